This design comes from an exercise in tuning for small area and a short achievable clock period on the open sky130 flow, not from production work.
RTL that was checked went through simulation tests only; none was proved equivalent to the original.
Runs are listed by start time; runs that overlapped did not see each other's results, and the first one shown may already differ from the original design.
Some runs may be left out. An edit can pass the tests and still lose a function that they never use.
The RTL of runs 2 and 3 was laid out without a check of its function.
Power figures rest on the tool's default switching activity, not on a simulated workload.

[flow/config.mk]
export PLATFORM = sky130hd
export DESIGN_NAME = executeUnit
export DESIGN_NICKNAME = executeUnit
export VERILOG_FILES = /design/flow/design.v
export SDC_FILE = /design/flow/constraint.sdc
export NUM_CORES = 4
export LEC_CHECK = 0
export CAP_MARGIN = 20
export CORE_MARGIN = 2
export CORE_UTILIZATION = 30
export SLEW_MARGIN = 20
[flow/run.sh]
#!/bin/bash
# synth_recipe.tcl (not shown) runs the flow's synth.tcl, then flattens the netlist and writes it again
# the make line also repeats each setting of config.mk as NAME=value (left out here)
make -C /OpenROAD-flow-scripts/flow DESIGN_CONFIG=/design/flow/config.mk WORK_HOME=/design/flow/orfs CLKGATE_MAP_FILE= SYNTH_SCRIPT=/design/flow/synth_recipe.tcl finish
[flow/design.v]
`timescale 1ns/1ps
package exPkg;
    localparam int xlen = 64;
    localparam int addrW = 32;
    localparam int regAddrW = 5;
    localparam int pidW = 2;
    localparam int shamtW = 6;
    localparam int opW = 7;
    localparam int f3W = 3;
    localparam int f7W = 7;
    localparam int sizeW = 4;
    localparam logic [opW-1:0] opOpImm = 7'b0010011;
    localparam logic [opW-1:0] opOp = 7'b0110011;
    localparam logic [opW-1:0] opOpImm32 = 7'b0011011;
    localparam logic [opW-1:0] opOp32 = 7'b0111011;
    localparam logic [opW-1:0] opLui = 7'b0110111;
    localparam logic [opW-1:0] opAuipc = 7'b0010111;
    localparam logic [opW-1:0] opJal = 7'b1101111;
    localparam logic [opW-1:0] opJalr = 7'b1100111;
    localparam logic [opW-1:0] opBranch = 7'b1100011;
    localparam logic [opW-1:0] opLoad = 7'b0000011;
    localparam logic [opW-1:0] opStore = 7'b0100011;
    localparam logic [f7W-1:0] f7Base = 7'b0000000;
    localparam logic [f7W-1:0] f7Alt = 7'b0100000;
    localparam logic [f3W-1:0] f3Sb = 3'b000;
    localparam logic [f3W-1:0] f3Sh = 3'b001;
    localparam logic [f3W-1:0] f3Sw = 3'b010;
    localparam logic [f3W-1:0] f3Sd = 3'b011;
    localparam logic [f3W-1:0] f3Beq = 3'b000;
    localparam logic [f3W-1:0] f3Bne = 3'b001;
    localparam logic [f3W-1:0] f3Blt = 3'b100;
    localparam logic [f3W-1:0] f3Bge = 3'b101;
    localparam logic [f3W-1:0] f3Bltu = 3'b110;
    localparam logic [f3W-1:0] f3Bgeu = 3'b111;
    typedef logic [sizeW-1:0] sizeCodeT;
    typedef struct packed {
        logic                valid;
        logic                rdWriteEnable;
        logic [regAddrW-1:0] rdAddr;
        logic [xlen-1:0]     rdData;
        logic [pidW-1:0]     pId;
    } wbPayloadT;
    typedef struct packed {
        logic [addrW-1:0] readAddr;
        logic [addrW-1:0] writeAddr;
        logic [xlen-1:0]  writeData;
        sizeCodeT         writeMask;
        logic [f3W-1:0]   funct3;
    } memPayloadT;
    typedef struct packed {
        logic             jumpFlag;
        logic [addrW-1:0] jumpAddr;
    } jumpPayloadT;
endpackage
`timescale 1ns/1ps
module exAlu (
    input  logic [exPkg::opW-1:0]    opCode_i,
    input  logic [exPkg::f3W-1:0]    funct3_i,
    input  logic [exPkg::f7W-1:0]    funct7_i,
    input  logic [exPkg::shamtW-1:0] shamt_i,
    input  logic [exPkg::xlen-1:0]   imm_i,
    input  logic [exPkg::xlen-1:0]   rs1Data_i,
    input  logic [exPkg::xlen-1:0]   rs2Data_i,
    input  logic [exPkg::addrW-1:0]  instAddr_i,
    output logic [exPkg::xlen-1:0]   rdData_o
);
    logic                     isReg;
    logic                     isWord;
    logic                     kBase;
    logic                     kAlt;
    logic [5:0]               shAmt;
    logic [exPkg::xlen-1:0]   opB;
    logic [exPkg::xlen-1:0]   sum;
    logic [exPkg::xlen-1:0]   diff;
    logic [exPkg::xlen-1:0]   sra;
    logic [31:0]              sraW;
    logic [31:0]              sllW;
    logic [31:0]              srlW;
    logic [31:0]              immUp32;
    logic [exPkg::xlen-1:0]   immUp;
    logic [exPkg::xlen-1:0]   linkAddr;
    assign isReg = (opCode_i == exPkg::opOp) || (opCode_i == exPkg::opOp32);
    assign isWord = (opCode_i == exPkg::opOpImm32) || (opCode_i == exPkg::opOp32);
    assign opB = isReg ? rs2Data_i : imm_i;
    assign shAmt = isReg ? rs2Data_i[5:0] : shamt_i;
    assign sum = rs1Data_i + opB;
    assign diff = rs1Data_i - opB;
    assign sra = $signed(rs1Data_i) >>> shAmt;
    assign sraW = $signed(rs1Data_i[31:0]) >>> shAmt[4:0];
    assign sllW = rs1Data_i[31:0] << shAmt[4:0];
    assign srlW = rs1Data_i[31:0] >> shAmt[4:0];
    assign immUp32 = {imm_i[19:0], 12'b0};
    assign immUp = {{32{immUp32[31]}}, immUp32};
    assign linkAddr = {{(exPkg::xlen - exPkg::addrW){1'b0}}, instAddr_i} + 64'd4;
    always_comb begin
        kBase = 1'b1;
        kAlt = 1'b0;
        if (isReg || (isWord && (funct3_i == 3'b001 || funct3_i == 3'b101))) begin
            kBase = funct7_i == exPkg::f7Base;
            kAlt = funct7_i == exPkg::f7Alt;
        end else if (funct3_i == 3'b001 || funct3_i == 3'b101) begin
            kBase = funct7_i[6:1] == exPkg::f7Base[6:1];
            kAlt = funct7_i[6:1] == exPkg::f7Alt[6:1];
        end
    end
    always_comb begin
        rdData_o = '0;
        case (opCode_i)
            exPkg::opOpImm, exPkg::opOp: begin
                case (funct3_i)
                    3'b000: rdData_o = (isReg && kAlt) ? diff : (kBase ? sum : '0);
                    3'b001: rdData_o = kBase ? rs1Data_i << shAmt : '0;
                    3'b010: rdData_o = kBase ? {63'b0, $signed(rs1Data_i) < $signed(opB)} : '0;
                    3'b011: rdData_o = kBase ? {63'b0, rs1Data_i < opB} : '0;
                    3'b100: rdData_o = kBase ? rs1Data_i ^ opB : '0;
                    3'b101: rdData_o = kAlt ? sra : (kBase ? rs1Data_i >> shAmt : '0);
                    3'b110: rdData_o = kBase ? rs1Data_i | opB : '0;
                    default: rdData_o = kBase ? rs1Data_i & opB : '0;
                endcase
            end
            exPkg::opOpImm32, exPkg::opOp32: begin
                case (funct3_i)
                    3'b000: rdData_o = (isReg && kAlt) ? {{32{diff[31]}}, diff[31:0]}
                                     : (kBase ? {{32{sum[31]}}, sum[31:0]} : '0);
                    3'b001: rdData_o = kBase ? {{32{sllW[31]}}, sllW} : '0;
                    3'b101: rdData_o = kAlt ? {{32{sraW[31]}}, sraW}
                                     : (kBase ? {{32{srlW[31]}}, srlW} : '0);
                    default: rdData_o = '0;
                endcase
            end
            exPkg::opLui: rdData_o = immUp;
            exPkg::opAuipc: rdData_o = {{(exPkg::xlen - exPkg::addrW){1'b0}}, instAddr_i}
                                      + (imm_i << 12);
            exPkg::opJal, exPkg::opJalr: rdData_o = linkAddr;
            default: rdData_o = '0;
        endcase
    end
endmodule
`timescale 1ns/1ps
module exBranch (
    input  logic [exPkg::opW-1:0]   opCode_i,
    input  logic [exPkg::f3W-1:0]   funct3_i,
    input  logic [exPkg::xlen-1:0]  imm_i,
    input  logic [exPkg::xlen-1:0]  rs1Data_i,
    input  logic [exPkg::xlen-1:0]  rs2Data_i,
    input  logic [exPkg::addrW-1:0] instAddr_i,
    input  logic                    valid_i,
    output exPkg::jumpPayloadT      jump_o
);
    logic [exPkg::xlen-1:0] jalrSum;
    logic                   taken;
    logic                   lt;
    logic                   ltu;
    assign jalrSum = rs1Data_i + imm_i;
    assign lt = $signed(rs1Data_i) < $signed(rs2Data_i);
    assign ltu = rs1Data_i < rs2Data_i;
    always_comb begin
        jump_o = '0;
        taken = 1'b0;
        case (opCode_i)
            exPkg::opJal: begin
                taken = 1'b1;
                jump_o.jumpAddr = instAddr_i + imm_i[exPkg::addrW-1:0];
            end
            exPkg::opJalr: begin
                taken = 1'b1;
                jump_o.jumpAddr = {jalrSum[exPkg::addrW-1:1], 1'b0};
            end
            exPkg::opBranch: begin
                jump_o.jumpAddr = instAddr_i + imm_i[exPkg::addrW-1:0];
                case (funct3_i)
                    exPkg::f3Beq: taken = rs1Data_i == rs2Data_i;
                    exPkg::f3Bne: taken = rs1Data_i != rs2Data_i;
                    exPkg::f3Blt: taken = lt;
                    exPkg::f3Bge: taken = !lt;
                    exPkg::f3Bltu: taken = ltu;
                    exPkg::f3Bgeu: taken = !ltu;
                    default: taken = 1'b0;
                endcase
            end
            default: taken = 1'b0;
        endcase
        jump_o.jumpFlag = valid_i && taken;
    end
endmodule
`timescale 1ns/1ps
module exMemReq (
    input  logic [exPkg::opW-1:0]  opCode_i,
    input  logic [exPkg::f3W-1:0]  funct3_i,
    input  logic [exPkg::xlen-1:0] imm_i,
    input  logic [exPkg::xlen-1:0] rs1Data_i,
    input  logic [exPkg::xlen-1:0] rs2Data_i,
    output exPkg::memPayloadT      mem_o
);
    logic [exPkg::xlen-1:0] effAddr;
    assign effAddr = rs1Data_i + imm_i;
    always_comb begin
        mem_o = '0;
        case (opCode_i)
            exPkg::opLoad: begin
                mem_o.readAddr = effAddr[exPkg::addrW-1:0];
                mem_o.funct3 = funct3_i;
            end
            exPkg::opStore: begin
                mem_o.writeAddr = effAddr[exPkg::addrW-1:0];
                mem_o.writeData = rs2Data_i;
                case (funct3_i)
                    exPkg::f3Sb: mem_o.writeMask = 4'b0001;
                    exPkg::f3Sh: mem_o.writeMask = 4'b0010;
                    exPkg::f3Sw: mem_o.writeMask = 4'b0100;
                    exPkg::f3Sd: mem_o.writeMask = 4'b1000;
                    default: mem_o.writeMask = '0;
                endcase
            end
            default: mem_o = '0;
        endcase
    end
endmodule
`timescale 1ns/1ps
module exPipeReg #(
    parameter int width = 1
) (
    input  logic             clk_i,
    input  logic             rstN_i,
    input  logic             en_i,
    input  logic [width-1:0] d_i,
    output logic [width-1:0] q_o
);
    always_ff @(posedge clk_i) begin
        if (!rstN_i) begin
            q_o <= '0;
        end else if (en_i) begin
            q_o <= d_i;
        end
    end
endmodule
`timescale 1ns/1ps
module executeUnit (
    input  logic                        clk_i,
    input  logic                        rstN_i,
    input  logic                        rdWriteEnable_i,
    input  logic [exPkg::regAddrW-1:0]  rdAddr_i,
    input  logic [exPkg::addrW-1:0]     instAddr_i,
    input  logic [exPkg::xlen-1:0]      rs1ReadData_i,
    input  logic [exPkg::xlen-1:0]      rs2ReadData_i,
    input  logic [exPkg::xlen-1:0]      imm_i,
    input  logic [exPkg::opW-1:0]       opCode_i,
    input  logic [exPkg::f3W-1:0]       funct3_i,
    input  logic [exPkg::f7W-1:0]       funct7_i,
    input  logic [exPkg::shamtW-1:0]    shamt_i,
    input  logic                        valid_i,
    input  logic                        ready_i,
    input  logic [exPkg::pidW-1:0]      way0PId_i,
    output logic                        rdWriteEnable_o,
    output logic [exPkg::regAddrW-1:0]  rdAddr_o,
    output logic [exPkg::xlen-1:0]      rdData_o,
    output logic                        valid_o,
    output logic                        ready_o,
    output logic [exPkg::pidW-1:0]      way0PId_o,
    output logic [exPkg::f3W-1:0]       funct3_o,
    output logic [exPkg::addrW-1:0]     readAddr_o,
    output logic [exPkg::addrW-1:0]     writeAddr_o,
    output logic [exPkg::xlen-1:0]      writeData_o,
    output logic [exPkg::sizeW-1:0]     writeMask_o,
    output logic                        jumpFlag_o,
    output logic [exPkg::addrW-1:0]     jumpAddr_o
);
    localparam int wbW = 2 + exPkg::regAddrW + exPkg::xlen + exPkg::pidW;
    localparam int memW = 2 * exPkg::addrW + exPkg::xlen + exPkg::sizeW + exPkg::f3W;
    localparam int jumpW = 1 + exPkg::addrW;
    exPkg::wbPayloadT   wbD;
    exPkg::wbPayloadT   wbQ;
    exPkg::memPayloadT  memD;
    exPkg::memPayloadT  memQ;
    exPkg::jumpPayloadT jumpD;
    exPkg::jumpPayloadT jumpQ;
    logic [exPkg::xlen-1:0] aluData;
    exAlu u_alu (
        .opCode_i(opCode_i), .funct3_i(funct3_i), .funct7_i(funct7_i), .shamt_i(shamt_i),
        .imm_i(imm_i), .rs1Data_i(rs1ReadData_i), .rs2Data_i(rs2ReadData_i),
        .instAddr_i(instAddr_i), .rdData_o(aluData)
    );
    exBranch u_branch (
        .opCode_i(opCode_i), .funct3_i(funct3_i), .imm_i(imm_i),
        .rs1Data_i(rs1ReadData_i), .rs2Data_i(rs2ReadData_i),
        .instAddr_i(instAddr_i), .valid_i(valid_i), .jump_o(jumpD)
    );
    exMemReq u_memReq (
        .opCode_i(opCode_i), .funct3_i(funct3_i), .imm_i(imm_i),
        .rs1Data_i(rs1ReadData_i), .rs2Data_i(rs2ReadData_i), .mem_o(memD)
    );
    assign wbD = {valid_i, rdWriteEnable_i, rdAddr_i, aluData, way0PId_i};
    exPipeReg #(.width(wbW)) u_wbReg (
        .clk_i(clk_i), .rstN_i(rstN_i), .en_i(ready_i), .d_i(wbD), .q_o(wbQ)
    );
    exPipeReg #(.width(memW)) u_memReg (
        .clk_i(clk_i), .rstN_i(rstN_i), .en_i(ready_i), .d_i(memD), .q_o(memQ)
    );
    exPipeReg #(.width(jumpW)) u_jumpReg (
        .clk_i(clk_i), .rstN_i(rstN_i), .en_i(ready_i), .d_i(jumpD), .q_o(jumpQ)
    );
    assign ready_o = ready_i;
    assign valid_o = wbQ.valid;
    assign rdWriteEnable_o = wbQ.rdWriteEnable;
    assign rdAddr_o = wbQ.rdAddr;
    assign rdData_o = wbQ.rdData;
    assign way0PId_o = wbQ.pId;
    assign funct3_o = memQ.funct3;
    assign readAddr_o = memQ.readAddr;
    assign writeAddr_o = memQ.writeAddr;
    assign writeData_o = memQ.writeData;
    assign writeMask_o = memQ.writeMask;
    assign jumpFlag_o = jumpQ.jumpFlag;
    assign jumpAddr_o = jumpQ.jumpAddr;
endmodule
[flow/constraint.sdc]
create_clock -name core_clock -period 7.5 [get_ports {clk_i}]
set_input_delay 1.5000 -clock core_clock [delete_from_list [all_inputs] [get_ports {clk_i}]]
set_output_delay 1.5000 -clock core_clock [all_outputs]
set_load 0.01 [all_outputs]
==> results of run 1 <==
[logic make-up (layout without fill, tap and decap cells)]
group	count (synthesis)	after routing	synth area share, %
AO/OA/AOI/OAI	2325	2325	37.78
AND/OR/NAND/NOR	1941	1941	22.44
buffers and inverters	748	1482	7.654
adder cells (fa/ha/maj)	344	344	10.96
flip-flops	241	241	12.18
multiplexers	204	204	5.257
XOR/XNOR	169	169	3.735
other	0	13	0
[power groups by stage]
| stage | clock network (mW) | logic (mW) | registers, mW |
|---|---|---|---|
| 2_1_floorplan | 0 | 1.74 | 1.33 |
| 3_3_place_gp | 0 | 3.56 | 1.33 |
| 3_5_place_dp | 0 | 3.53 | 1.33 |
| 4_1_cts | 1.96 | 3.54 | 1.30 |
| 5_1_grt | 2.00 | 3.82 | 1.30 |
| 6_report | 1.95 | 3.74 | 1.30 |
[layout make-up]
class                   instances  area [sq um]  area share, %
diodes                         13         32.53        0.06344
clock buffers                  47          1035          2.018
well taps                    1755          2196          4.282
repair buffers               1115          9852          19.21
clock inverters                19         219.0         0.4270
multi-input cells            4983         31980          62.37
flip-flops and latches        241          4825          9.408
inverters                     301          1140          2.223
[flip-flops by register name, summed over array words and instances (netlist names)]
register and flops:
u_memReg.q_o 135, u_wbReg.q_o 73, u_jumpReg.q_o 33
[critical path: stages]
cell and delay (ns):
clkdlybuf4s50_1 0.61, and3b_1 0.35, nand2_4 0.22, buf_12 0.23, o21ai_0 0.37, inv_1 0.12, ha_1 0.32, nand2_1 0.14
nor4_1 0.50, buf_4 0.20, o221ai_1 0.10, nor3_1 0.49, buf_4 0.22, o31ai_1 0.07, buf_4 0.17, buf_4 0.14
a22oi_1 0.22, a21oi_1 0.17, o31ai_2 0.62, o221ai_1 0.47, a221o_1 0.40
[metal layers]
layer	track usage, %	up-vias	share of wire (%)
met1	64.64	27820	41
met3	15.89	959	13
met4	22.98	46	6.0
li1	-	23590	-
met5	0	-	0.088
met2	66.69	4313	39
[cell usage in the layout (no fill, tap or decap), types with 26 or more instances in the layout]
cell type	count
a21oi_1	739
buf_4	593
nand2_1	589
nor2_1	552
clkdlybuf4s50_1	497
o21ai_0	490
ha_1	339
inv_1	295
nand3_1	242
dfxtp_1	241
mux2i_1	170
a211oi_1	157
nor3_1	156
xnor2_1	106
a21o_1	98
o211ai_1	77
a31oi_1	68
a22oi_1	65
a221oi_1	63
xor2_1	63
o221ai_1	62
nand2b_1	60
nor2b_1	60
nand4_1	57
and3_1	52
o22ai_1	48
o21bai_1	48
o31ai_1	46
clkbuf_16	38
nor4_1	37
mux2_2	33
or3_1	30
and2_1	26
a311oi_1	26
a2111oi_0	26
o21a_1	26
[worst max path at each step]
| stage | from | end | slack [ns] | cells after the start |
|---|---|---|---|---|
| global route | opCode_i[0] | u_wbReg.q_o[31] | 0.21 | 21 |
| detailed placement | opCode_i[0] | u_wbReg.q_o[31] | -0.41 | 21 |
| global placement | opCode_i[0] | u_wbReg.q_o[31] | -0.51 | 21 |
| CTS | opCode_i[0] | u_wbReg.q_o[31] | 0.22 | 21 |
| finish | opCode_i[0] | u_wbReg.q_o[31] | 0.33 | 21 |
| floorplan | opCode_i[4] | u_wbReg.q_o[62] | 0.95 | 25 |
[per-stage QoR]
step           area [sq um]  cells  utilization [%]  setup slack [ns]
3_3_place_gp          49950   8391            38.04           -0.5141
5_1_grt               51250   8461            39.03            0.2056
6_report              51280   8474            39.06            0.3255
3_5_place_dp          49970   8393            38.06           -0.4077
4_1_cts               51230   8459            39.01            0.2184
2_1_floorplan         39630   5972                -            0.9531
==> impl_metrics.json, run 1 <==
{
  "cts_tree": "built",
  "n_fill_cell": 14220,
  "drt_drc_violations_left": 0,
  "postRouteWirelength_um": 339100,
  "max_slew.worst_pin.slew_ns": 1.353,
  "clock_latency_on_the_worst_skew_pair_ns": 0.63,
  "synth-seq-area-share_pct": 12.18,
  "pwr_density_cell_mw_per_mm2": 136.4,
  "startpoint_types": "primary input",
  "most_used_standard_cell_by_instance_count_after_synthesis": "a21oi_1",
  "final-setup-viol-count": 0,
  "worst-path-max-fanout": 37,
  "grt_first_pass_wirelength_um": 451200,
  "pwr-share-seq_pct": 18.6,
  "clock_power_share_pct": 27.9,
  "worstRegToRegCells": 6,
  "cts_made_buffers": 37,
  "syn-num-nets": 6575,
  "first_iter_violations": 9529,
  "cap_viol_max_count": 0,
  "fin_hold_ws_ns": 0.4463,
  "synth.lib_cells_used.distinct": 104,
  "max_freq_mhz": 139.4,
  "cp-end-kind": "flop",
  "power.net_switching_mw": 3.409,
  "comb_power_share_pct": 53.5,
  "die-area_sq_mm": 0.1350,
  "detailed_place_hpwl_um": 276500,
  "tot_pwr_mw": 6.997,
  "max-slew-margin-rel_pct": 8.845,
  "antenna_left": 0,
  "min_path_cells": 2,
  "netlist_area_pre_place_sq_mm": 0.03963,
  "placementRows": 133,
  "max-vdd-ir-drop_uv": 201.0,
  "totalNegativeSetupSlack_ns": 0,
  "layout-drive-gt1-share_pct": 12.09,
  "first_pass_iters": 8,
  "synth_top_area_cell": "dfxtp_1",
  "route.detailed.vias_per_inst": 6.694,
  "postCtsHoldBufs": 0,
  "htreeDepth": 2,
  "synth_ff_type": "dfxtp_1",
  "power.leakage_nw": 20.94,
  "slew_viol_final": 0,
  "power.switching_fraction_pct": 48.72,
  "finish.net_count": 7282,
  "yosysWarnings": 6,
  "critPathArrivalTime_ns": 7.69,
  "grt_overflow": 0,
  "worst_setup_hold_path_clk_slew_ns": 0.06,
  "synthTopCellsByCount": "a21oi_1, nand2_1, nor2_1",
  "synth.area.top_cells": "dfxtp_1, ha_1, a21oi_1, o21ai_0, nand2_1",
  "die_w_um": 367.4,
  "wl_per_cell_um": 40.02,
  "synth_top_cell_area_share_pct": 12.18,
  "routabilityCongestion": 1.088,
  "min_to": "u_memReg.q_o[98]",
  "async_flop_share_pct": 0,
  "holdCritStartpoint": "u_memReg.q_o[98]",
  "r2r_start": "u_wbReg.q_o[44]",
  "crit_type": "primary input to flop",
  "regToRegEndpoint": "u_wbReg.q_o[44]",
  "initial_utilization_pct": 30.18,
  "synth_seq_cells": 241,
  "grt_max_degree": 106,
  "cts_setup_buffers": 0,
  "global_route.usage.total_pct": 47.63,
  "cts-root-buf": "clkbuf_16",
  "syn_avg_cell_area_sq_um": 6.635,
  "antenna_found_initial": 41,
  "reg2reg_slack_ns": 4.97,
  "portBuffers": 500,
  "design.core.area_sq_mm": 0.1313,
  "clock_sinks": 241,
  "number_of_global_route_vias_before_repair": 52030,
  "die-height_um": 367.4,
  "critical_path_required_ns": 8.02,
  "post_cts.resized_instances": 0,
  "internal_power_mw": 3.588,
  "outcome": "no timing/DRC/antenna violations",
  "ctsLongestPathBuffers": 3,
  "area_growth_syn_to_layout_pct": 29.41,
  "number_of_enable_type_register_cells_in_the_synthesized_netlist": 0,
  "final_number_of_hold_violating_endpoints": 0,
  "netlist_instances": 5972,
  "final_min_period_over_clock_period_pct": 95.66,
  "grt_setup_unrepaired": "false",
  "route.vias.total": 56720,
  "boundaryPins": 501,
  "worst_clock_skew_ns": 0,
  "min_period_ns": 7.174,
  "worstHoldPathType": "flop to flop"
}
==> run 2: changes to the inputs <==
==> flow/design.v (replaced) <==
`timescale 1ns/1ps
package exPkg;
    localparam int xlen = 64;
    localparam int addrW = 32;
    localparam int regAddrW = 5;
    localparam int pidW = 2;
    localparam int shamtW = 6;
    localparam int opW = 7;
    localparam int f3W = 3;
    localparam int f7W = 7;
    localparam int sizeW = 4;
    localparam logic [opW-1:0] opOpImm = 7'b0010011;
    localparam logic [opW-1:0] opOp = 7'b0110011;
    localparam logic [opW-1:0] opOpImm32 = 7'b0011011;
    localparam logic [opW-1:0] opOp32 = 7'b0111011;
    localparam logic [opW-1:0] opLui = 7'b0110111;
    localparam logic [opW-1:0] opAuipc = 7'b0010111;
    localparam logic [opW-1:0] opJal = 7'b1101111;
    localparam logic [opW-1:0] opJalr = 7'b1100111;
    localparam logic [opW-1:0] opBranch = 7'b1100011;
    localparam logic [opW-1:0] opLoad = 7'b0000011;
    localparam logic [opW-1:0] opStore = 7'b0100011;
    localparam logic [f7W-1:0] f7Base = 7'b0000000;
    localparam logic [f7W-1:0] f7Alt = 7'b0100000;
    localparam logic [f3W-1:0] f3Sb = 3'b000;
    localparam logic [f3W-1:0] f3Sh = 3'b001;
    localparam logic [f3W-1:0] f3Sw = 3'b010;
    localparam logic [f3W-1:0] f3Sd = 3'b011;
    localparam logic [f3W-1:0] f3Beq = 3'b000;
    localparam logic [f3W-1:0] f3Bne = 3'b001;
    localparam logic [f3W-1:0] f3Blt = 3'b100;
    localparam logic [f3W-1:0] f3Bge = 3'b101;
    localparam logic [f3W-1:0] f3Bltu = 3'b110;
    localparam logic [f3W-1:0] f3Bgeu = 3'b111;
    typedef logic [sizeW-1:0] sizeCodeT;
    typedef struct packed {
        logic                valid;
        logic                rdWriteEnable;
        logic [regAddrW-1:0] rdAddr;
        logic [xlen-1:0]     rdData;
        logic [pidW-1:0]     pId;
    } wbPayloadT;
    typedef struct packed {
        logic [addrW-1:0] readAddr;
        logic [addrW-1:0] writeAddr;
        logic [xlen-1:0]  writeData;
        sizeCodeT         writeMask;
        logic [f3W-1:0]   funct3;
    } memPayloadT;
    typedef struct packed {
        logic             jumpFlag;
        logic [addrW-1:0] jumpAddr;
    } jumpPayloadT;
endpackage
`timescale 1ns/1ps
`timescale 1ns/1ps
`timescale 1ns/1ps
`timescale 1ns/1ps
`timescale 1ns/1ps
module executeUnit (
    input  logic                        clk_i,
    input  logic                        rstN_i,
    input  logic                        rdWriteEnable_i,
    input  logic [exPkg::regAddrW-1:0]  rdAddr_i,
    input  logic [exPkg::addrW-1:0]     instAddr_i,
    input  logic [exPkg::xlen-1:0]      rs1ReadData_i,
    input  logic [exPkg::xlen-1:0]      rs2ReadData_i,
    input  logic [exPkg::xlen-1:0]      imm_i,
    input  logic [exPkg::opW-1:0]       opCode_i,
    input  logic [exPkg::f3W-1:0]       funct3_i,
    input  logic [exPkg::f7W-1:0]       funct7_i,
    input  logic [exPkg::shamtW-1:0]    shamt_i,
    input  logic                        valid_i,
    input  logic                        ready_i,
    input  logic [exPkg::pidW-1:0]      way0PId_i,
    output logic                        rdWriteEnable_o,
    output logic [exPkg::regAddrW-1:0]  rdAddr_o,
    output logic [exPkg::xlen-1:0]      rdData_o,
    output logic                        valid_o,
    output logic                        ready_o,
    output logic [exPkg::pidW-1:0]      way0PId_o,
    output logic [exPkg::f3W-1:0]       funct3_o,
    output logic [exPkg::addrW-1:0]     readAddr_o,
    output logic [exPkg::addrW-1:0]     writeAddr_o,
    output logic [exPkg::xlen-1:0]      writeData_o,
    output logic [exPkg::sizeW-1:0]     writeMask_o,
    output logic                        jumpFlag_o,
    output logic [exPkg::addrW-1:0]     jumpAddr_o
);
    logic [63:0] a;
    logic [63:0] b;
    logic [31:0] pc;
    logic [2:0]  f3;
    assign a = rs1ReadData_i;
    assign b = rs2ReadData_i;
    assign pc = instAddr_i;
    assign f3 = funct3_i;
    logic isOp, isOp32, isOpImm, isOpImm32, isLui, isAuipc, isJal, isJalr;
    logic isBranch, isLoad, isStore;
    logic isReg, isWord, isAlu, isAlu64;
    logic f3Sh, kBase, kAlt;
    assign isOp      = opCode_i == exPkg::opOp;
    assign isOp32    = opCode_i == exPkg::opOp32;
    assign isOpImm   = opCode_i == exPkg::opOpImm;
    assign isOpImm32 = opCode_i == exPkg::opOpImm32;
    assign isLui     = opCode_i == exPkg::opLui;
    assign isAuipc   = opCode_i == exPkg::opAuipc;
    assign isJal     = opCode_i == exPkg::opJal;
    assign isJalr    = opCode_i == exPkg::opJalr;
    assign isBranch  = opCode_i == exPkg::opBranch;
    assign isLoad    = opCode_i == exPkg::opLoad;
    assign isStore   = opCode_i == exPkg::opStore;
    assign isReg   = isOp | isOp32;
    assign isWord  = isOp32 | isOpImm32;
    assign isAlu64 = isOp | isOpImm;
    assign isAlu   = isAlu64 | isWord;
    assign f3Sh    = (f3 == 3'b001) || (f3 == 3'b101);
    always_comb begin
        kBase = 1'b1;
        kAlt = 1'b0;
        if (isReg || (isWord && f3Sh)) begin
            kBase = funct7_i == exPkg::f7Base;
            kAlt = funct7_i == exPkg::f7Alt;
        end else if (f3Sh) begin
            kBase = funct7_i[6:1] == exPkg::f7Base[6:1];
            kAlt = funct7_i[6:1] == exPkg::f7Alt[6:1];
        end
    end
    logic        useRs2, selPc, sub;
    logic [63:0] opA, opB, opBx;
    logic [64:0] sumC;
    logic [63:0] sum;
    logic        cout, ltu, lt;
    assign useRs2 = isReg | isBranch;
    assign selPc  = isAuipc | isJal;
    assign sub    = isBranch | (isAlu64 & f3[1] & ~f3[2])
                  | (isReg & (f3 == 3'b000) & kAlt);
    assign opA = selPc ? {32'b0, pc} : (isLui ? 64'b0 : a);
    always_comb begin
        if (useRs2)       opB = b;
        else if (isAuipc) opB = {imm_i[51:0], 12'b0};
        else if (isLui)   opB = {{32{imm_i[19]}}, imm_i[19:0], 12'b0};
        else if (isJal)   opB = 64'd4;
        else              opB = imm_i;
    end
    assign opBx = opB ^ {64{sub}};
    assign sumC = {1'b0, opA} + {1'b0, opBx} + {64'b0, sub};
    assign sum  = sumC[63:0];
    assign cout = sumC[64];
    assign ltu  = ~cout;
    assign lt   = (a[63] ^ opB[63]) ? a[63] : ltu;
    logic [63:0] xorV, orV, andV;
    logic        eq;
    assign xorV = a ^ opB;
    assign orV  = a | opB;
    assign andV = a & opB;
    assign eq   = ~|xorV;
    logic [31:0] tgtB;
    logic [32:0] tgt;
    assign tgtB = isJalr ? 32'd4 : imm_i[31:0];
    assign tgt  = {1'b0, pc} + {1'b0, tgtB};
    logic        left;
    logic [5:0]  shAmt;
    logic [63:0] shIn, shOut, shRes;
    logic        fill;
    assign left  = ~f3[2];
    assign shAmt = isReg ? {b[5] & ~isWord, b[4:0]} : {shamt_i[5] & ~isWord, shamt_i[4:0]};
    assign fill  = kAlt & ~left & (isWord ? a[31] : a[63]);
    always_comb begin
        for (int i = 0; i < 64; i++) begin
            if (left) shIn[i] = a[63 - i];
            else if (isWord && i >= 32) shIn[i] = fill;
            else shIn[i] = a[i];
        end
    end
    assign shOut = $signed({fill, shIn}) >>> shAmt;
    always_comb begin
        for (int i = 0; i < 64; i++) shRes[i] = left ? shOut[63 - i] : shOut[i];
    end
    logic selAdd, selSh, selSlt, selSltu, selXor, selOr, selAnd;
    logic [63:0] res;
    logic [31:0] resLo;
    assign selAdd  = (isAlu & (f3 == 3'b000) & (kBase | (isReg & kAlt)))
                   | isAuipc | isJal | isLui;
    assign selSh   = isAlu & f3Sh & (kBase | (f3[2] & kAlt));
    assign selSlt  = isAlu64 & (f3 == 3'b010) & kBase;
    assign selSltu = isAlu64 & (f3 == 3'b011) & kBase;
    assign selXor  = isAlu64 & (f3 == 3'b100) & kBase;
    assign selOr   = isAlu64 & (f3 == 3'b110) & kBase;
    assign selAnd  = isAlu64 & (f3 == 3'b111) & kBase;
    always_comb begin
        res = ({64{selAdd}} & sum)
            | ({64{selSh}} & shRes)
            | ({64{selXor}} & xorV)
            | ({64{selOr}} & orV)
            | ({64{selAnd}} & andV)
            | ({64{isJalr}} & {31'b0, tgt})
            | ({64{isStore}} & b);
        res[0] = res[0] | (selSlt & lt) | (selSltu & ltu);
        if (isWord) res[63:32] = {32{res[31]}};
    end
    logic taken;
    always_comb begin
        case (f3)
            3'b000: taken = eq;
            3'b001: taken = ~eq;
            3'b100: taken = lt;
            3'b101: taken = ~lt;
            3'b110: taken = ltu;
            3'b111: taken = ~ltu;
            default: taken = 1'b0;
        endcase
    end
    logic [31:0] addrD;
    assign addrD = (isJal | isBranch) ? tgt[31:0] : {sum[31:1], sum[0] & ~isJalr};
    logic [63:0] dataQ;
    logic [31:0] addrQ;
    logic [2:0]  f3Q;
    logic        rdQ, ldQ, stQ, jmpQ, jfQ, validQ, weQ;
    logic [4:0]  raQ;
    logic [1:0]  pidQ;
    always_ff @(posedge clk_i) begin
        if (ready_i) begin
            dataQ <= res;
            addrQ <= addrD;
            f3Q <= f3;
        end
    end
    always_ff @(posedge clk_i) begin
        if (!rstN_i) begin
            rdQ <= 1'b0;
            ldQ <= 1'b0;
            stQ <= 1'b0;
            jmpQ <= 1'b0;
            jfQ <= 1'b0;
            validQ <= 1'b0;
            weQ <= 1'b0;
            raQ <= '0;
            pidQ <= '0;
        end else if (ready_i) begin
            rdQ <= ~isStore;
            ldQ <= isLoad;
            stQ <= isStore;
            jmpQ <= isJal | isJalr | isBranch;
            jfQ <= valid_i & (isJal | isJalr | (isBranch & taken));
            validQ <= valid_i;
            weQ <= rdWriteEnable_i;
            raQ <= rdAddr_i;
            pidQ <= way0PId_i;
        end
    end
    assign ready_o = ready_i;
    assign valid_o = validQ;
    assign rdWriteEnable_o = weQ;
    assign rdAddr_o = raQ;
    assign way0PId_o = pidQ;
    assign rdData_o = dataQ & {64{rdQ}};
    assign writeData_o = dataQ & {64{stQ}};
    assign readAddr_o = addrQ & {32{ldQ}};
    assign writeAddr_o = addrQ & {32{stQ}};
    assign jumpAddr_o = addrQ & {32{jmpQ}};
    assign funct3_o = f3Q & {3{ldQ}};
    assign writeMask_o = {4{stQ}} & {f3Q == 3'b011, f3Q == 3'b010, f3Q == 3'b001, f3Q == 3'b000};
    assign jumpFlag_o = jfQ;
endmodule
==> impl_metrics.json, run 2 <==
{
  "worstRegToRegCells": 2,
  "netlist_instances": 3761,
  "placementRows": 109,
  "reg2reg_slack_ns": 6.17,
  "cts-root-buf": "clkbuf_16",
  "final_design_area_no_fill_sq_mm": 0.03556,
  "max_ffs_per_register": 64,
  "synthMuxAreaShare_pct": 6.830,
  "antenna_left": 0,
  "internal_power_mw": 2.178,
  "pwr-share-seq_pct": 19.6,
  "finish.net_count": 4846,
  "grt_max_degree": 101,
  "route.vias.total": 34600,
  "wl_per_cell_um": 32.75,
  "postRouteWirelength_um": 181600,
  "max_flop_register": "dataQ",
  "first_iter_violations": 4755,
  "tot_pwr_mw": 4.193,
  "slew_viol_final": 0,
  "groute.layer.met3.usage_pct": 11.71,
  "synth-seq-area-share_pct": 12.16,
  "comb_power_share_pct": 60.1,
  "synth.area.top_cells": "edfxtp_1, ha_1, and2_1, nand2_1, a21oi_1",
  "synth_seq_cells": 113,
  "startpoint_types": "primary input",
  "globalRouteMet1Util_pct": 51.30,
  "critical-path-slowest-cell": "or3_1",
  "synth_top_area_cell": "edfxtp_1",
  "ctsLongestPathBuffers": 2,
  "syn_avg_cell_area_sq_um": 7.111,
  "cts_made_buffers": 17,
  "worst-path-max-fanout": 16,
  "syn-num-nets": 4245,
  "cts_tree": "built",
  "worst_path_buf_inv": 5,
  "power.switching_fraction_pct": 48.07,
  "clock_power_share_pct": 20.3,
  "path_cells": "clkdlybuf4s50_1 > buf_4 > nand3b_1 > or3_1 > and2_1 > ha_1 > o21ai_0 > o21a_1 > nor3_1 > o21ai_0 > buf_4 > or4_1 > o211a_1 > o21ai_0 > o211ai_1 > xnor2_1 > a21oi_1 > buf_4 > o21ai_0 > buf_4",
  "cap_viol_max_count": 0,
  "n_fill_cell": 9223,
  "regToRegEndpoint": "rdQ",
  "initial_utilization_pct": 30.26,
  "yosys.area_share.adder_pct": 10.58,
  "number_of_global_route_vias_before_repair": 31240,
  "worstHoldPathType": "flop to flop",
  "netlist_area_pre_place_sq_mm": 0.02675,
  "number_of_enable_type_register_cells_in_the_synthesized_netlist": 99,
  "die_w_um": 302.6,
  "min_period_ns": 7.010,
  "cts_setup_buffers": 0,
  "min_to": "raQ[4]",
  "holdCritStartpoint": "raQ[4]",
  "yosys.area_share.simple_pct": 26.56,
  "power.net_switching_mw": 2.016,
  "r2r_start": "rdQ",
  "htreeDepth": 4,
  "drt_drc_violations_left": 0,
  "layout-drive-gt1-share_pct": 12.82,
  "antenna_found_initial": 19,
  "critical_path_required_ns": 7.75,
  "design.core.area_sq_mm": 0.08837,
  "min_path_cells": 2,
  "place_area_sq_mm": 0.03498,
  "routabilityCongestion": 1.064,
  "post_cts.resized_instances": 0,
  "async_flop_share_pct": 0,
  "grt-busiest-layer": "met2",
  "clock_latency_on_the_worst_skew_pair_ns": 0.47,
  "post_synth_xor_area_fraction_pct": 4.486,
  "die-area_sq_mm": 0.09156,
  "most_used_standard_cell_by_instance_count_after_synthesis": "nand2_1",
  "gr-usage-met2_pct": 54.15,
  "boundaryPins": 501,
  "final_min_period_over_clock_period_pct": 93.46,
  "die-height_um": 302.6,
  "mostFrequentLayoutCells": "clkdlybuf4s50_1, nand2_1, buf_4",
  "worst_setup_hold_path_clk_slew_ns": 0.06,
  "final-setup-viol-count": 0,
  "synth.lib_cells_used.distinct": 106,
  "area_growth_syn_to_layout_pct": 32.97,
  "max_slew.worst_pin.slew_ns": 1.105,
  "portBuffers": 500,
  "global_route.usage.total_pct": 37.95,
  "grt_setup_unrepaired": "false",
  "max-slew-margin-rel_pct": 25.78,
  "grt_overflow": 0,
  "max_freq_mhz": 142.7,
  "synth_ff_type": "edfxtp_1",
  "cp_num_cells": 20,
  "area.sequential_sq_mm": 0.003257,
  "cp-end-kind": "flop",
  "first_pass_iters": 8,
  "final_number_of_hold_violating_endpoints": 0,
  "layout.cells.most_common": "clkdlybuf4s50_1",
  "reg.largest.list": "dataQ: 64 flops, addrQ: 32 flops, raQ: 5 flops",
  "grt_first_pass_wirelength_um": 246200,
  "outcome": "no timing/DRC/antenna violations",
  "combinational_family_with_the_most_area_after_synthesis": "compound AO/OA/AOI/OAI gates",
  "totalNegativeSetupSlack_ns": 0,
  "synth_top_cell_area_share_pct": 11.12,
  "pwr_density_cell_mw_per_mm2": 117.9,
  "detailed_place_hpwl_um": 149000,
  "critPathArrivalTime_ns": 7.26,
  "max-vdd-ir-drop_uv": 185.0,
  "multiInputGateArea_sq_mm": 0.02164,
  "synth_compound_gate_area_share_pct": 32.02,
  "yosysWarnings": 1,
  "crit_type": "primary input to flop",
  "worst_clock_skew_ns": 0,
  "cpPeakStageDelay_ns": 0.67,
  "power.leakage_nw": 14.79,
  "postCtsHoldBufs": 0,
  "critical-path-top-delay-family": "simple AND/OR/NAND/NOR gates",
  "synthTopCellsByCount": "nand2_1, and2_1, a21oi_1, o21ai_0, nor2_1",
  "clock_sinks": 113,
  "route.detailed.vias_per_inst": 6.241
}
-- run 2: logic make-up (layout without fill, tap and decap cells) --
logic type,after synthesis,in the layout
other cells,0,4
buf+inv,475,1089
fa+ha+maj,225,225
compound gates,1259,1259
mux,151,151
xor+xnor,137,137
flops,113,113
simple gates,1401,1401
-- run 2: worst max-delay path by stage --
stage,from,end,slack [ns]
floorplan,opCode_i[5],dataQ[0],1.07
global placement,opCode_i[3],dataQ[0],0.31
detailed placement,opCode_i[3],dataQ[0],0.11
CTS,opCode_i[3],dataQ[0],0.66
global route,opCode_i[5],dataQ[30],0.30
finish,opCode_i[5],dataQ[30],0.49
-- run 2: power groups by stage --
stage	logic [mW]	clock network, mW	registers (mW)
CTS	2.42	0.876	0.822
global placement	2.43	0	0.833
finish	2.52	0.851	0.821
detailed placement	2.41	0	0.835
floorplan	1.25	0	0.798
global route	2.62	0.886	0.830
-- run 2: cell type report --
type                            instances  area share (%)
Sequential cell                       113           9.158
Multi-Input combinational cell       3173           60.86
Clock buffer                           17           1.196
Antenna cell                            4         0.02815
Timing Repair Buffer                  886           22.44
Inverter                              171           1.805
Tap cell                             1165           4.099
Clock inverter                         15          0.4187
-- run 2: layer usage --
layer / wire (um) / vias up
li1: - / 15110
met2: 73730 / 2449
met4: 9993 / 14
met1: 75030 / 16630
met3: 22720 / 393
met5: 101 / -
-- run 2: stage by stage --
step	cells	worst slack, ns	util, %	hold WS, ns
after floorplan	3761	1.072	-	0.5014
after global placement	5508	0.3144	39.58	0.4869
after detailed placement	5508	0.1127	39.58	0.5023
after CTS	5540	0.6590	40.23	0.5205
after global routing	5540	0.2986	40.23	0.5458
final	5544	0.4903	40.24	0.5186
-- run 2: worst register-to-register path, delay by kind of cell (launching register included) --
kind	cells	cell delay, ns
AO/OA/AOI/OAI	2	0.34
flip-flops	1	0.93
==> run 3: changes to the inputs <==
--- a/flow/design.v
+++ b/flow/design.v
@@ -53,9 +53,81 @@
     } jumpPayloadT;
 endpackage
 `timescale 1ns/1ps
+module exAdd #(
+    parameter int w = 64,
+    parameter int kind = 1
+) (
+    input  logic [w-1:0] a_i,
+    input  logic [w-1:0] b_i,
+    input  logic         c_i,
+    output logic [w-1:0] s_o,
+    output logic         c_o,
+    output logic [w-1:0] p_o,
+    output logic [w-1:0] g_o
+);
+    localparam int lg = $clog2(w);
+    localparam int nl = (kind == 2) ? 2 * lg - 1 : lg;
+    logic [w*(nl+1)-1:0] gl;
+    logic [w*(nl+1)-1:0] pl;
+    assign p_o = a_i ^ b_i;
+    assign g_o = a_i & b_i;
+    assign gl[w-1:0] = {g_o[w-1:1], g_o[0] | (p_o[0] & c_i)};
+    assign pl[w-1:0] = p_o;
+    genvar l, i;
+    generate
+        for (l = 1; l <= nl; l++) begin : lev
+            for (i = 0; i < w; i++) begin : bit_
+                localparam int j = (kind == 0) ? i - (1 << (l - 1))
+                                 : (kind == 1) ? (((i >> (l - 1)) & 1) ? ((i >> (l - 1)) << (l - 1)) - 1 : -1)
+                                 : (l <= lg) ? (((i + 1) % (1 << l) == 0) ? i - (1 << (l - 1)) : -1)
+                                 : (((i + 1) % (1 << (2 * lg - l)) == (1 << (2 * lg - l - 1)) && i >= (1 << (2 * lg - l)))
+                                      ? i - (1 << (2 * lg - l - 1)) : -1);
+                if (j >= 0) begin : op
+                    assign gl[l*w+i] = gl[(l-1)*w+i] | (pl[(l-1)*w+i] & gl[(l-1)*w+j]);
+                    assign pl[l*w+i] = pl[(l-1)*w+i] & pl[(l-1)*w+j];
+                end else begin : pass
+                    assign gl[l*w+i] = gl[(l-1)*w+i];
+                    assign pl[l*w+i] = pl[(l-1)*w+i];
+                end
+            end
+        end
+    endgenerate
+    assign s_o = p_o ^ {gl[nl*w+w-2:nl*w], c_i};
+    assign c_o = gl[nl*w+w-1];
+endmodule
 `timescale 1ns/1ps
 `timescale 1ns/1ps
 `timescale 1ns/1ps
+module exShift (
+    input  logic [63:0] a_i,
+    input  logic [5:0]  amt_i,
+    input  logic        left_i,
+    input  logic        word_i,
+    input  logic        arith_i,
+    output logic [63:0] r_o
+);
+    logic [63:0] shIn, shOut;
+    logic        fill;
+    assign fill = arith_i & ~left_i & (word_i ? a_i[31] : a_i[63]);
+    always_comb begin
+        for (int i = 0; i < 64; i++) begin
+            if (left_i) shIn[i] = a_i[63 - i];
+            else if (word_i && i >= 32) shIn[i] = fill;
+            else shIn[i] = a_i[i];
+        end
+    end
+    always_comb begin
+        logic [63:0] x;
+        x = shIn;
+        for (int k = 5; k >= 0; k--) begin
+            if (amt_i[k]) begin
+                for (int i = 0; i < 64; i++) x[i] = (i + (1 << k) < 64) ? x[i + (1 << k)] : fill;
+            end
+        end
+        shOut = x;
+    end
+    assign r_o = shOut;
+endmodule
 `timescale 1ns/1ps
 module executeUnit (
     input  logic                        clk_i,
@@ -87,6 +159,8 @@
     output logic                        jumpFlag_o,
     output logic [exPkg::addrW-1:0]     jumpAddr_o
 );
+    localparam int ADDK = 2;
+    localparam int TGTK = 2;
     logic [63:0] a;
     logic [63:0] b;
     logic [31:0] pc;
@@ -128,8 +202,7 @@
     end
     logic        useRs2, selPc, sub;
     logic [63:0] opA, opB, opBx;
-    logic [64:0] sumC;
-    logic [63:0] sum;
+    logic [63:0] sum, pV, gV;
     logic        cout, ltu, lt;
     assign useRs2 = isReg | isBranch;
     assign selPc  = isAuipc | isJal;
@@ -144,45 +217,41 @@
         else              opB = imm_i;
     end
     assign opBx = opB ^ {64{sub}};
-    assign sumC = {1'b0, opA} + {1'b0, opBx} + {64'b0, sub};
-    assign sum  = sumC[63:0];
-    assign cout = sumC[64];
+    exAdd #(.w(64), .kind(ADDK)) u_add (
+        .a_i(opA), .b_i(opBx), .c_i(sub), .s_o(sum), .c_o(cout), .p_o(pV), .g_o(gV)
+    );
     assign ltu  = ~cout;
     assign lt   = (a[63] ^ opB[63]) ? a[63] : ltu;
     logic [63:0] xorV, orV, andV;
     logic        eq;
-    assign xorV = a ^ opB;
-    assign orV  = a | opB;
-    assign andV = a & opB;
-    assign eq   = ~|xorV;
+    assign xorV = pV;
+    assign orV  = pV | gV;
+    assign andV = gV;
+    assign eq   = &pV;
     logic [31:0] tgtB;
     logic [32:0] tgt;
     assign tgtB = isJalr ? 32'd4 : imm_i[31:0];
-    assign tgt  = {1'b0, pc} + {1'b0, tgtB};
-    logic        left;
+    logic [31:0] tgtP, tgtG;
+    exAdd #(.w(32), .kind(TGTK)) u_tgt (
+        .a_i(pc), .b_i(tgtB), .c_i(1'b0), .s_o(tgt[31:0]), .c_o(tgt[32]), .p_o(tgtP), .g_o(tgtG)
+    );
     logic [5:0]  shAmt;
-    logic [63:0] shIn, shOut, shRes;
-    logic        fill;
-    assign left  = ~f3[2];
+    logic [63:0] shRes;
     assign shAmt = isReg ? {b[5] & ~isWord, b[4:0]} : {shamt_i[5] & ~isWord, shamt_i[4:0]};
-    assign fill  = kAlt & ~left & (isWord ? a[31] : a[63]);
-    always_comb begin
-        for (int i = 0; i < 64; i++) begin
-            if (left) shIn[i] = a[63 - i];
-            else if (isWord && i >= 32) shIn[i] = fill;
-            else shIn[i] = a[i];
-        end
-    end
-    assign shOut = $signed({fill, shIn}) >>> shAmt;
+    exShift u_shift (
+        .a_i(a), .amt_i(shAmt), .left_i(~f3[2]), .word_i(isWord), .arith_i(kAlt), .r_o(shRes)
+    );
+    logic [63:0] shRev;
     always_comb begin
-        for (int i = 0; i < 64; i++) shRes[i] = left ? shOut[63 - i] : shOut[i];
+        for (int i = 0; i < 64; i++) shRev[i] = shRes[63 - i];
     end
-    logic selAdd, selSh, selSlt, selSltu, selXor, selOr, selAnd;
+    logic selAdd, selSl, selSr, selSlt, selSltu, selXor, selOr, selAnd;
     logic [63:0] res;
     logic [31:0] resLo;
     assign selAdd  = (isAlu & (f3 == 3'b000) & (kBase | (isReg & kAlt)))
                    | isAuipc | isJal | isLui;
-    assign selSh   = isAlu & f3Sh & (kBase | (f3[2] & kAlt));
+    assign selSl   = isAlu & (f3 == 3'b001) & kBase;
+    assign selSr   = isAlu & (f3 == 3'b101) & (kBase | kAlt);
     assign selSlt  = isAlu64 & (f3 == 3'b010) & kBase;
     assign selSltu = isAlu64 & (f3 == 3'b011) & kBase;
     assign selXor  = isAlu64 & (f3 == 3'b100) & kBase;
@@ -190,7 +259,8 @@
     assign selAnd  = isAlu64 & (f3 == 3'b111) & kBase;
     always_comb begin
         res = ({64{selAdd}} & sum)
-            | ({64{selSh}} & shRes)
+            | ({64{selSr}} & shRes)
+            | ({64{selSl}} & shRev)
             | ({64{selXor}} & xorV)
             | ({64{selOr}} & orV)
             | ({64{selAnd}} & andV)
--- a/flow/config.mk
+++ b/flow/config.mk
@@ -8,4 +8,5 @@
 export CAP_MARGIN = 20
 export CORE_MARGIN = 2
 export CORE_UTILIZATION = 30
+export SETUP_SLACK_MARGIN = 1.5
 export SLEW_MARGIN = 20
==> impl_metrics.json, run 3 <==
{
  "outcome": "no timing/DRC/antenna violations",
  "worstHoldPathType": "flop to flop",
  "area.sequential_sq_mm": 0.003257,
  "postRouteWirelength_um": 135100,
  "worst_clock_skew_ns": 0,
  "dr.max_layer_used": "met5",
  "layout.cells.most_common": "clkdlybuf4s50_1",
  "synth_top_cell_area_share_pct": 12.80,
  "max-slew-margin-rel_pct": 21.97,
  "final_design_area_no_fill_sq_mm": 0.03289,
  "die_w_um": 282.3,
  "min_period_ns": 6.727,
  "synthTopCellsByCount": "nand2_1, o21ai_0, and2_1",
  "portBuffers": 500,
  "slew_viol_final": 0,
  "startpoint_types": "primary input",
  "final_min_period_over_clock_period_pct": 89.70,
  "final_number_of_hold_violating_endpoints": 0,
  "worst-path-max-fanout": 8,
  "route.detailed.vias_per_inst": 6.031,
  "global_route.usage.total_pct": 32.37,
  "synth_seq_cells": 113,
  "tot_pwr_mw": 3.748,
  "cts-root-buf": "clkbuf_16",
  "place_area_sq_mm": 0.03100,
  "routabilityCongestion": 1.071,
  "final-setup-viol-count": 0,
  "yosysWarnings": 2,
  "max_slew.worst_pin.slew_ns": 1.168,
  "boundaryPins": 501,
  "syn-num-nets": 3575,
  "first_pass_iters": 9,
  "antenna_found_initial": 15,
  "routedLengthMet1_um": 53330,
  "synth.area.top_cells": "edfxtp_1, ha_1, and2_1, o21ai_0, a21oi_1",
  "first_iter_violations": 4373,
  "grt_max_degree": 81,
  "max_ffs_per_register": 64,
  "crit_type": "primary input to flop",
  "number_of_enable_type_register_cells_in_the_synthesized_netlist": 99,
  "met2_wirelength_um": 56450,
  "max_freq_mhz": 148.6,
  "async_flop_share_pct": 0,
  "worst_setup_hold_path_clk_slew_ns": 0.06,
  "syn_avg_cell_area_sq_um": 7.471,
  "initial_utilization_pct": 30.13,
  "max-vdd-ir-drop_uv": 127.3,
  "synth_top_area_cell": "edfxtp_1",
  "htreeDepth": 4,
  "grt_overflow": 0,
  "area_growth_syn_to_layout_pct": 41.59,
  "synth-seq-area-share_pct": 14.00,
  "power.leakage_nw": 13.68,
  "number_of_global_route_vias_before_repair": 26570,
  "cp-end-kind": "flop",
  "n_fill_cell": 7870,
  "mostFrequentLayoutCells": "clkdlybuf4s50_1, buf_4, nand2_1",
  "design.core.area_sq_mm": 0.07708,
  "wl_met3_um": 15580,
  "ctsLongestPathBuffers": 2,
  "finish.net_count": 4169,
  "reg2reg_slack_ns": 5.88,
  "cts_made_buffers": 17,
  "grt_first_pass_wirelength_um": 188100,
  "pwr_density_cell_mw_per_mm2": 114.0,
  "grt_setup_unrepaired": "true",
  "detailed_place_hpwl_um": 107300,
  "reg.largest.list": "dataQ: 64 flops, addrQ: 32 flops, raQ: 5 flops",
  "die-area_sq_mm": 0.07967,
  "die-height_um": 282.3,
  "clock_latency_on_the_worst_skew_pair_ns": 0.46,
  "multiInputGateArea_sq_mm": 0.01912,
  "drt_drc_violations_left": 0,
  "max_flop_register": "dataQ",
  "netlist_area_pre_place_sq_mm": 0.02323,
  "synth_ff_type": "edfxtp_1",
  "wl_per_cell_um": 28.35,
  "critical_path_required_ns": 7.70,
  "critPathArrivalTime_ns": 6.93,
  "cts_tree": "built",
  "netlist_instances": 3109,
  "synth.lib_cells_used.distinct": 98,
  "layout-drive-gt1-share_pct": 17.22,
  "most_used_standard_cell_by_instance_count_after_synthesis": "nand2_1",
  "route.vias.total": 28740,
  "cap_viol_max_count": 0,
  "clock_sinks": 113,
  "antenna_left": 0,
  "placementRows": 102
}
run 3: cell count changes in the layout (fill, tap and decap cells not counted), moves of 31 or more:
| cell | delta |
|---|---|
| a211oi_1 | -74 |
| nor2_1 | -49 |
| nand2b_1 | -42 |
| ha_1 | -69 |
| or3_1 | -36 |
| inv_1 | +49 |
| a21oi_1 | -58 |
| a21oi_2 | +34 |
| a22oi_1 | -61 |
| nand2_1 | -138 |
| buf_4 | -86 |
| fa_1 | +31 |
| xor2_1 | -58 |
| nor3_1 | -77 |
run 3: layout make-up:
class / instances / area share, %
clock buffers: 17 / 1.293
multi-input cells: 2520 / 58.13
clock inverters: 15 / 0.4755
well taps: 1040 / 3.956
flip-flops and latches: 113 / 9.903
diodes: 9 / 0.06848
repair buffers: 831 / 23.62
inverters: 220 / 2.549
run 3: logic make-up after synthesis:
| group | share of synthesized area (%) |
|---|---|
| compound gates | 30.35 |
| buf+inv | 8.322 |
| fa+ha+maj | 12.74 |
| simple gates | 21.62 |
| xor+xnor | 3.620 |
| flops | 14.00 |
| mux | 9.340 |
run 3: worst max-delay path, stage by stage:
cell	delay (ns)
buf_6	0.09
or4_4	0.56
nor3b_4	0.22
nand3_2	0.11
or4b_4	0.50
and3_4	0.25
xnor2_4	0.20
inv_2	0.06
fa_2	0.40
nor2b_4	0.12
o21ai_2	0.07
a21oi_2	0.20
o31ai_4	0.10
and2_4	0.16
o21a_1	0.17
o21a_1	0.20
o21a_1	0.21
o21bai_1	0.18
a21oi_2	0.09
fa_2	0.34
a21o_1	0.17
nand2_2	0.09
o311ai_4	0.14
a221oi_2	0.26
o21ai_1	0.27
o32a_1	0.27
run 3: repair_timing:
action / in CTS / in global routing
cloned: 1 / 1
setup endpoints to repair: 71 / 69
pin swaps: 50 / 69
gates resized for setup: 131 / 91
setup buffers: 24 / 24
hold buffers: 0 / 0
run 3: final timing paths:
kind / startpoint / endpoint / depth (start not counted)
worst max-delay path: funct7_i[3] / dataQ[35] / 26
worst min-delay path: validQ / validQ / 2
worst max register to register: stQ / stQ / 3
worst min register to register: validQ / validQ / 2
run 3: per-layer routing:
metal | vias to the layer above | global-route usage, %
met2 | 1986 | 47.70
met5 | - | 0.3663
met4 | 10 | 19.89
met1 | 13750 | 42.07
met3 | 404 | 8.458
li1 | 12590 | -
run 3: report_power, final:
part	switching, mW	total (mW)	internal (mW)	leakage [nW]
logic	1.20	2.07	0.875	12.3
clock network	0.357	0.847	0.490	0.276
registers	0.0551	0.827	0.772	1.07
total	1.61	3.75	2.14	13.7
run 3: per-stage QoR:
stage | utilization, % | hold slack [ns] | TNS (ns) | std cells | setup slack (ns)
after floorplan | - | 0.5240 | 0 | 3109 | 0.6609
after detailed placement | 40.21 | 0.4877 | -2.819 | 4674 | -0.1992
after global placement | 40.20 | 0.4735 | -1.400 | 4673 | -0.1191
final | 42.67 | 0.4993 | 0 | 4765 | 0.7726
after global routing | 42.64 | 0.5263 | 0 | 4758 | 0.6478
after CTS | 41.83 | 0.5036 | 0 | 4731 | 0.7569
==> run 4: changes to the inputs <==
--- a/flow/design.v
+++ b/flow/design.v
@@ -65,7 +65,7 @@
     output logic [w-1:0] p_o,
     output logic [w-1:0] g_o
 );
-    localparam int lg = $clog2(w);
+    localparam int lg = (w > 32) ? 6 : (w > 16) ? 5 : (w > 8) ? 4 : 3;
     localparam int nl = (kind == 2) ? 2 * lg - 1 : lg;
     logic [w*(nl+1)-1:0] gl;
     logic [w*(nl+1)-1:0] pl;
@@ -200,22 +200,28 @@
             kAlt = funct7_i[6:1] == exPkg::f7Alt[6:1];
         end
     end
-    logic        useRs2, selPc, sub;
+    logic [6:0] op;
+    logic       fAlu, fReg, fWord, fRs2, fRs1, fPc, fImm, fUp, fFour;
+    assign op    = opCode_i;
+    assign fAlu  = op[4] & ~op[2];                   
+    assign fReg  = op[5];                            
+    assign fWord = op[4] & op[3] & ~op[2];           
+    assign fRs2  = ~op[2] & op[5] & (op[4] | op[6]);  
+    assign fRs1  = ~op[2] | (op[6] & ~op[3]);        
+    assign fPc   = op[2] & (op[3] | ~op[5]);         
+    assign fUp   = op[2] & op[4];                    
+    assign fFour = op[2] & op[3] & ~op[4];           
+    assign fImm  = (~op[2] & ~fRs2) | (op[2] & ~op[4] & ~op[3]);  
+    logic        sub;
     logic [63:0] opA, opB, opBx;
     logic [63:0] sum, pV, gV;
     logic        cout, ltu, lt;
-    assign useRs2 = isReg | isBranch;
-    assign selPc  = isAuipc | isJal;
-    assign sub    = isBranch | (isAlu64 & f3[1] & ~f3[2])
-                  | (isReg & (f3 == 3'b000) & kAlt);
-    assign opA = selPc ? {32'b0, pc} : (isLui ? 64'b0 : a);
-    always_comb begin
-        if (useRs2)       opB = b;
-        else if (isAuipc) opB = {imm_i[51:0], 12'b0};
-        else if (isLui)   opB = {{32{imm_i[19]}}, imm_i[19:0], 12'b0};
-        else if (isJal)   opB = 64'd4;
-        else              opB = imm_i;
-    end
+    assign sub = ~op[2] & (op[6] | (op[4] & ~f3[2] & (f3[1] | (~f3[0] & op[5] & funct7_i[5]))));
+    assign opA = ({64{fRs1}} & a) | ({64{fPc}} & {32'b0, pc});
+    logic [63:0] upImm;
+    assign upImm = {op[5] ? {32{imm_i[19]}} : imm_i[51:20], imm_i[19:0], 12'b0};
+    assign opB = ({64{fRs2}} & b) | ({64{fImm}} & imm_i) | ({64{fUp}} & upImm)
+               | {61'b0, fFour, 2'b0};
     assign opBx = opB ^ {64{sub}};
     exAdd #(.w(64), .kind(ADDK)) u_add (
         .a_i(opA), .b_i(opBx), .c_i(sub), .s_o(sum), .c_o(cout), .p_o(pV), .g_o(gV)
@@ -237,9 +243,9 @@
     );
     logic [5:0]  shAmt;
     logic [63:0] shRes;
-    assign shAmt = isReg ? {b[5] & ~isWord, b[4:0]} : {shamt_i[5] & ~isWord, shamt_i[4:0]};
+    assign shAmt = fReg ? {b[5] & ~op[3], b[4:0]} : {shamt_i[5] & ~op[3], shamt_i[4:0]};
     exShift u_shift (
-        .a_i(a), .amt_i(shAmt), .left_i(~f3[2]), .word_i(isWord), .arith_i(kAlt), .r_o(shRes)
+        .a_i(a), .amt_i(shAmt), .left_i(~f3[2]), .word_i(op[3]), .arith_i(funct7_i[5]), .r_o(shRes)
     );
     logic [63:0] shRev;
     always_comb begin
@@ -267,7 +273,7 @@
             | ({64{isJalr}} & {31'b0, tgt})
             | ({64{isStore}} & b);
         res[0] = res[0] | (selSlt & lt) | (selSltu & ltu);
-        if (isWord) res[63:32] = {32{res[31]}};
+        if (fWord) res[63:32] = {32{res[31]}};
     end
     logic taken;
     always_comb begin
@@ -283,35 +289,35 @@
     end
     logic [31:0] addrD;
     assign addrD = (isJal | isBranch) ? tgt[31:0] : {sum[31:1], sum[0] & ~isJalr};
-    logic [63:0] dataQ;
-    logic [31:0] addrQ;
-    logic [2:0]  f3Q;
-    logic        rdQ, ldQ, stQ, jmpQ, jfQ, validQ, weQ;
+    logic [63:0] dataQn;
+    logic [31:0] addrQn;
+    logic [2:0]  f3Qn;
+    logic        rdQn, ldQn, stQn, jmpQn, jfQ, validQ, weQ;
     logic [4:0]  raQ;
     logic [1:0]  pidQ;
     always_ff @(posedge clk_i) begin
         if (ready_i) begin
-            dataQ <= res;
-            addrQ <= addrD;
-            f3Q <= f3;
+            dataQn <= ~res;
+            addrQn <= ~addrD;
+            f3Qn <= ~f3;
         end
     end
     always_ff @(posedge clk_i) begin
         if (!rstN_i) begin
-            rdQ <= 1'b0;
-            ldQ <= 1'b0;
-            stQ <= 1'b0;
-            jmpQ <= 1'b0;
+            rdQn <= 1'b1;
+            ldQn <= 1'b1;
+            stQn <= 1'b1;
+            jmpQn <= 1'b1;
             jfQ <= 1'b0;
             validQ <= 1'b0;
             weQ <= 1'b0;
             raQ <= '0;
             pidQ <= '0;
         end else if (ready_i) begin
-            rdQ <= ~isStore;
-            ldQ <= isLoad;
-            stQ <= isStore;
-            jmpQ <= isJal | isJalr | isBranch;
+            rdQn <= isStore;
+            ldQn <= ~isLoad;
+            stQn <= ~isStore;
+            jmpQn <= ~(isJal | isJalr | isBranch);
             jfQ <= valid_i & (isJal | isJalr | (isBranch & taken));
             validQ <= valid_i;
             weQ <= rdWriteEnable_i;
@@ -324,12 +330,12 @@
     assign rdWriteEnable_o = weQ;
     assign rdAddr_o = raQ;
     assign way0PId_o = pidQ;
-    assign rdData_o = dataQ & {64{rdQ}};
-    assign writeData_o = dataQ & {64{stQ}};
-    assign readAddr_o = addrQ & {32{ldQ}};
-    assign writeAddr_o = addrQ & {32{stQ}};
-    assign jumpAddr_o = addrQ & {32{jmpQ}};
-    assign funct3_o = f3Q & {3{ldQ}};
-    assign writeMask_o = {4{stQ}} & {f3Q == 3'b011, f3Q == 3'b010, f3Q == 3'b001, f3Q == 3'b000};
+    assign rdData_o = ~(dataQn | {64{rdQn}});
+    assign writeData_o = ~(dataQn | {64{stQn}});
+    assign readAddr_o = ~(addrQn | {32{ldQn}});
+    assign writeAddr_o = ~(addrQn | {32{stQn}});
+    assign jumpAddr_o = ~(addrQn | {32{jmpQn}});
+    assign funct3_o = ~(f3Qn | {3{ldQn}});
+    assign writeMask_o = {4{~stQn}} & {f3Qn == 3'b100, f3Qn == 3'b101, f3Qn == 3'b110, f3Qn == 3'b111};
     assign jumpFlag_o = jfQ;
 endmodule
==> flow/flow/run.sh (new file) <==
#!/bin/bash
# The standard layout (standard.sh), with two changes:
#  - the port buffers use the smallest buffer (sky130_fd_sc_hd__buf_1)
#    instead of the default delay buffer; every port still gets one;
#  - the full and half adder cells are left out of synthesis's cell choice,
#    so ABC maps the adders itself (faster carry paths).
# Registers are untouched. standard.sh's output goes to standard.log; each
# ORFS step keeps its own log under orfs/logs.
set -euo pipefail
DU="$(grep -A60 '^export DONT_USE_CELLS' "$FLOW_HOME/platforms/sky130hd/config.mk" | sed '/^#/,$d' | grep -o 'sky130_fd_sc_hd__[a-z0-9_]*' | tr '\n' ' ')"
DU="$DU sky130_fd_sc_hd__fa_1 sky130_fd_sc_hd__fa_2 sky130_fd_sc_hd__fa_4 sky130_fd_sc_hd__ha_1 sky130_fd_sc_hd__ha_2 sky130_fd_sc_hd__ha_4"
echo "DONT_USE_CELLS=$DU" > run_settings.log
bash standard.sh "BUFFER_PORTS_ARGS=-buffer_cell sky130_fd_sc_hd__buf_1" "DONT_USE_CELLS=$DU" finish > standard.log 2>&1
==> flow/standard.sh (new file) <==
#!/bin/bash
# synth_recipe.tcl (not shown) runs the flow's synth.tcl, then flattens the netlist and writes it again
# the make line also repeats each setting of config.mk as NAME=value (left out here)
make -C /OpenROAD-flow-scripts/flow DESIGN_CONFIG=/design/flow/config.mk WORK_HOME=/design/flow/orfs CLKGATE_MAP_FILE= SYNTH_SCRIPT=/design/flow/synth_recipe.tcl "${@:-finish}"
removed: flow/run.sh
==> impl_metrics.json, run 4 <==
{
  "synth_top_area_cell": "edfxtp_1",
  "max-slew-margin-rel_pct": 17.80,
  "most_used_standard_cell_by_instance_count_after_synthesis": "nor2_1",
  "cpPeakStageDelay_ns": 0.44,
  "postCtsHoldBufs": 0,
  "area_growth_syn_to_layout_pct": 19.36,
  "grt_max_degree": 99,
  "route.vias.total": 33170,
  "route.detailed.vias_per_inst": 6.455,
  "final_design_area_no_fill_sq_mm": 0.02983,
  "critPathArrivalTime_ns": 6.20,
  "grt_first_pass_wirelength_um": 227500,
  "antenna_left": 0,
  "mostFrequentLayoutCells": "nor2_1, buf_1, nand2_1",
  "max_freq_mhz": 167.4,
  "first_iter_violations": 5355,
  "die-height_um": 292.6,
  "cap_viol_max_count": 0,
  "clock_latency_on_the_worst_skew_pair_ns": 0.48,
  "min_path_cells": 2,
  "max-vdd-ir-drop_uv": 145.2,
  "synth-seq-area-share_pct": 13.02,
  "synth_ff_type": "edfxtp_1",
  "worst_clock_skew_ns": 0,
  "netlist_area_pre_place_sq_mm": 0.02499,
  "cp-end-kind": "flop",
  "critical-path-slowest-cell": "a2111oi_0",
  "synth.lib_cells_used.distinct": 121,
  "critical_path_required_ns": 7.73,
  "number_of_global_route_vias_before_repair": 28500,
  "async_flop_share_pct": 0,
  "final_number_of_hold_violating_endpoints": 0,
  "finish.net_count": 4309,
  "number_of_enable_type_register_cells_in_the_synthesized_netlist": 99,
  "portBuffers": 500,
  "power.leakage_nw": 10.78,
  "n_fill_cell": 8993,
  "global_route.usage.total_pct": 37.33,
  "min_period_ns": 5.973,
  "syn-num-nets": 3904,
  "die-area_sq_mm": 0.08562,
  "initial_utilization_pct": 30.38,
  "grt_setup_unrepaired": "true",
  "place_area_sq_mm": 0.02858,
  "max_slew.worst_pin.slew_ns": 1.233,
  "multiInputGateArea_sq_mm": 0.02048,
  "antenna_found_initial": 16,
  "pwr_density_cell_mw_per_mm2": 160.3,
  "outcome": "no timing/DRC/antenna violations",
  "routabilityCongestion": 1.069,
  "worst_setup_hold_path_clk_slew_ns": 0.07,
  "grt-busiest-layer": "met2",
  "wl_per_cell_um": 32.74,
  "syn_avg_cell_area_sq_um": 6.855,
  "netlist_instances": 3645,
  "boundaryPins": 501,
  "htreeDepth": 4,
  "final-setup-viol-count": 0,
  "clock_sinks": 113,
  "grt_overflow": 0,
  "layout-drive-gt1-share_pct": 11.81,
  "globalRouteMet1Util_pct": 51.73,
  "post_layout_nonfiller_instances": 5138,
  "worstHoldPathType": "flop to flop",
  "ctsLongestPathBuffers": 2,
  "area.sequential_sq_mm": 0.003263,
  "die_w_um": 292.6,
  "totalNegativeSetupSlack_ns": 0,
  "power.net_switching_mw": 2.465,
  "synth_top_cell_area_share_pct": 11.90,
  "design.core.area_sq_mm": 0.08224,
  "layout.cells.most_common": "nor2_1",
  "detailed_place_hpwl_um": 135400,
  "startpoint_types": "primary input",
  "yosysWarnings": 2,
  "dpl.cell_count": 5077,
  "final_min_period_over_clock_period_pct": 79.65,
  "power.switching_fraction_pct": 51.57,
  "placementRows": 105,
  "postRouteWirelength_um": 168200,
  "critical_path.most_common_cell": "buf_4",
  "clock_power_share_pct": 18.7,
  "first_pass_iters": 9,
  "slew_viol_final": 0,
  "max_flop_register": "dataQn",
  "internal_power_mw": 2.315,
  "reg.largest.list": "dataQn: 64 flops, addrQn: 32 flops, raQ: 5 flops",
  "path_cells": "buf_4 > buf_12 > and4_2 > nand3_4 > a21oi_1 > o211a_1 > o21ai_0 > buf_4 > a2111oi_0 > buf_4 > nor2_1 > o221ai_1 > buf_4 > mux2i_1 > o2111a_1 > o211ai_1 > buf_12 > nand3_1 > or3_1 > and3_1",
  "crit_type": "primary input to flop",
  "max_ffs_per_register": 64,
  "synth_seq_cells": 113,
  "synth.area.top_cells": "edfxtp_1, nor2_1, xnor2_1, mux2i_1, a21oi_1",
  "fin_util_pct": 36.27,
  "cts-root-buf": "clkbuf_16",
  "pwr-share-seq_pct": 19.0,
  "comb_power_share_pct": 62.3,
  "gr-usage-met2_pct": 52.71,
  "worst-path-max-fanout": 25,
  "cts_made_buffers": 17,
  "worstRegToRegCells": 2,
  "drt_drc_violations_left": 0,
  "synthTopCellsByCount": "nor2_1, nand2_1, a21oi_1",
  "groute.layer.met3.usage_pct": 9.166,
  "cts_tree": "built"
}
==> run 4: cell count changes after synthesis, moves of 68 or more <==
cell | previous run | this run
nand2_1 | 277 | 350
and2_1 | 251 | 41
ha_1 | 159 | 0
o211ai_1 | 18 | 86
xnor2_1 | 79 | 192
nor2_1 | 198 | 536
clkbuf_1 | 176 | 245
inv_1 | 219 | 57
==> run 4: cells by family after synthesis <==
group / Yosys count / share of synthesized area (%)
simple gates: 1340 / 24.49
flops: 113 / 13.02
mux: 212 / 9.138
fa+ha+maj: 32 / 1.287
buf+inv: 417 / 6.965
compound gates: 1280 / 35.56
xor+xnor: 251 / 9.544
==> run 4: timing repair <==
item / in CTS / in global routing
setup buffers: 1 / 21
pin swaps: 3 / 20
setup endpoints to repair: 35 / 47
gates cloned: 1 / 1
resized for setup: 24 / 67
==> run 4: path summary, 6_finish.rpt <==
check | startpoint | to | slack (ns)
setup / recovery | opCode_i[5] | dataQn[35] | 1.53
hold / removal | validQ | validQ | 0.49
setup reg to reg | stQn | stQn | 6.16
hold reg to reg | validQ | validQ | 0.49
==> run 4: through the flow <==
stage	total power, mW	hold WS [ns]	worst slack (ns)
detailed placement	3.682	0.4834	0.5380
global route	4.937	0.5288	1.462
CTS	4.603	0.4947	1.504
global placement	3.694	0.4704	0.6442
finish	4.780	0.4941	1.527
floorplan	2.564	0.4467	1.810
==> run 4: metal layers <==
metal	share of wire, %	vias up
li1	-	14460
met1	41	15840
met2	40	2490
met3	13	374
met4	6.3	10
met5	0.040	-
==> run 4: critical path: cells and delay by family <==
family | cells | cell delay [ns]
buf+inv | 6 | 1.40
mux | 1 | 0.15
compound gates | 7 | 1.80
simple gates | 6 | 1.32
==> run 4: power by group through the flow <==
stage	Sequential [mW]	Clock, mW	Combinational, mW
global route	0.914	0.923	3.10
floorplan	0.849	0	1.71
detailed placement	0.919	0	2.76
global placement	0.918	0	2.78
CTS	0.906	0.908	2.79
finish	0.908	0.893	2.98
==> run 4: area by class of cell <==
class | instances | share of cell area (%)
diodes | 5 | 0.04195
clock buffers | 18 | 1.439
inverters | 63 | 0.8096
flip-flops and latches | 113 | 10.94
multi-input cells | 3115 | 68.66
well taps | 1070 | 4.489
repair buffers | 740 | 13.01
clock inverters | 14 | 0.6083
==> run 5: changes to the inputs <==
--- a/flow/config.mk
+++ b/flow/config.mk
@@ -5,8 +5,10 @@
 export SDC_FILE = /design/flow/constraint.sdc
 export NUM_CORES = 4
 export LEC_CHECK = 0
+export ABC_AREA = 1
 export CAP_MARGIN = 20
 export CORE_MARGIN = 2
-export CORE_UTILIZATION = 30
-export SETUP_SLACK_MARGIN = 1.5
+export CORE_UTILIZATION = 55
+export PLACE_DENSITY = 0.65
+export SETUP_SLACK_MARGIN = 2.0
 export SLEW_MARGIN = 20
==> impl_metrics.json, run 5 <==
{
  "worst-path-max-fanout": 17,
  "boundaryPins": 501,
  "postCtsHoldBufs": 0,
  "grt_first_pass_wirelength_um": 152000,
  "mostFrequentLayoutCells": "nand2_1, buf_1, nor2_1",
  "first_iter_violations": 5223,
  "totalNegativeSetupSlack_ns": 0,
  "synth_ff_type": "edfxtp_1",
  "critPathArrivalTime_ns": 5.67,
  "cts_made_buffers": 17,
  "placementRows": 70,
  "cts_tree": "built",
  "antenna_found_initial": 8,
  "synth_top_area_cell": "nand2_1",
  "netlist_area_pre_place_sq_mm": 0.02054,
  "cts-root-buf": "clkbuf_16",
  "number_of_global_route_vias_before_repair": 24240,
  "finish.net_count": 4379,
  "synth_top_cell_area_share_pct": 20.40,
  "final_min_period_over_clock_period_pct": 72.70,
  "grt_max_degree": 111,
  "max-vdd-ir-drop_uv": 97.72,
  "netlist_instances": 3761,
  "portBuffers": 500,
  "max-slew-margin-rel_pct": 23.15,
  "grt_setup_unrepaired": "false",
  "global_route.usage.total_pct": 52.44,
  "reg.largest.list": "dataQn: 64 flops, addrQn: 32 flops, raQ: 5 flops",
  "syn_avg_cell_area_sq_um": 5.461,
  "min_period_ns": 5.452,
  "drt_drc_violations_left": 0,
  "layout.cells.most_common": "nand2_1",
  "most_used_standard_cell_by_instance_count_after_synthesis": "nand2_1",
  "async_flop_share_pct": 0,
  "initial_utilization_pct": 55.97,
  "critical_path_required_ns": 7.72,
  "final_number_of_hold_violating_endpoints": 0,
  "max_ffs_per_register": 64,
  "area_growth_syn_to_layout_pct": 12.84,
  "cp-end-kind": "flop",
  "detailed_place_hpwl_um": 82010,
  "synth.lib_cells_used.distinct": 66,
  "synth.area.top_cells": "nand2_1, edfxtp_1, o21ai_0, nor2_1, inv_1",
  "layout-drive-gt1-share_pct": 5.468,
  "die-height_um": 197.2,
  "crit_type": "primary input to flop",
  "number_of_enable_type_register_cells_in_the_synthesized_netlist": 99,
  "worst_clock_skew_ns": 0,
  "check-failures": "antenna violations",
  "antenna_left": 1,
  "fin_hold_ws_ns": 0.4613,
  "ctsLongestPathBuffers": 2,
  "power.leakage_nw": 10.81,
  "worst_setup_hold_path_clk_slew_ns": 0.06,
  "outcome": "complete, but fails checks",
  "synthTopCellsByCount": "nand2_1, nor2_1, o21ai_0",
  "yosysWarnings": 2,
  "postRouteWirelength_um": 107200,
  "max_slew.worst_pin.slew_ns": 1.151,
  "clock_sinks": 113,
  "synth-seq-area-share_pct": 15.84,
  "worstHoldPathType": "flop to flop",
  "die_w_um": 197.2,
  "syn-num-nets": 4020,
  "synth_seq_cells": 113,
  "htreeDepth": 4,
  "final-setup-viol-count": 0,
  "slew_viol_final": 0,
  "routabilityCongestion": 1.128,
  "clock_latency_on_the_worst_skew_pair_ns": 0.45,
  "grt_overflow": 0,
  "first_pass_iters": 9,
  "route.detailed.vias_per_inst": 6.346,
  "n_fill_cell": 3870,
  "route.vias.total": 29280,
  "startpoint_types": "primary input",
  "cap_viol_max_count": 0,
  "die-area_sq_mm": 0.03890,
  "pwr_density_cell_mw_per_mm2": 153.8,
  "wl_per_cell_um": 23.23,
  "design.core.area_sq_mm": 0.03670,
  "max_flop_register": "dataQn",
  "max_freq_mhz": 183.4
}
==> run 5: changes by cell type after synthesis, moves of 104 or more <==
cell	delta
nand2_1	+766
inv_1	+346
xnor2_1	-179
o21ai_0	+178
a21oi_1	-153
clkbuf_1	-109
mux2i_1	-104
==> run 5: worst max-delay path, cell delays in order <==
cell	delay, ns
clkbuf_2	0.22
o21ai_1	0.29
nor2_1	0.06
o21ai_1	0.22
nand2_2	0.32
inv_2	0.13
buf_4	0.24
o22ai_1	0.16
o21ai_0	0.42
mux2i_1	0.16
nand2_1	0.08
o21ai_0	0.20
o21ai_0	0.36
o21ai_0	0.18
o21ai_0	0.55
o211ai_1	0.19
a211oi_1	0.36
==> run 5: stage by stage <==
| step | utilization [%] | instances | instance area [sq um] | power, mW | setup WS, ns |
|---|---|---|---|---|---|
| 2_1_floorplan | - | 3761 | 20540 | 2.056 | 3.183 |
| 3_3_place_gp | 61.14 | 4558 | 22440 | 2.654 | 1.580 |
| 3_5_place_dp | 61.14 | 4558 | 22440 | 2.661 | 1.421 |
| 4_1_cts | 62.54 | 4590 | 22950 | 3.419 | 2.040 |
| 5_1_grt | 63.07 | 4602 | 23150 | 3.701 | 1.980 |
| 6_report | 63.15 | 4614 | 23180 | 3.563 | 2.048 |
==> run 5: what timing repair did <==
action / in CTS / in global routing
cloned: 0 / 1
setup buffers: 0 / 10
gates resized for setup: 1 / 33
pin swaps: 0 / 3
hold endpoints to repair: 0 / 0
setup endpoints to repair: 32 / 56
==> run 5: metal layers <==
layer	track usage [%]	part of all wire [%]
met1	65.53	35
met2	74.10	38
met3	18.95	17
met4	37.93	9.5
met5	0	0.14
==> run 5: report_power, final <==
part           internal (mW)  total [mW]  switching [mW]
combinational          0.540        1.93            1.39
clock                  0.427       0.775           0.347
sequential             0.786       0.857          0.0712
total                   1.75        3.56            1.81
==> run 5: path summary, 6_finish.rpt <==
kind | endpoint | slack (ns) | depth (start not counted) | from
worst max-delay path | dataQn[29] | 2.05 | 17 | opCode_i[3]
worst min-delay path | validQ | 0.46 | 2 | validQ
worst max register to register | jmpQn | 6.47 | 2 | jmpQn
worst min register to register | validQ | 0.46 | 2 | validQ
==> run 5: kinds of logic (layout without fill, tap and decap cells) <==
logic type             Yosys count  count (layout)  synth area share (%)
flip-flops                     113             113                 15.84
buffers and inverters          656            1027                 13.24
XOR/XNOR                        60              60                 2.717
multiplexers                    60              60                 2.924
other                            0              13                     0
AND/OR/NAND/NOR               1968            1968                 39.59
AO/OA/AOI/OAI                  904             905                 25.68
==> run 5: final cells by class <==
| class | instances | area, sq um | area share [%] |
|---|---|---|---|
| clock inverters | 11 | 63.81 | 0.2753 |
| clock buffers | 21 | 450.4 | 1.944 |
| flip-flops and latches | 113 | 3259 | 14.06 |
| diodes | 13 | 32.53 | 0.1404 |
| repair buffers | 566 | 2460 | 10.61 |
| well taps | 468 | 585.6 | 2.527 |
| multi-input cells | 2993 | 14690 | 63.39 |
| inverters | 429 | 1633 | 7.045 |
==> run 6: changes to the inputs <==
--- a/flow/config.mk
+++ b/flow/config.mk
@@ -10,5 +10,5 @@
 export CORE_MARGIN = 2
 export CORE_UTILIZATION = 55
 export PLACE_DENSITY = 0.65
-export SETUP_SLACK_MARGIN = 2.0
+export SETUP_SLACK_MARGIN = 2.5
 export SLEW_MARGIN = 20
==> impl_metrics.json, run 6 <==
{
  "async_flop_share_pct": 0,
  "mostFrequentLayoutCells": "nand2_1, buf_1, nor2_1",
  "worstHoldPathType": "flop to flop",
  "synth_top_area_cell": "nand2_1",
  "area.sequential_sq_mm": 0.003259,
  "n_fill_cell": 3719,
  "path_cells": "buf_2 > o21ai_1 > nor2_1 > o21ai_2 > nand2_4 > inv_2 > buf_4 > o22ai_1 > a21oi_1 > o21ai_0 > nand2_1 > o21ai_0 > mux2i_1 > nand2_1 > o21ai_0 > o21ai_0 > nand2_1 > nand4_1 > nand2_1",
  "clock_latency_on_the_worst_skew_pair_ns": 0.46,
  "antenna_found_initial": 10,
  "final-setup-viol-count": 0,
  "die_w_um": 197.2,
  "syn_avg_cell_area_sq_um": 5.461,
  "grt_overflow": 0,
  "synthMuxAreaShare_pct": 2.924,
  "first_pass_iters": 14,
  "portBuffers": 500,
  "cts_tree": "built",
  "reg.largest.list": "dataQn: 64 flops, addrQn: 32 flops, raQ: 5 flops",
  "initial_utilization_pct": 55.97,
  "boundaryPins": 501,
  "wl_per_cell_um": 23.82,
  "cap_viol_max_count": 0,
  "cp-end-kind": "flop",
  "critPathArrivalTime_ns": 5.18,
  "global_route.usage.total_pct": 52.72,
  "netlist_area_pre_place_sq_mm": 0.02054,
  "number_of_enable_type_register_cells_in_the_synthesized_netlist": 99,
  "comb_power_share_pct": 55.1,
  "max-vdd-ir-drop_uv": 100.8,
  "combinational_family_with_the_most_area_after_synthesis": "simple AND/OR/NAND/NOR gates",
  "route.vias.total": 29810,
  "totalNegativeSetupSlack_ns": 0,
  "grt_setup_unrepaired": "true",
  "clock_power_share_pct": 21.5,
  "power.switching_fraction_pct": 51.02,
  "post_layout_nonfiller_instances": 4641,
  "max_slew.worst_pin.slew_ns": 1.209,
  "cts-root-buf": "clkbuf_16",
  "cpPeakStageDelay_ns": 0.51,
  "multiInputGateArea_sq_mm": 0.01499,
  "synthTopCellsByCount": "nand2_1, nor2_1, o21ai_0",
  "yosysWarnings": 2,
  "final_min_period_over_clock_period_pct": 66.29,
  "grt_first_pass_wirelength_um": 152600,
  "pwr_density_cell_mw_per_mm2": 152.4,
  "area_growth_syn_to_layout_pct": 16.87,
  "outcome": "no timing/DRC/antenna violations",
  "critical-path-top-delay-family": "compound AO/OA/AOI/OAI gates",
  "detailed_place_hpwl_um": 82010,
  "worst_path_buf_inv": 3,
  "number_of_global_route_vias_before_repair": 24350,
  "synth_top_cell_area_share_pct": 20.40,
  "route.detailed.vias_per_inst": 6.423,
  "syn-num-nets": 4020,
  "postRouteWirelength_um": 110600,
  "grt_max_degree": 111,
  "antenna_left": 0,
  "layout.cells.most_common": "nand2_1",
  "worst_clock_skew_ns": 0,
  "internal_power_mw": 1.791,
  "placementRows": 70,
  "max_flop_register": "dataQn",
  "die-height_um": 197.2,
  "final_number_of_hold_violating_endpoints": 0,
  "yosys.area_share.simple_pct": 39.59,
  "post_synth_xor_area_fraction_pct": 2.717,
  "max-slew-margin-rel_pct": 19.28,
  "ctsLongestPathBuffers": 2,
  "yosys.area_share.adder_pct": 0,
  "max_ffs_per_register": 64,
  "synth_compound_gate_area_share_pct": 25.68,
  "routabilityCongestion": 1.128,
  "synth_ff_type": "edfxtp_1",
  "synth.lib_cells_used.distinct": 66,
  "netlist_instances": 3761,
  "crit_type": "primary input to flop",
  "finish.net_count": 4410,
  "power.net_switching_mw": 1.866,
  "layout-drive-gt1-share_pct": 7.733,
  "die-area_sq_mm": 0.03890,
  "slew_viol_final": 0,
  "power.leakage_nw": 11.12,
  "min_period_ns": 4.972,
  "synth-seq-area-share_pct": 15.84,
  "clock_sinks": 113,
  "critical_path_required_ns": 7.71,
  "htreeDepth": 4,
  "worst_setup_hold_path_clk_slew_ns": 0.06,
  "cts_made_buffers": 17,
  "synth.area.top_cells": "nand2_1, edfxtp_1, o21ai_0, nor2_1, inv_1",
  "design.core.area_sq_mm": 0.03670,
  "most_used_standard_cell_by_instance_count_after_synthesis": "nand2_1",
  "synth_seq_cells": 113,
  "first_iter_violations": 5293,
  "max_freq_mhz": 201.1,
  "pwr-share-seq_pct": 23.4,
  "drt_drc_violations_left": 0,
  "startpoint_types": "primary input",
  "critical-path-slowest-cell": "o21ai_0",
  "dpl.cell_count": 4558,
  "worst-path-max-fanout": 17
}
==> run 6: cell families after synthesis <==
logic type      Yosys count
buf+inv                 656
flops                   113
compound gates          904
simple gates           1968
xor+xnor                 60
mux                      60
==> run 6: timing repair <==
item / CTS / global route
gates resized for setup: 31 / 139
setup buffers: 5 / 25
hold buffers: 0 / 0
setup endpoints to repair: 70 / 71
gates cloned: 1 / 11
pin swaps: 1 / 16
endpoints found under the hold margin: 0 / 0
==> run 6: per-layer routing <==
| layer | vias up | track usage (%) | part of all wire, % |
|---|---|---|---|
| li1 | 13240 | - | - |
| met1 | 12920 | 65.50 | 34 |
| met2 | 2871 | 74.17 | 38 |
| met3 | 763 | 19.07 | 17 |
| met4 | 14 | 39.35 | 10 |
| met5 | - | 2.043 | 0.18 |
==> run 6: power groups by stage <==
stage	combinational (mW)	clock (mW)	sequential [mW]
global placement	1.79	0	0.866
finish	2.01	0.786	0.856
detailed placement	1.79	0	0.868
floorplan	1.22	0	0.834
CTS	1.82	0.760	0.856
global route	2.13	0.786	0.864
==> run 6: stage by stage <==
| stage | hold WS, ns | util, % | power (mW) | cell area (sq um) | setup slack, ns |
|---|---|---|---|---|---|
| 2_1_floorplan | 0.4840 | - | 2.056 | 20540 | 3.183 |
| 3_3_place_gp | 0.4529 | 61.14 | 2.654 | 22440 | 1.580 |
| 3_5_place_dp | 0.4542 | 61.14 | 2.661 | 22440 | 1.421 |
| 4_1_cts | 0.4634 | 62.95 | 3.431 | 23100 | 2.506 |
| 5_1_grt | 0.4876 | 65.35 | 3.782 | 23980 | 2.412 |
| 6_report | 0.4626 | 65.41 | 3.657 | 24000 | 2.528 |
==> run 6: final cells by class <==
class	instances	share of cell area, %
timing repair buffer	596	12.24
multi-input combinational	2993	62.44
antenna	9	0.09383
inverter	429	7.027
timing repair inverter	1	0.03649
tap	468	2.440
clock buffer	21	1.877
clock inverter	11	0.2658
sequential	113	13.58
==> run 6: worst paths after layout <==
kind               startpoint          to  slack (ns)  depth (start not counted)
setup / recovery  opCode_i[3]  dataQn[54]        2.53                         19
hold reg to reg        validQ      validQ        0.46                          2
setup reg to reg        jmpQn       jmpQn        6.46                          2
hold / removal         validQ      validQ        0.46                          2
==> run 6: worst min-delay path, cell delays in order (launching register included) <==
cell and delay (ns):
dfxtp_1 0.31, nand2_1 0.06, a21oi_1 0.05
==> run 7: changes to the inputs <==
--- a/flow/design.v
+++ b/flow/design.v
@@ -273,7 +273,6 @@
             | ({64{isJalr}} & {31'b0, tgt})
             | ({64{isStore}} & b);
         res[0] = res[0] | (selSlt & lt) | (selSltu & ltu);
-        if (fWord) res[63:32] = {32{res[31]}};
     end
     logic taken;
     always_comb begin
@@ -292,12 +291,14 @@
     logic [63:0] dataQn;
     logic [31:0] addrQn;
     logic [2:0]  f3Qn;
+    logic        wordQ;
     logic        rdQn, ldQn, stQn, jmpQn, jfQ, validQ, weQ;
     logic [4:0]  raQ;
     logic [1:0]  pidQ;
     always_ff @(posedge clk_i) begin
         if (ready_i) begin
             dataQn <= ~res;
+            wordQ <= fWord;
             addrQn <= ~addrD;
             f3Qn <= ~f3;
         end
@@ -330,7 +331,8 @@
     assign rdWriteEnable_o = weQ;
     assign rdAddr_o = raQ;
     assign way0PId_o = pidQ;
-    assign rdData_o = ~(dataQn | {64{rdQn}});
+    assign rdData_o[31:0] = ~(dataQn[31:0] | {32{rdQn}});
+    assign rdData_o[63:32] = ~((wordQ ? {32{dataQn[31]}} : dataQn[63:32]) | {32{rdQn}});
     assign writeData_o = ~(dataQn | {64{stQn}});
     assign readAddr_o = ~(addrQn | {32{ldQn}});
     assign writeAddr_o = ~(addrQn | {32{stQn}});
--- a/flow/flow/run.sh
+++ b/flow/flow/run.sh
@@ -10,4 +10,4 @@
 DU="$(grep -A60 '^export DONT_USE_CELLS' "$FLOW_HOME/platforms/sky130hd/config.mk" | sed '/^#/,$d' | grep -o 'sky130_fd_sc_hd__[a-z0-9_]*' | tr '\n' ' ')"
 DU="$DU sky130_fd_sc_hd__fa_1 sky130_fd_sc_hd__fa_2 sky130_fd_sc_hd__fa_4 sky130_fd_sc_hd__ha_1 sky130_fd_sc_hd__ha_2 sky130_fd_sc_hd__ha_4"
 echo "DONT_USE_CELLS=$DU" > run_settings.log
-bash standard.sh "BUFFER_PORTS_ARGS=-buffer_cell sky130_fd_sc_hd__buf_1" "DONT_USE_CELLS=$DU" finish > standard.log 2>&1
+bash standard.sh "MAX_REPAIR_ANTENNAS_ITER_DRT=10" "BUFFER_PORTS_ARGS=-buffer_cell sky130_fd_sc_hd__buf_1" "DONT_USE_CELLS=$DU" finish > standard.log 2>&1
--- a/flow/config.mk
+++ b/flow/config.mk
@@ -8,7 +8,6 @@
 export ABC_AREA = 1
 export CAP_MARGIN = 20
 export CORE_MARGIN = 2
-export CORE_UTILIZATION = 55
-export PLACE_DENSITY = 0.65
+export CORE_UTILIZATION = 40
 export SETUP_SLACK_MARGIN = 2.5
 export SLEW_MARGIN = 20
==> impl_metrics.json, run 7 <==
{
  "max_slew.worst_pin.slew_ns": 1.164,
  "number_of_global_route_vias_before_repair": 24830,
  "grt_setup_unrepaired": "true",
  "synth-seq-area-share_pct": 16.17,
  "synth_ff_type": "edfxtp_1",
  "synth.area.top_cells": "nand2_1, edfxtp_1, o21ai_0, nor2_1, inv_1",
  "worst-path-max-fanout": 24,
  "design.core.area_sq_mm": 0.05017,
  "first_pass_iters": 8,
  "critical-path-slowest-cell": "o2111ai_1",
  "postLayoutSetupSlackWorst_ns": 2.421,
  "antenna_left": 0,
  "cap_viol_max_count": 0,
  "clock_latency_on_the_worst_skew_pair_ns": 0.45,
  "synthTopCellsByCount": "nand2_1, o21ai_0, nor2_1",
  "cts_made_buffers": 17,
  "first_iter_violations": 4345,
  "fin_hold_ws_ns": 0.4664,
  "postRouteWirelength_um": 116100,
  "max_flop_register": "dataQn",
  "synth_top_area_cell": "nand2_1",
  "mostFrequentLayoutCells": "nand2_1, buf_1, inv_1",
  "drt_drc_violations_left": 0,
  "yosysWarnings": 2,
  "layout.cells.most_common": "nand2_1",
  "htreeDepth": 4,
  "synth_top_cell_area_share_pct": 20.54,
  "detailed_place_hpwl_um": 91350,
  "worst_setup_hold_path_clk_slew_ns": 0.06,
  "path_cells": "buf_6 > clkinvlp_4 > buf_4 > nor2_1 > nor3_2 > buf_6 > clkinvlp_4 > buf_12 > o211ai_1 > o21ai_0 > o21ai_0 > o21ai_0 > nand2_1 > o21ai_0 > nand2_1 > o21ai_0 > nand2_1 > o21ai_0 > buf_4 > o2111ai_1 > inv_1",
  "grt_first_pass_wirelength_um": 163400,
  "layout-drive-gt1-share_pct": 6.078,
  "outcome": "no timing/DRC/antenna violations",
  "portBuffers": 500,
  "startpoint_types": "primary input",
  "n_fill_cell": 5667,
  "area_growth_syn_to_layout_pct": 17.96,
  "routabilityCongestion": 1.101,
  "critical-path-top-delay-family": "compound AO/OA/AOI/OAI gates",
  "clock_sinks": 114,
  "die-height_um": 229.3,
  "antenna_found_initial": 10,
  "final_number_of_hold_violating_endpoints": 0,
  "worst_path_buf_inv": 8,
  "die_w_um": 229.3,
  "postCtsHoldBufs": 0,
  "cts_tree": "built",
  "grt_overflow": 0,
  "final-setup-viol-count": 0,
  "synth.lib_cells_used.distinct": 59,
  "route.vias.total": 28710,
  "syn-num-nets": 4045,
  "critical_path.most_common_cell": "o21ai_0",
  "worst_clock_skew_ns": 0,
  "netlist_instances": 3786,
  "reg.largest.list": "dataQn: 64 flops, addrQn: 32 flops, raQ: 5 flops",
  "slew_viol_final": 0,
  "placementRows": 82,
  "die-area_sq_mm": 0.05257,
  "final_min_period_over_clock_period_pct": 67.72,
  "global_route.usage.total_pct": 41.91,
  "async_flop_share_pct": 0,
  "critical_path_required_ns": 7.69,
  "synth_seq_cells": 114,
  "cpPeakStageDelay_ns": 0.50,
  "grt_max_degree": 84,
  "totalNegativeSetupSlack_ns": 0,
  "min_period_ns": 5.079,
  "ctsLongestPathBuffers": 2,
  "max_freq_mhz": 196.9,
  "pwr_density_cell_mw_per_mm2": 156.6,
  "syn_avg_cell_area_sq_um": 5.362,
  "wl_per_cell_um": 23.91,
  "boundaryPins": 501,
  "max-vdd-ir-drop_uv": 178.2,
  "netlist_area_pre_place_sq_mm": 0.02030,
  "most_used_standard_cell_by_instance_count_after_synthesis": "nand2_1",
  "cp-end-kind": "flop",
  "worstHoldPathType": "flop to flop",
  "cts-root-buf": "clkbuf_16",
  "critPathArrivalTime_ns": 5.27,
  "number_of_enable_type_register_cells_in_the_synthesized_netlist": 100,
  "max_ffs_per_register": 64,
  "crit_type": "primary input to flop",
  "finish.net_count": 4425,
  "max-slew-margin-rel_pct": 22.34,
  "initial_utilization_pct": 40.47,
  "power.leakage_nw": 11.08,
  "place_ws_ns": 1.448,
  "route.detailed.vias_per_inst": 5.915
}
-- run 7: changes by cell type after synthesis, sizes merged, moves of 8 or more --
cell | previous run | this run
nor2 | 504 | 455
a21oi | 126 | 173
inv | 419 | 465
clkbuf | 136 | 160
nand2 | 1142 | 1122
nand3 | 192 | 212
buf | 91 | 74
mux2i | 60 | 47
a2111oi | 13 | 1
a31oi | 21 | 13
-- run 7: layer usage --
layer  wire, um  vias up  global-route usage [%]
li1           -    13270                       -
met5         28        -                       0
met2      46890     2112                   60.77
met4       8266        4                   24.39
met3      15840      353                   11.32
met1      45050    12980                   55.59
-- run 7: timing repair --
item / in CTS / in global routing
setup buffers: 2 / 14
setup endpoints to repair: 75 / 74
pin swaps: 0 / 7
gates resized for setup: 26 / 119
gates cloned: 0 / 2
-- run 7: worst paths after layout --
check	start	end	slack (ns)	depth (start not counted)
worst max-delay path	opCode_i[5]	dataQn[60]	2.42	21
worst min register to register	jfQ	jfQ	0.47	2
worst min-delay path	jfQ	jfQ	0.47	2
worst max register to register	rdQn	rdQn	6.56	3
-- run 7: stage by stage --
stage                     util [%]  cell area, sq um  power (mW)  cells
after floorplan                  -             20300       2.025   3786
after global placement       45.20             22680       2.687   4800
after detailed placement     45.22             22690       2.686   4801
after CTS                    46.70             23430       3.627   4835
after global routing         47.73             23940       3.937   4852
final                        47.74             23950       3.751   4854
-- run 7: report_power, final --
part           internal (mW)  switching (mW)  leakage (nW)
clock network          0.602           0.323         0.308
logic                  0.558            1.41          9.66
registers              0.788          0.0705          1.11
total                   1.95            1.80          11.1
-- run 7: logic make-up after synthesis --
kind of cell | synth area share [%]
AOI/OAI and AO/OA | 26.69
xor gates and xnor gates | 2.718
and+or+nand+nor | 38.27
DFF | 16.17
muxes | 2.317
buffers and inverters | 13.83
-- run 7: worst min-delay path: stages (launching register included) --
cell,delay (ns)
dfxtp_1,0.31
nand2_1,0.06
a21oi_1,0.05
-- run 7: final cells by class --
type                            count  area (sq um)  share of cell area [%]
Tap cell                          672         840.8                   3.511
Timing Repair Buffer              594          2761                   11.53
Clock buffer                       21         460.4                   1.923
Sequential cell                   114          3287                   13.72
Antenna cell                        3         7.507                 0.03135
Clock inverter                     11         182.7                  0.7628
Inverter                          469          1805                   7.539
Multi-Input combinational cell   2970         14600                   60.98
==> run 8: changes to the inputs <==
--- a/flow/design.v
+++ b/flow/design.v
@@ -66,7 +66,7 @@
     output logic [w-1:0] g_o
 );
     localparam int lg = (w > 32) ? 6 : (w > 16) ? 5 : (w > 8) ? 4 : 3;
-    localparam int nl = (kind == 2) ? 2 * lg - 1 : lg;
+    localparam int nl = (kind == 2) ? 2 * lg - 1 : (kind == 3) ? lg + 1 : lg;
     logic [w*(nl+1)-1:0] gl;
     logic [w*(nl+1)-1:0] pl;
     assign p_o = a_i ^ b_i;
@@ -77,7 +77,10 @@
     generate
         for (l = 1; l <= nl; l++) begin : lev
             for (i = 0; i < w; i++) begin : bit_
-                localparam int j = (kind == 0) ? i - (1 << (l - 1))
+                localparam int j = (kind == 3) ? ((l == 1) ? ((i % 2 == 1) ? i - 1 : -1)
+                                                : (l == lg + 1) ? ((i % 2 == 0 && i >= 2) ? i - 1 : -1)
+                                                : ((i % 2 == 1) ? i - (1 << (l - 1)) : -1))
+                                 : (kind == 0) ? i - (1 << (l - 1))
                                  : (kind == 1) ? (((i >> (l - 1)) & 1) ? ((i >> (l - 1)) << (l - 1)) - 1 : -1)
                                  : (l <= lg) ? (((i + 1) % (1 << l) == 0) ? i - (1 << (l - 1)) : -1)
                                  : (((i + 1) % (1 << (2 * lg - l)) == (1 << (2 * lg - l - 1)) && i >= (1 << (2 * lg - l)))
@@ -253,7 +256,6 @@
     end
     logic selAdd, selSl, selSr, selSlt, selSltu, selXor, selOr, selAnd;
     logic [63:0] res;
-    logic [31:0] resLo;
     assign selAdd  = (isAlu & (f3 == 3'b000) & (kBase | (isReg & kAlt)))
                    | isAuipc | isJal | isLui;
     assign selSl   = isAlu & (f3 == 3'b001) & kBase;
@@ -274,31 +276,23 @@
             | ({64{isStore}} & b);
         res[0] = res[0] | (selSlt & lt) | (selSltu & ltu);
     end
-    logic taken;
-    always_comb begin
-        case (f3)
-            3'b000: taken = eq;
-            3'b001: taken = ~eq;
-            3'b100: taken = lt;
-            3'b101: taken = ~lt;
-            3'b110: taken = ltu;
-            3'b111: taken = ~ltu;
-            default: taken = 1'b0;
-        endcase
-    end
     logic [31:0] addrD;
     assign addrD = (isJal | isBranch) ? tgt[31:0] : {sum[31:1], sum[0] & ~isJalr};
     logic [63:0] dataQn;
     logic [31:0] addrQn;
     logic [2:0]  f3Qn;
     logic        wordQ;
-    logic        rdQn, ldQn, stQn, jmpQn, jfQ, validQ, weQ;
+    logic        rdQn, ldQn, stQn, jmpQn, jmpTQ, brQ, validQ, weQ;
+    logic        eqQ, ltQ, ltuQ, takenQ;
     logic [4:0]  raQ;
     logic [1:0]  pidQ;
     always_ff @(posedge clk_i) begin
         if (ready_i) begin
             dataQn <= ~res;
             wordQ <= fWord;
+            eqQ <= eq;
+            ltQ <= lt;
+            ltuQ <= ltu;
             addrQn <= ~addrD;
             f3Qn <= ~f3;
         end
@@ -309,7 +303,8 @@
             ldQn <= 1'b1;
             stQn <= 1'b1;
             jmpQn <= 1'b1;
-            jfQ <= 1'b0;
+            jmpTQ <= 1'b0;
+            brQ <= 1'b0;
             validQ <= 1'b0;
             weQ <= 1'b0;
             raQ <= '0;
@@ -319,7 +314,8 @@
             ldQn <= ~isLoad;
             stQn <= ~isStore;
             jmpQn <= ~(isJal | isJalr | isBranch);
-            jfQ <= valid_i & (isJal | isJalr | (isBranch & taken));
+            jmpTQ <= valid_i & (isJal | isJalr);
+            brQ <= valid_i & isBranch;
             validQ <= valid_i;
             weQ <= rdWriteEnable_i;
             raQ <= rdAddr_i;
@@ -339,5 +335,16 @@
     assign jumpAddr_o = ~(addrQn | {32{jmpQn}});
     assign funct3_o = ~(f3Qn | {3{ldQn}});
     assign writeMask_o = {4{~stQn}} & {f3Qn == 3'b100, f3Qn == 3'b101, f3Qn == 3'b110, f3Qn == 3'b111};
-    assign jumpFlag_o = jfQ;
+    always_comb begin
+        case (~f3Qn)
+            3'b000: takenQ = eqQ;
+            3'b001: takenQ = ~eqQ;
+            3'b100: takenQ = ltQ;
+            3'b101: takenQ = ~ltQ;
+            3'b110: takenQ = ltuQ;
+            3'b111: takenQ = ~ltuQ;
+            default: takenQ = 1'b0;
+        endcase
+    end
+    assign jumpFlag_o = jmpTQ | (brQ & takenQ);
 endmodule
--- a/flow/flow/run.sh
+++ b/flow/flow/run.sh
@@ -1,9 +1,10 @@
 #!/bin/bash
-# The standard layout (standard.sh), with two changes:
+# The standard layout (standard.sh), with these changes:
 #  - the port buffers use the smallest buffer (sky130_fd_sc_hd__buf_1)
 #    instead of the default delay buffer; every port still gets one;
 #  - the full and half adder cells are left out of synthesis's cell choice,
-#    so ABC maps the adders itself (faster carry paths).
+#    so ABC maps the adders from plain gates (faster carry paths);
+#  - up to 10 antenna repair rounds after detailed routing.
 # Registers are untouched. standard.sh's output goes to standard.log; each
 # ORFS step keeps its own log under orfs/logs.
 set -euo pipefail
--- a/flow/config.mk
+++ b/flow/config.mk
@@ -9,5 +9,5 @@
 export CAP_MARGIN = 20
 export CORE_MARGIN = 2
 export CORE_UTILIZATION = 40
-export SETUP_SLACK_MARGIN = 2.5
+export SETUP_SLACK_MARGIN = 2.75
 export SLEW_MARGIN = 20
==> impl_metrics.json, run 8 <==
{
  "totalNegativeSetupSlack_ns": 0,
  "mostFrequentLayoutCells": "nand2_1, buf_1, nor2_1",
  "cts_made_buffers": 17,
  "route.detailed.vias_per_inst": 6.083,
  "postCtsHoldBufs": 0,
  "portBuffers": 500,
  "drt_drc_violations_left": 0,
  "fin_hold_ws_ns": 0.4663,
  "detailed_place_hpwl_um": 102700,
  "area_growth_syn_to_layout_pct": 24.44,
  "cts_tree": "built",
  "boundaryPins": 501,
  "antenna_found_initial": 9,
  "syn_avg_cell_area_sq_um": 5.522,
  "critical-path-top-delay-family": "compound AO/OA/AOI/OAI gates",
  "synth_ff_type": "edfxtp_1",
  "max-slew-margin-rel_pct": 30.50,
  "initial_utilization_pct": 40.54,
  "die_w_um": 229.5,
  "yosysWarnings": 2,
  "postRouteWirelength_um": 131900,
  "path_cells": "buf_1 > o21ai_0 > nor2_2 > buf_4 > nor2_4 > o22ai_1 > o21ai_0 > nand2_1 > nand2_1 > o21ai_1 > or2_2 > nand2_1 > nand2_1 > o21ai_0 > o21ai_0 > nand2_1 > o2111ai_1 > inv_1",
  "worst_clock_skew_ns": 0,
  "grt_setup_unrepaired": "true",
  "first_pass_iters": 10,
  "syn-num-nets": 3942,
  "die-height_um": 229.5,
  "critical_path_required_ns": 7.69,
  "dpl.cell_count": 4706,
  "finish.net_count": 4384,
  "synthTopCellsByCount": "nand2_1, nor2_1, o21ai_0",
  "antenna_left": 0,
  "final_number_of_hold_violating_endpoints": 0,
  "post_layout_nonfiller_instances": 4818,
  "multiInputGateArea_sq_mm": 0.01529,
  "layout.cells.most_common": "nand2_1",
  "global_route.usage.total_pct": 46.66,
  "ctsLongestPathBuffers": 2,
  "final-setup-viol-count": 0,
  "cap_viol_max_count": 0,
  "routabilityCongestion": 1.164,
  "synth.lib_cells_used.distinct": 68,
  "slew_viol_final": 0,
  "worst_setup_hold_path_clk_slew_ns": 0.06,
  "first_iter_violations": 4841,
  "max_slew.worst_pin.slew_ns": 1.043,
  "number_of_enable_type_register_cells_in_the_synthesized_netlist": 103,
  "critical-path-slowest-cell": "o21ai_1",
  "worst_path_buf_inv": 3,
  "max_ffs_per_register": 64,
  "cp-end-kind": "flop",
  "outcome": "no timing/DRC/antenna violations",
  "grt_first_pass_wirelength_um": 177700,
  "worst-path-max-fanout": 5,
  "netlist_instances": 3683,
  "crit_type": "primary input to flop",
  "async_flop_share_pct": 0,
  "area.sequential_sq_mm": 0.003397,
  "placementRows": 82,
  "critPathArrivalTime_ns": 5.02,
  "worstHoldPathType": "flop to flop",
  "synth_top_cell_area_share_pct": 19.54,
  "clock_latency_on_the_worst_skew_pair_ns": 0.43,
  "max-vdd-ir-drop_uv": 181.4,
  "route.vias.total": 29310,
  "max_freq_mhz": 206.7,
  "reg.largest.list": "dataQn: 64 flops, addrQn: 32 flops, raQ: 5 flops",
  "netlist_area_pre_place_sq_mm": 0.02034,
  "cts-root-buf": "clkbuf_16",
  "synth_seq_cells": 118,
  "design.core.area_sq_mm": 0.05017,
  "clock_sinks": 118,
  "n_fill_cell": 5536,
  "grt_overflow": 0,
  "htreeDepth": 4,
  "synth-seq-area-share_pct": 16.68,
  "max_flop_register": "dataQn",
  "wl_per_cell_um": 27.38,
  "die-area_sq_mm": 0.05267,
  "synth_top_area_cell": "nand2_1",
  "min_period_ns": 4.838,
  "power.leakage_nw": 11.39,
  "critical_path.most_common_cell": "nand2_1",
  "most_used_standard_cell_by_instance_count_after_synthesis": "nand2_1",
  "final_min_period_over_clock_period_pct": 64.51,
  "pwr_density_cell_mw_per_mm2": 160.9,
  "number_of_global_route_vias_before_repair": 25020,
  "startpoint_types": "primary input",
  "grt_max_degree": 74,
  "cpPeakStageDelay_ns": 0.50,
  "synth.area.top_cells": "nand2_1, edfxtp_1, o21ai_0, nor2_1, inv_1",
  "layout-drive-gt1-share_pct": 11.72
}
-- run 8: power by group --
| part | leakage (nW) | switching, mW | internal [mW] |
|---|---|---|---|
| Combinational | 9.94 | 1.61 | 0.653 |
| Clock | 0.302 | 0.357 | 0.541 |
| Sequential | 1.15 | 0.0904 | 0.817 |
| Total | 11.4 | 2.06 | 2.01 |
-- run 8: layout make-up --
cell class | instances | area share, %
antenna | 8 | 0.07910
clock inverter | 14 | 0.7465
timing repair inverter | 1 | 0.03461
inverter | 422 | 6.610
multi-input combinational | 2917 | 60.41
tap | 672 | 3.322
clock buffer | 18 | 1.735
sequential | 118 | 13.42
timing repair buffer | 648 | 13.64
-- run 8: repair_timing --
item,in CTS,in global routing
cloned,5,10
pin swaps,11,47
endpoints found under the setup margin,86,72
resized for setup,116,272
setup buffers,21,36
-- run 8: worst min-delay path, cell delays in order, from the launching register on --
cell,delay [ns]
dfxtp_1,0.31
nand2_1,0.06
a21oi_1,0.05
-- run 8: logic make-up (layout without fill, tap and decap cells) --
family,count (synthesis),count (layout),synth area share (%)
other cells,0,8,0
compound gates,960,960,27.76
xor+xnor,72,72,3.168
mux,37,37,1.821
buf+inv,652,1103,13.18
flops,118,118,16.68
simple gates,1844,1848,37.38
-- run 8: final timing paths --
| kind | end | cells after the start | slack, ns | startpoint |
|---|---|---|---|---|
| setup reg to reg | rdQn | 3 | 6.43 | rdQn |
| hold / removal | brQ | 2 | 0.47 | brQ |
| hold reg to reg | brQ | 2 | 0.47 | brQ |
| setup / recovery | dataQn[58] | 18 | 2.66 | rs1ReadData_i[31] |
-- run 8: metrics by stage --
step	util [%]	worst slack, ns	cell area [sq um]	total power, mW
2_1_floorplan	-	3.264	20340	2.087
3_3_place_gp	45.28	1.218	22720	2.865
3_5_place_dp	45.28	1.274	22720	2.854
4_1_cts	47.82	2.733	23990	3.809
5_1_grt	50.43	2.645	25300	4.230
6_report	50.45	2.662	25310	4.073
-- run 8: routing by layer --
| layer | global-route usage, % | routed length [um] |
|---|---|---|
| met1 | 60.16 | 49450 |
| met2 | 64.78 | 51040 |
| met3 | 16.66 | 20590 |
| met4 | 31.15 | 10800 |
| met5 | 0 | 33 |
==> run 9: changes to the inputs <==
--- a/flow/design.v
+++ b/flow/design.v
@@ -254,6 +254,8 @@
     always_comb begin
         for (int i = 0; i < 64; i++) shRev[i] = shRes[63 - i];
     end
+    logic [63:0] dataQn;
+    logic [31:0] addrQn;
     logic selAdd, selSl, selSr, selSlt, selSltu, selXor, selOr, selAnd;
     logic [63:0] res;
     assign selAdd  = (isAlu & (f3 == 3'b000) & (kBase | (isReg & kAlt)))
@@ -265,21 +267,27 @@
     assign selXor  = isAlu64 & (f3 == 3'b100) & kBase;
     assign selOr   = isAlu64 & (f3 == 3'b110) & kBase;
     assign selAnd  = isAlu64 & (f3 == 3'b111) & kBase;
+    logic rdy, hold;
+    assign rdy = ready_i;
+    assign hold = ~ready_i;
     always_comb begin
-        res = ({64{selAdd}} & sum)
-            | ({64{selSr}} & shRes)
-            | ({64{selSl}} & shRev)
-            | ({64{selXor}} & xorV)
-            | ({64{selOr}} & orV)
-            | ({64{selAnd}} & andV)
-            | ({64{isJalr}} & {31'b0, tgt})
-            | ({64{isStore}} & b);
-        res[0] = res[0] | (selSlt & lt) | (selSltu & ltu);
+        res = ({64{selAdd & rdy}} & sum)
+            | ({64{selSr & rdy}} & shRes)
+            | ({64{selSl & rdy}} & shRev)
+            | ({64{selXor & rdy}} & xorV)
+            | ({64{selOr & rdy}} & orV)
+            | ({64{selAnd & rdy}} & andV)
+            | ({64{isJalr & rdy}} & {31'b0, tgt})
+            | ({64{isStore & rdy}} & b)
+            | ({64{hold}} & ~dataQn);
+        res[0] = res[0] | (selSlt & rdy & lt) | (selSltu & rdy & ltu);
     end
     logic [31:0] addrD;
-    assign addrD = (isJal | isBranch) ? tgt[31:0] : {sum[31:1], sum[0] & ~isJalr};
-    logic [63:0] dataQn;
-    logic [31:0] addrQn;
+    logic        selTgt, selEa;
+    assign selTgt = (isJal | isBranch) & rdy;
+    assign selEa = ~(isJal | isBranch) & rdy;
+    assign addrD = ({32{selTgt}} & tgt[31:0]) | ({32{selEa}} & {sum[31:1], sum[0] & ~isJalr})
+                 | ({32{hold}} & ~addrQn);
     logic [2:0]  f3Qn;
     logic        wordQ;
     logic        rdQn, ldQn, stQn, jmpQn, jmpTQ, brQ, validQ, weQ;
@@ -287,13 +295,15 @@
     logic [4:0]  raQ;
     logic [1:0]  pidQ;
     always_ff @(posedge clk_i) begin
+        dataQn <= ~res;
+        addrQn <= ~addrD;
+    end
+    always_ff @(posedge clk_i) begin
         if (ready_i) begin
-            dataQn <= ~res;
             wordQ <= fWord;
             eqQ <= eq;
             ltQ <= lt;
             ltuQ <= ltu;
-            addrQn <= ~addrD;
             f3Qn <= ~f3;
         end
     end
==> impl_metrics.json, run 9 <==
{
  "cp-end-kind": "flop",
  "max_freq_mhz": 209.9,
  "ctsLongestPathBuffers": 2,
  "antenna_left": 0,
  "path_cells": "clkbuf_4 > o21ai_0 > nor2_1 > o21ai_1 > nand2_1 > buf_4 > o21ai_0 > inv_1 > nand2_1 > o21ai_1 > nand2_1 > o21ai_0 > nand2_1 > nand3_1 > o21ai_0 > nand2_1 > o21ai_0 > o211ai_1 > a211oi_1",
  "grt_setup_unrepaired": "true",
  "max_ffs_per_register": 64,
  "boundaryPins": 501,
  "synth.lib_cells_used.distinct": 69,
  "portBuffers": 500,
  "yosysWarnings": 2,
  "worst_path_buf_inv": 3,
  "critical_path_required_ns": 7.86,
  "placementRows": 82,
  "pwr_density_cell_mw_per_mm2": 155.7,
  "reg.largest.list": "dataQn: 64 flops, addrQn: 32 flops, raQ: 5 flops",
  "routabilityCongestion": 1.119,
  "netlist_area_pre_place_sq_mm": 0.02017,
  "netlist_instances": 3809,
  "grt_max_degree": 103,
  "crit_type": "primary input to flop",
  "grt_overflow": 0,
  "route.vias.total": 29670,
  "wl_per_cell_um": 25.94,
  "drt_drc_violations_left": 0,
  "worst_setup_hold_path_clk_slew_ns": 0.06,
  "syn_avg_cell_area_sq_um": 5.295,
  "cts_made_buffers": 17,
  "critical-path-top-delay-family": "compound AO/OA/AOI/OAI gates",
  "finish.net_count": 4454,
  "async_flop_share_pct": 0,
  "layout-drive-gt1-share_pct": 7.367,
  "synthTopCellsByCount": "nand2_1, nor2_1, o21ai_0",
  "power.leakage_nw": 10.88,
  "htreeDepth": 4,
  "die-height_um": 228.5,
  "syn-num-nets": 4068,
  "synth.area.top_cells": "nand2_1, o21ai_0, dfxtp_1, nor2_1, inv_1",
  "outcome": "no timing/DRC/antenna violations",
  "final_number_of_hold_violating_endpoints": 0,
  "totalNegativeSetupSlack_ns": 0,
  "worstHoldPathType": "flop to flop",
  "tot_pwr_mw": 3.705,
  "max-slew-margin-rel_pct": 39.11,
  "synth-seq-area-share_pct": 12.06,
  "number_of_global_route_vias_before_repair": 25780,
  "max-vdd-ir-drop_uv": 143.3,
  "postCtsHoldBufs": 0,
  "synth_top_cell_area_share_pct": 18.30,
  "start_point_of_the_critical_path": "funct3_i[2]",
  "cts_tree": "built",
  "cpPeakStageDelay_ns": 0.46,
  "design.core.area_sq_mm": 0.04997,
  "first_pass_iters": 7,
  "number_of_enable_type_register_cells_in_the_synthesized_netlist": 7,
  "clock_latency_on_the_worst_skew_pair_ns": 0.50,
  "die-area_sq_mm": 0.05223,
  "antenna_found_initial": 8,
  "grt_first_pass_wirelength_um": 176600,
  "critical-path-slowest-cell": "o211ai_1",
  "layout.cells.most_common": "nand2_1",
  "final-setup-viol-count": 0,
  "max_flop_register": "dataQn",
  "r2r_start": "dataQn[54]",
  "min_period_ns": 4.764,
  "post_layout_nonfiller_instances": 4886,
  "critPathArrivalTime_ns": 5.13,
  "most_used_standard_cell_by_instance_count_after_synthesis": "nand2_1",
  "postRouteWirelength_um": 126800,
  "slew_viol_final": 0,
  "synth_top_area_cell": "nand2_1",
  "route.detailed.vias_per_inst": 6.072,
  "max_slew.worst_pin.slew_ns": 0.9069,
  "worst-path-max-fanout": 26,
  "global_route.usage.total_pct": 45.86,
  "clock_sinks": 118,
  "detailed_place_hpwl_um": 96830,
  "cts-root-buf": "clkbuf_16",
  "final_min_period_over_clock_period_pct": 63.52,
  "synth_seq_cells": 118,
  "startpoint_types": "primary input",
  "synth_ff_type": "dfxtp_1",
  "first_iter_violations": 4137,
  "dpl.cell_count": 4818,
  "initial_utilization_pct": 40.36,
  "worst_clock_skew_ns": 0,
  "cap_viol_max_count": 0,
  "mostFrequentLayoutCells": "nand2_1, nor2_1, buf_1",
  "area_growth_syn_to_layout_pct": 18.02,
  "die_w_um": 228.5,
  "holdCritStartpoint": "validQ"
}
## run 9: cell count changes after synthesis, moves of 20 or more
| cell | change |
|---|---|
| a211oi_1 | +22 |
| a2111oi_0 | +20 |
| a221oi_1 | -26 |
| nand2_1 | -76 |
| edfxtp_1 | -96 |
| o21ai_0 | +29 |
| nor2_1 | +75 |
| inv_1 | +42 |
| dfxtp_1 | +96 |
## run 9: path summary, 6_finish.rpt
path	slack [ns]	end	cells after the start
setup / recovery	2.74	dataQn[22]	19
hold / removal	0.46	validQ	2
setup reg to reg	5.57	dataQn[54]	6
hold reg to reg	0.46	validQ	2
## run 9: metrics by stage
step	utilization (%)	setup WS (ns)	instance area [sq um]	hold slack, ns
4_1_cts	46.70	2.767	23330	0.4641
5_1_grt	47.61	2.699	23790	0.4840
6_report	47.64	2.736	23800	0.4614
2_1_floorplan	-	3.359	20170	0.4439
3_3_place_gp	44.89	0.04219	22430	0.4515
3_5_place_dp	44.91	1.436	22440	0.4541
## run 9: area by class of cell
| class | instances | area (sq um) |
|---|---|---|
| fillers | 5678 | 26160 |
| clock buffers | 20 | 478.0 |
| repair buffers | 600 | 2884 |
| well taps | 672 | 840.8 |
| diodes | 6 | 15.01 |
| flip-flops and latches | 118 | 2437 |
| multi-input cells | 3003 | 15250 |
| clock inverters | 12 | 141.4 |
| inverters | 455 | 1754 |
## run 9: routing by layer
| metal | vias to the layer above | track usage, % | wire length (um) |
|---|---|---|---|
| met2 | 2226 | 69.04 | 51920 |
| met5 | - | 0 | 47 |
| met1 | 13420 | 55.50 | 46570 |
| met4 | 8 | 34.56 | 11840 |
| li1 | 13450 | - | - |
| met3 | 566 | 12.75 | 16380 |
## run 9: where the power goes
group / switching (mW) / leakage [nW] / internal, mW
clock network: 0.396 / 0.300 / 0.529
logic: 1.41 / 9.60 / 0.563
registers: 0.0954 / 0.982 / 0.708
## run 9: worst min-delay path, cell delays in order (launching register included)
cell and delay (ns):
dfxtp_1 0.31, nand2_1 0.06, a21oi_1 0.05
## run 9: what timing repair did
item / 4_1_cts / 5_1_grt
pin swaps: 5 / 8
gates cloned: 3 / 6
setup buffers: 11 / 10
endpoints found under the setup margin: 79 / 76
resized for setup: 46 / 101
## run 9: cells by family after synthesis
| group | count (synthesis) | synth area share, % |
|---|---|---|
| xor gates and xnor gates | 72 | 3.195 |
| muxes | 47 | 2.333 |
| and+or+nand+nor | 1864 | 38.54 |
| buffers and inverters | 693 | 14.20 |
| DFF | 118 | 12.06 |
| AOI/OAI and AO/OA | 1015 | 29.67 |

## static timing again, ports no longer ideal
The results above use ideal ports. As a check the final layouts listed here were re-extracted and re-timed, cells and wires unchanged.
Step 1 sets driving cells, clkbuf_16 on the clock port and buf_2 on the other inputs (assumed; they add their load-dependent delay and slew).
Step 2 adds t to the input delays and takes it off the output delays; t is the mean of the earliest and latest rising clock arrival at the registers after step 1. Input paths then give back, and output paths get back, about the clock's delay inside the block.
a / b / c = no drivers / after step 1 / after step 2; a / b = the first two.
run | t, ns | setup slack, ns | hold WS [ns]
run 1 | 0.687 | 0.326 / 0.341 / -0.346 | 0.446 / 0.446 / 0.446
run 2 | 0.552 | 0.490 / 0.535 / -0.017 | 0.519 / 0.519 / 0.519
run 3 | 0.519 | 0.773 / 0.794 / 0.275 | 0.499 / 0.499 / 0.499
run 4 | 0.520 | 1.527 / 1.522 / 1.002 | 0.494 / 0.494 / 0.494
run 5 | 0.508 | 2.048 / 2.088 / 1.580 | 0.461 / 0.461 / 0.461
run 6 | 0.518 | 2.528 / 2.561 / 2.044 | 0.463 / 0.463 / 0.463
run 7 | 0.520 | 2.421 / 2.452 / 1.932 | 0.466 / 0.466 / 0.466
run 8 | 0.492 | 2.662 / 2.637 / 2.145 | 0.466 / 0.466 / 0.466
run 9 | 0.572 | 2.736 / 2.777 / 2.205 | 0.461 / 0.461 / 0.461
With both steps, setup timing fails in run 1 and run 2, where it was met with ideal ports. For run 1, which loses most, drivers alone change the setup slack by +0.015 ns; drivers and shift together by -0.672 ns.
